What follows belongs to an exercise in optimizing a design on an open flow for a short achievable clock period and few clock cycles; a production flow would make more cautious choices.
At most, simulation tests tie the RTL to the original design; equivalence was not proved.
The runs stand in the order in which they began. Some may have run side by side, so a run need not build on the results above it, and the first need not be the original design.
Not every run is shown, and edits may drop behaviour that the tests do not exercise.
Function not checked in runs 4 and 5: the RTL went through the layout flow alone.

==> flow/design.v <==
`default_nettype none
module arm_multicycle_core #(
  parameter int          ADDR_W    = 32,
  parameter logic [31:0] RESET_PC  = 32'h0,
  parameter int          SHIFT_EN  = 1,
  parameter int          UNDEF_NOP = 0
) (
  input  logic              clk,
  input  logic              rst_n,
  output logic              o_instr_req,
  output logic [ADDR_W-1:0] o_instr_addr,
  input  logic              i_instr_valid,
  input  logic [31:0]       i_instr,
  output logic              o_mem_req,
  output logic              o_mem_we,
  output logic [ADDR_W-1:0] o_mem_addr,
  output logic [31:0]       o_mem_wdata,
  input  logic              i_mem_ack,
  input  logic [31:0]       i_mem_rdata,
  output logic [ADDR_W-1:0] o_pc,
  output logic [3:0]        o_flags,
  output logic              o_halted
);
  typedef enum logic [2:0] {
    S_FETCH  = 3'd0,
    S_DECODE = 3'd1,
    S_EXEC   = 3'd2,
    S_MEM    = 3'd3,
    S_WB     = 3'd4,
    S_HALT   = 3'd5
  } state_t;
  localparam logic [3:0] c_AND = 4'b0000;
  localparam logic [3:0] c_EOR = 4'b0001;
  localparam logic [3:0] c_SUB = 4'b0010;
  localparam logic [3:0] c_RSB = 4'b0011;
  localparam logic [3:0] c_ADD = 4'b0100;
  localparam logic [3:0] c_CMP = 4'b1010;
  localparam logic [3:0] c_ORR = 4'b1100;
  localparam logic [3:0] c_MOV = 4'b1101;
  state_t            r_state, w_next;
  logic [ADDR_W-1:0] r_pc;
  logic [31:0]       r_ir;
  logic [31:0]       r_regs [0:15];    
  logic [3:0]        r_flags;
  logic [31:0]       r_opa, r_opb, r_rdv, r_result;
  logic              r_shc;
  logic [ADDR_W-1:0] r_maddr;
  logic [3:0] w_cond, w_cmd, w_rn, w_rd, w_rm, w_rot;
  logic [1:0] w_op, w_sh;
  logic [4:0] w_imm5;
  logic       w_i, w_s;
  assign w_cond = r_ir[31:28];
  assign w_op   = r_ir[27:26];
  assign w_i    = r_ir[25];
  assign w_cmd  = r_ir[24:21];
  assign w_s    = r_ir[20];         
  assign w_rn   = r_ir[19:16];
  assign w_rd   = r_ir[15:12];
  assign w_rot  = r_ir[11:8];
  assign w_imm5 = r_ir[11:7];
  assign w_sh   = r_ir[6:5];
  assign w_rm   = r_ir[3:0];
  logic [31:0]       w_pc32, w_pc8, w_rn_val, w_rd_val, w_rm_val;
  logic [ADDR_W-1:0] w_pc_inc;
  always_comb begin
    w_pc32             = '0;
    w_pc32[ADDR_W-1:0] = r_pc;
  end
  assign w_pc8    = w_pc32 + 32'd8;
  assign w_pc_inc = r_pc + ADDR_W'(4);
  assign w_rn_val = (w_rn == 4'd15) ? w_pc8 : r_regs[w_rn];
  assign w_rd_val = (w_rd == 4'd15) ? w_pc8 : r_regs[w_rd];
  assign w_rm_val = (w_rm == 4'd15) ? w_pc8 : r_regs[w_rm];
  logic w_n, w_z, w_c, w_v, w_cond_pass;
  assign {w_n, w_z, w_c, w_v} = r_flags;
  always_comb begin
    w_cond_pass = 1'b0;
    case (w_cond)
      4'b0000: w_cond_pass = w_z;
      4'b0001: w_cond_pass = ~w_z;
      4'b0010: w_cond_pass = w_c;
      4'b0011: w_cond_pass = ~w_c;
      4'b0100: w_cond_pass = w_n;
      4'b0101: w_cond_pass = ~w_n;
      4'b0110: w_cond_pass = w_v;
      4'b0111: w_cond_pass = ~w_v;
      4'b1000: w_cond_pass = w_c & ~w_z;
      4'b1001: w_cond_pass = ~w_c | w_z;
      4'b1010: w_cond_pass = (w_n == w_v);
      4'b1011: w_cond_pass = (w_n != w_v);
      4'b1100: w_cond_pass = ~w_z & (w_n == w_v);
      4'b1101: w_cond_pass = w_z | (w_n != w_v);
      4'b1110: w_cond_pass = 1'b1;
      default: w_cond_pass = 1'b0;
    endcase
  end
  logic w_cmd_ok, w_is_dp, w_is_ls, w_is_b, w_undef, w_is_cmp;
  always_comb begin
    case (w_cmd)
      c_AND, c_EOR, c_SUB, c_RSB, c_ADD, c_ORR, c_MOV, c_CMP: w_cmd_ok = 1'b1;
      default:                                                w_cmd_ok = 1'b0;
    endcase
  end
  assign w_is_dp  = (w_op == 2'b00) & w_cmd_ok & ~(~w_i & r_ir[4]);
  assign w_is_ls  = (w_op == 2'b01) & ~w_i & ~r_ir[22] & r_ir[24] & ~r_ir[21];
  assign w_is_b   = (w_op == 2'b10) & r_ir[25] & ~r_ir[24];
  assign w_undef  = ~(w_is_dp | w_is_ls | w_is_b);
  assign w_is_cmp = (w_cmd == c_CMP);
  logic [31:0] w_op2;
  logic        w_shc;
  logic [32:0] w_t33;
  logic [63:0] w_t64;
  always_comb begin
    w_op2 = w_rm_val;
    w_shc = w_c;
    w_t33 = '0;
    w_t64 = '0;
    if (w_i) begin
      w_t64 = {24'd0, r_ir[7:0], 24'd0, r_ir[7:0]} >> {w_rot, 1'b0};
      w_op2 = w_t64[31:0];
      w_shc = (w_rot == 4'd0) ? w_c : w_op2[31];
    end else if ((SHIFT_EN != 0) && (w_imm5 != 5'd0)) begin
      case (w_sh)
        2'b00: begin
          w_t33 = {1'b0, w_rm_val} << w_imm5;
          w_op2 = w_t33[31:0];
          w_shc = w_t33[32];
        end
        2'b01: begin
          w_t33 = {w_rm_val, 1'b0} >> w_imm5;
          w_op2 = w_t33[32:1];
          w_shc = w_t33[0];
        end
        2'b10: begin
          w_t33 = 33'($signed({w_rm_val, 1'b0}) >>> w_imm5);
          w_op2 = w_t33[32:1];
          w_shc = w_t33[0];
        end
        default: begin
          w_t64 = {w_rm_val, w_rm_val} >> w_imm5;
          w_op2 = w_t64[31:0];
          w_shc = w_op2[31];
        end
      endcase
    end
  end
  logic [31:0] w_alu_res;
  logic [3:0]  w_alu_flags;
  logic [32:0] w_sum;
  always_comb begin
    w_alu_res   = '0;
    w_sum       = '0;
    w_alu_flags = r_flags;
    case (w_cmd)
      c_AND: w_alu_res = r_opa & r_opb;
      c_EOR: w_alu_res = r_opa ^ r_opb;
      c_ORR: w_alu_res = r_opa | r_opb;
      c_MOV: w_alu_res = r_opb;
      c_SUB, c_CMP: begin
        w_sum          = {1'b0, r_opa} + {1'b0, ~r_opb} + 33'd1;
        w_alu_res      = w_sum[31:0];
        w_alu_flags[1] = w_sum[32];
        w_alu_flags[0] = (r_opa[31] ^ r_opb[31]) & (w_alu_res[31] ^ r_opa[31]);
      end
      c_RSB: begin
        w_sum          = {1'b0, r_opb} + {1'b0, ~r_opa} + 33'd1;
        w_alu_res      = w_sum[31:0];
        w_alu_flags[1] = w_sum[32];
        w_alu_flags[0] = (r_opb[31] ^ r_opa[31]) & (w_alu_res[31] ^ r_opb[31]);
      end
      c_ADD: begin
        w_sum          = {1'b0, r_opa} + {1'b0, r_opb};
        w_alu_res      = w_sum[31:0];
        w_alu_flags[1] = w_sum[32];
        w_alu_flags[0] = ~(r_opa[31] ^ r_opb[31]) & (w_alu_res[31] ^ r_opa[31]);
      end
      default: w_alu_res = '0;
    endcase
    if ((w_cmd == c_AND) || (w_cmd == c_EOR) || (w_cmd == c_ORR) || (w_cmd == c_MOV))
      w_alu_flags[1] = r_shc;
    w_alu_flags[3] = w_alu_res[31];
    w_alu_flags[2] = (w_alu_res == 32'd0);
  end
  logic [31:0] w_ea, w_btgt, w_res_al;
  assign w_ea     = r_ir[23] ? (r_opa + {20'd0, r_ir[11:0]}) : (r_opa - {20'd0, r_ir[11:0]});
  assign w_btgt   = w_pc8 + {{6{r_ir[23]}}, r_ir[23:0], 2'b00};
  assign w_res_al = {r_result[31:2], 2'b00};
  always_comb begin
    w_next      = r_state;
    o_instr_req = 1'b0;
    o_mem_req   = 1'b0;
    o_mem_we    = 1'b0;
    o_halted    = 1'b0;
    case (r_state)
      S_FETCH: begin
        o_instr_req = rst_n;      
        if (i_instr_valid) w_next = S_DECODE;
      end
      S_DECODE: begin
        if (!w_cond_pass)  w_next = S_FETCH;
        else if (w_undef)  w_next = (UNDEF_NOP != 0) ? S_FETCH : S_HALT;
        else               w_next = S_EXEC;
      end
      S_EXEC: begin
        if (w_is_dp)      w_next = w_is_cmp ? S_FETCH : S_WB;
        else if (w_is_ls) w_next = S_MEM;
        else              w_next = S_FETCH;
      end
      S_MEM: begin
        o_mem_req = 1'b1;
        o_mem_we  = ~w_s;
        if (i_mem_ack) w_next = w_s ? S_WB : S_FETCH;
      end
      S_WB:    w_next = S_FETCH;
      S_HALT: begin
        o_halted = 1'b1;
        w_next   = S_HALT;
      end
      default: w_next = S_FETCH;
    endcase
  end
  always_ff @(posedge clk or negedge rst_n) begin
    if (!rst_n) r_state <= S_FETCH;
    else        r_state <= w_next;
  end
  always_ff @(posedge clk or negedge rst_n) begin
    if (!rst_n) begin
      r_pc     <= RESET_PC[ADDR_W-1:0];
      r_ir     <= '0;
      r_flags  <= '0;
      r_opa    <= '0;
      r_opb    <= '0;
      r_rdv    <= '0;
      r_result <= '0;
      r_shc    <= 1'b0;
      r_maddr  <= '0;
      for (int i = 0; i < 16; i++) r_regs[i] <= '0;
    end else begin
      case (r_state)
        S_FETCH: if (i_instr_valid) r_ir <= i_instr;
        S_DECODE: begin
          r_opa <= w_rn_val;
          r_opb <= w_op2;
          r_shc <= w_shc;
          r_rdv <= w_rd_val;
          if (!w_cond_pass || (w_undef && (UNDEF_NOP != 0))) r_pc <= w_pc_inc;
        end
        S_EXEC: begin
          if (w_is_dp) begin
            r_result <= w_alu_res;
            if (w_s || w_is_cmp) r_flags <= w_alu_flags;
            if (w_is_cmp)        r_pc    <= w_pc_inc;
          end else if (w_is_ls) begin
            r_maddr <= {w_ea[ADDR_W-1:2], 2'b00};
          end else if (w_is_b) begin
            r_pc <= w_btgt[ADDR_W-1:0];
          end
        end
        S_MEM: begin
          if (i_mem_ack) begin
            if (w_s) r_result <= i_mem_rdata;
            else     r_pc     <= w_pc_inc;
          end
        end
        S_WB: begin
          if (w_rd == 4'd15) begin
            r_pc <= w_res_al[ADDR_W-1:0];
          end else begin
            r_regs[w_rd] <= r_result;
            r_pc         <= w_pc_inc;
          end
        end
        default: ;
      endcase
    end
  end
  assign o_instr_addr = r_pc;
  assign o_pc         = r_pc;
  assign o_flags      = r_flags;
  assign o_mem_addr   = r_maddr;
  assign o_mem_wdata  = r_rdv;
endmodule
`default_nettype wire
==> flow/run.sh <==
#!/bin/bash
# synth_recipe.tcl (not shown) runs the flow's synth.tcl, then flattens the netlist and writes it again
# the make line also repeats each setting of config.mk as NAME=value (left out here)
make -C /OpenROAD-flow-scripts/flow DESIGN_CONFIG=/design/flow/config.mk WORK_HOME=/design/flow/orfs CLKGATE_MAP_FILE= SYNTH_SCRIPT=/design/flow/synth_recipe.tcl finish
==> flow/config.mk <==
export PLATFORM = sky130hd
export DESIGN_NAME = arm_multicycle_core
export DESIGN_NICKNAME = arm_multicycle_core
export VERILOG_FILES = /design/flow/design.v
export SDC_FILE = /design/flow/constraint.sdc
export NUM_CORES = 8
export LEC_CHECK = 0
export CAP_MARGIN = 20
export CORE_MARGIN = 2
export CORE_UTILIZATION = 40
export PLACE_DENSITY = 0.6
export SLEW_MARGIN = 20
==> flow/constraint.sdc <==
create_clock -name core_clock -period 10.0 [get_ports {clk}]
set_input_delay 2.0000 -clock core_clock [delete_from_list [all_inputs] [get_ports {clk}]]
set_output_delay 2.0000 -clock core_clock [all_outputs]
set_load 0.01 [all_outputs]
==> summary.txt, run 1 <==
Layout
  • Fin area: 60720 sq um
  • Area grow syn2layout: 12.20%
  • Utilization after layout: 45.38%
  • Nets: 6246
  • Multi-input gate area: 33830 sq um
  • Layout filler cell count: 12870
  • Storage element area: 17730 sq um
  • Share of cells above drive strength 1: 17.18%

Setup path
  • Worst-path fanout max: 52
  • CP startpoint kind: register
  • Arrival time worst endpoint: 7090 ps
  • CP Cell Sequence: inv_1 -> ha_4 -> inv_1 -> a22o_1 -> buf_4 -> nor4_1 -> a2bb2oi_2 -> o21ai_0 -> a311oi_1 -> nor2_1 -> o21ai_0 -> a21oi_1 -> a21oi_1 -> o21ai_0
  • Worst Path Buf+Inv: 3
  • Cell mode on critical path: o21ai_0
  • CP Capture Type: register
  • CP max stage cell: a2bb2oi_2
  • Setup CP Type: reg2reg
  • CP delay by family, top: compound AO/OA/AOI/OAI gates
  • Req. time, crit path: 10560 ps
  • CP peak stage delay: 900 ps

Clock network
  • Bufs on Longest Clock Path: 3
  • Setup Buffers After CTS: 0
  • # resized after CTS: 0
  • CTS sink cnt: 708
  • Worst-path clk slew: 60 ps
  • CTS root buf: clkbuf_16
  • CTS Buf Count: 86
  • Hold_buf cts: 0
  • H-tree depth: 3
  • TritonCTS clock tree: done
  • Worst-Skew Late Latency: 740 ps

Yosys
  • Main combinational cell family by area after synthesis: compound AO/OA/AOI/OAI gates
  • Simple-Gate Fraction of Synth Area: 13.28%
  • Compound-Gate Fraction of Synth Area: 27.02%
  • Post-synth EDFFs: 0
  • Top-count cell post-synth: dfrtp_1
  • Synthesized area: 54120 sq um
  • Commonest cells post-synth: dfrtp_1 (708), mux2_2 (535), nand2_1 (443)
  • Xor/xnor cell area share of the yosys netlist: 2.049%
  • Adder-cell share of the synthesized area: 4.781%
  • Prevailing post-synth register cell: dfrtp_1
  • Dominant cell type by area after synthesis: dfrtp_1
  • Post-Synthesis Cells: 6065
  • Synth Register Bits: 708
  • Ys async rst share: 100.0%
  • Sequential area share after synthesis: 32.74%
  • Syn avg cell area: 8.923 sq um
  • Area contributors post-synth: dfrtp_1 (33%), mux2_2 (11%), a22oi_1 (6.0%), ha_1 (4.7%), a21oi_1 (3.8%)
  • Syn. warnings: 2
  • Mux share of post-synthesis cell area: 14.61%
  • Yosys top cell area share: 32.74%
  • Distinct cells, synth: 110

Floorplanning
  • Die extent in y: 371.8 um
  • Initial core utilization: 40.45%
  • Core ar.: 133800 sq um
  • Die area: 138200 sq um
  • Site Rows: 134
  • Ports: 204
  • Die X: 371.8 um

Min path
  • Hold Crit Class: reg2reg

Timing
  • Clk_skew: 40.26 ps
  • Setup Viol. Count Final: 0
  • Count of final max-slew check failures: 0
  • Setup_tns: 0 ps
  • RSZ-0062 raised after global routing: no
  • Fin crit period: 6521 ps
  • FMAX: 0.1534 GHz
  • Slew HR: 14.22%
  • Final Hold Vio Count: 0
  • Least-Margin Pin Slew: 1275 ps
  • Part of the cycle the worst path needs: 65.21%

Detailed routing
  • Drt drc: 0
  • Wl on met1: 109.4 mm
  • Vias: 57400
  • Top Layer Used: met5
  • Met2 routed WL: 117.9 mm
  • WL per Instance: 38.42 um
  • Final wirelength: 300.3 mm
  • Initial DRC count: 11400
  • Detail Route Antenna Nets: 0
  • Met3 WL post-DR: 44.90 mm
  • Vias/cell: 7.344
  • First-pass detailed-route iteration total: 13

Placed design
  • Placer Congestion: 1.095
  • Post-DP HPWL: 202.7 mm
  • I/O Buffers: 197
  • Post-DP Area: 57730 sq um

Global routing
  • All-layer global routing usage: 42.03%
  • Initial antenna violation count: 19
  • GRT overflow: 0
  • Pin count of the biggest net entering global routing: 140
  • Global-route wire length before repair: 416.0 mm
  • Vias in the first global route: 53780

Job
  • Max Cap Violations: 0

Outcome
  • Status: no timing/DRC/antenna violations
[through the flow]
| step | std cells | hold WS, ps | setup slack [ps] |
|---|---|---|---|
| after CTS | 7802 | 481.7 | 4039 |
| after global routing | 7804 | 489.4 | 3545 |
| after global placement | 7650 | 463.6 | 3910 |
| after floorplan | 6070 | 485.6 | 5148 |
| final | 7816 | 474.5 | 3479 |
| after detailed placement | 7651 | 469.1 | 4058 |
[cell usage in the layout (no fill, tap or decap), drive strengths merged, types with 34 or more instances in the layout]
cell type	n
dfrtp	708
and3	34
buf	186
a222oi	88
nand2b	52
xor2	40
o22ai	78
nand4	100
nor2	406
a21oi	408
a31oi	65
ha	202
a211oi	60
clkbuf	118
inv	156
nor3	95
o211ai	53
nor4	36
o21ai	350
o31ai	60
clkdlybuf4s50	196
nand2	444
a21o	61
xnor2	81
a22oi	435
a221oi	73
o221ai	74
nor2b	39
mux2	536
nand3	152
mux2i	137
[per-layer routing]
metal,global-route usage (%),up-vias
met5,0.9790,-
met1,52.09,27900
met2,57.94,5116
met4,30.49,24
met3,17.71,1456
li1,-,22910
[worst reg2reg max path, stage by stage (launching register included)]
cell       delay, ps
dfrtp_1          550
inv_1            330
ha_4             740
inv_1            410
a22o_1           470
buf_4            340
nor4_1           770
a2bb2oi_2        900
o21ai_0          200
a311oi_1         810
nor2_1           170
o21ai_0          230
a21oi_1          100
a21oi_1          250
o21ai_0          120
[kinds of logic (layout without fill, tap and decap cells)]
family,Yosys count,count (layout)
flip-flops,708,708
buffers and inverters,727,693
AND/OR/NAND/NOR,1502,1502
multiplexers,695,695
other,1,18
AO/OA/AOI/OAI,2106,2106
XOR/XNOR,121,121
adder cells (fa/ha/maj),205,205
[registers in the layout, summed over array words and instances, names as in the netlist]
| name | cells |
|---|---|
| r_result | 32 |
| r_opb | 32 |
| r_rdv | 32 |
| r_opa | 32 |
| r_flags | 4 |
| r_state | 3 |
| r_ir | 32 |
| r_pc | 30 |
| r_regs | 480 |
| r_maddr | 30 |
| r_shc | 1 |
[path summary, 6_finish.rpt]
| check | startpoint | cells after the start | endpoint | slack [ps] |
|---|---|---|---|---|
| min in group asynchronous | rst_n | 1 | r_ir[24] | 1220 |
| hold reg to reg | r_maddr[13] | 2 | r_maddr[13] | 470 |
| max in group asynchronous | rst_n | 5 | r_regs[0][9] | 5120 |
| hold / removal | r_maddr[13] | 2 | r_maddr[13] | 470 |
| setup reg to reg | r_ir[1] | 14 | r_opb[1] | 3480 |
| setup / recovery | r_ir[1] | 14 | r_opb[1] | 3480 |
[layout make-up]
cell class              count  share of cell area [%]
diodes                     12                 0.04946
repair buffers            382                   5.582
clock buffers             118                   4.008
flip-flops and latches    708                   29.21
well taps                1768                   3.643
inverters                 160                  0.9891
clock inverters            33                  0.8057
multi-input cells        4635                   55.72
Testbench counts, summed over its fixed seeds: cycles 519,838.
Power of run 1 is not shown: the default activity estimate is doubtful for this run.
==> inputs of run 2 (changes only) <==
==> flow/design.v (replaced) <==
`default_nettype none
module arm_multicycle_core #(
  parameter int          ADDR_W    = 32,
  parameter logic [31:0] RESET_PC  = 32'h0,
  parameter int          SHIFT_EN  = 1,
  parameter int          UNDEF_NOP = 0
) (
  input  logic              clk,
  input  logic              rst_n,
  output logic              o_instr_req,
  output logic [ADDR_W-1:0] o_instr_addr,
  input  logic              i_instr_valid,
  input  logic [31:0]       i_instr,
  output logic              o_mem_req,
  output logic              o_mem_we,
  output logic [ADDR_W-1:0] o_mem_addr,
  output logic [31:0]       o_mem_wdata,
  input  logic              i_mem_ack,
  input  logic [31:0]       i_mem_rdata,
  output logic [ADDR_W-1:0] o_pc,
  output logic [3:0]        o_flags,
  output logic              o_halted
);
  localparam logic [3:0] c_AND = 4'b0000;
  localparam logic [3:0] c_EOR = 4'b0001;
  localparam logic [3:0] c_SUB = 4'b0010;
  localparam logic [3:0] c_RSB = 4'b0011;
  localparam logic [3:0] c_ADD = 4'b0100;
  localparam logic [3:0] c_CMP = 4'b1010;
  localparam logic [3:0] c_ORR = 4'b1100;
  localparam logic [3:0] c_MOV = 4'b1101;
  localparam int NB = 2;                
  logic [29:0] fpc;                     
  logic        f_kill;                  
  logic [29:0] f_tgt;                   
  logic        f_out;                   
  logic [NB-1:0] btb_v;
  logic [29:0] btb_pc [NB];
  logic [29:0] btb_tg [NB];
  logic [0:0]  btb_ptr;               
  logic        halt_pend, halted, ldpc_wait;
  logic [3:0]  r_flags;
  logic [31:0] rf [15];
  logic [14:0] rv;
  logic        id_valid, id_pred;
  logic [31:0] id_ir;
  logic [29:0] id_pc;
  logic        ex_valid;
  logic [29:0] ex_pc, ex_pc1, ex_btgt;
  logic [3:0]  ex_cond, ex_rd, ex_rn, ex_rm;
  logic        ex_dp, ex_ls, ex_isb, ex_undef, ex_pred;
  logic        ex_arith, ex_inva, ex_invb, ex_cin;
  logic        ex_and, ex_eor, ex_orr, ex_mov;
  logic        ex_setf, ex_wr, ex_pcw, ex_load, ex_ldpc, ex_u;
  logic        ex_use_a, ex_use_b, ex_use_d;
  logic [11:0] ex_imm;
  logic [31:0] ex_a, ex_bv, ex_d;
  logic        ex_sc, ex_scv;
  logic        sa_alu, sa_ld, sb_alu, sb_ld, sd_alu, sd_ld;
  logic [31:0] ex_res, ld_data;
  logic        lw_ld_v;
  logic [3:0]  lw_ld_rd;
  logic        m_valid, m_we, q_valid, q_we;
  logic [31:0] m_addr, m_wdata, q_addr, q_wdata;
  logic [3:0]  m_rd, q_rd;
  logic halt_st;
  assign halt_st = halt_pend | halted;
  function automatic logic cond_ok(input logic [3:0] c, input logic [3:0] f);
    logic n, z, cc, v;
    {n, z, cc, v} = f;
    case (c)
      4'b0000: cond_ok = z;
      4'b0001: cond_ok = ~z;
      4'b0010: cond_ok = cc;
      4'b0011: cond_ok = ~cc;
      4'b0100: cond_ok = n;
      4'b0101: cond_ok = ~n;
      4'b0110: cond_ok = v;
      4'b0111: cond_ok = ~v;
      4'b1000: cond_ok = cc & ~z;
      4'b1001: cond_ok = ~cc | z;
      4'b1010: cond_ok = (n == v);
      4'b1011: cond_ok = (n != v);
      4'b1100: cond_ok = ~z & (n == v);
      4'b1101: cond_ok = z | (n != v);
      4'b1110: cond_ok = 1'b1;
      default: cond_ok = 1'b0;
    endcase
  endfunction
  function automatic logic ld_pend(input logic [3:0] r);
    ld_pend = (m_valid & ~m_we & (m_rd == r)) | (q_valid & ~q_we & (q_rd == r));
  endfunction
  logic [3:0] i_cond, i_cmd, i_rn, i_rd, i_rm, i_rot;
  logic [1:0] i_op, i_sh;
  logic [4:0] i_imm5;
  logic       i_I, i_S;
  assign i_cond = id_ir[31:28];
  assign i_op   = id_ir[27:26];
  assign i_I    = id_ir[25];
  assign i_cmd  = id_ir[24:21];
  assign i_S    = id_ir[20];
  assign i_rn   = id_ir[19:16];
  assign i_rd   = id_ir[15:12];
  assign i_rot  = id_ir[11:8];
  assign i_imm5 = id_ir[11:7];
  assign i_sh   = id_ir[6:5];
  assign i_rm   = id_ir[3:0];
  logic i_cmd_ok, i_dp, i_ls, i_b, i_undef, i_nv, i_btaken;
  always_comb begin
    case (i_cmd)
      c_AND, c_EOR, c_SUB, c_RSB, c_ADD, c_ORR, c_MOV, c_CMP: i_cmd_ok = 1'b1;
      default:                                                i_cmd_ok = 1'b0;
    endcase
  end
  assign i_dp     = (i_op == 2'b00) & i_cmd_ok & ~(~i_I & id_ir[4]);
  assign i_ls     = (i_op == 2'b01) & ~i_I & ~id_ir[22] & id_ir[24] & ~id_ir[21];
  assign i_b      = (i_op == 2'b10) & id_ir[25] & ~id_ir[24];
  assign i_undef  = ~(i_dp | i_ls | i_b);
  assign i_nv     = (i_cond == 4'b1111);
  assign i_btaken = i_b & ~i_nv;        
  logic [29:0] i_pc1, i_pc2, i_btgt;
  assign i_pc1  = id_pc + 30'd1;
  assign i_pc2  = id_pc + 30'd2;
  assign i_btgt = i_pc2 + {{6{id_ir[23]}}, id_ir[23:0]};
  function automatic logic [31:0] rd_reg(input logic [3:0] r, input logic [29:0] pc2);
    if (r == 4'd15) rd_reg = {pc2, 2'b00};
    else            rd_reg = rf[r] & {32{rv[r]}};
  endfunction
  logic [31:0] i_rn_val, i_rd_val, i_rm_val;
  assign i_rn_val = rd_reg(i_rn, i_pc2);
  assign i_rd_val = rd_reg(i_rd, i_pc2);
  assign i_rm_val = rd_reg(i_rm, i_pc2);
  logic [31:0] i_op2;
  logic        i_sc, i_scv, i_shifted;
  logic [32:0] i_t33;
  logic [63:0] i_t64;
  always_comb begin
    i_op2 = i_rm_val;
    i_sc  = 1'b0;
    i_scv = 1'b0;
    i_t33 = '0;
    i_t64 = '0;
    if (i_I) begin
      i_t64 = {24'd0, id_ir[7:0], 24'd0, id_ir[7:0]} >> {i_rot, 1'b0};
      i_op2 = i_t64[31:0];
      i_sc  = i_op2[31];
      i_scv = (i_rot != 4'd0);
    end else if ((SHIFT_EN != 0) && (i_imm5 != 5'd0)) begin
      i_scv = 1'b1;
      case (i_sh)
        2'b00: begin
          i_t33 = {1'b0, i_rm_val} << i_imm5;
          i_op2 = i_t33[31:0];
          i_sc  = i_t33[32];
        end
        2'b01: begin
          i_t33 = {i_rm_val, 1'b0} >> i_imm5;
          i_op2 = i_t33[32:1];
          i_sc  = i_t33[0];
        end
        2'b10: begin
          i_t33 = 33'($signed({i_rm_val, 1'b0}) >>> i_imm5);
          i_op2 = i_t33[32:1];
          i_sc  = i_t33[0];
        end
        default: begin
          i_t64 = {i_rm_val, i_rm_val} >> i_imm5;
          i_op2 = i_t64[31:0];
          i_sc  = i_op2[31];
        end
      endcase
    end
  end
  assign i_shifted = ~i_I & (SHIFT_EN != 0) & (i_imm5 != 5'd0);
  logic i_use_a, i_use_b, i_use_d, i_wr_any;
  assign i_use_a  = (i_dp & (i_cmd != c_MOV)) | i_ls;
  assign i_use_b  = i_dp & ~i_I;
  assign i_use_d  = i_ls & ~i_S;
  logic ex_wr_any;                      
  assign ex_wr_any = (ex_wr | (ex_load & (ex_rd != 4'd15)));
  logic ex_hold;
  assign ex_hold = ex_valid & (
      (ex_use_a & (ex_rn != 4'd15) & ld_pend(ex_rn)) |
      (ex_use_b & (ex_rm != 4'd15) & ld_pend(ex_rm)) |
      (ex_use_d & (ex_rd != 4'd15) & ld_pend(ex_rd)) |
      ((ex_wr | ex_load) & ld_pend(ex_rd)) |
      (ex_ls & q_valid));
  logic commit, pass, exe;
  assign commit = ex_valid & ~ex_hold & ~halt_st;
  assign pass   = cond_ok(ex_cond, r_flags);
  assign exe    = commit & pass;
  logic [31:0] a, b, d;
  assign a = sa_alu ? ex_res : (sa_ld ? ld_data : ex_a);
  assign b = sb_alu ? ex_res : (sb_ld ? ld_data : ex_bv);
  assign d = sd_alu ? ex_res : (sd_ld ? ld_data : ex_d);
  logic [31:0] x, y, res, lres;
  logic [32:0] sum;
  logic        f_n, f_z, f_c, f_v;
  assign x    = ex_inva ? ~a : a;
  assign y    = ex_invb ? ~b : b;
  assign sum  = {1'b0, x} + {1'b0, y} + {32'd0, ex_cin};
  assign lres = ({32{ex_and}} & (a & b)) | ({32{ex_eor}} & (a ^ b)) |
                ({32{ex_orr}} & (a | b)) | ({32{ex_mov}} & b);
  assign res  = ex_arith ? sum[31:0] : lres;
  assign f_n  = res[31];
  assign f_z  = (res == 32'd0);
  assign f_c  = ex_arith ? sum[32] : (ex_scv ? ex_sc : r_flags[1]);
  assign f_v  = ex_arith ? ((x[31] == y[31]) & (res[31] != x[31])) : r_flags[0];
  logic [31:0] ea;
  assign ea = ex_u ? (a + {20'd0, ex_imm}) : (a - {20'd0, ex_imm});
  logic alu_w, push, br_mis, pc_w, ex_redir, ex_squash, halt_now;
  logic [29:0] ex_tgt;
  assign alu_w     = exe & ex_dp & ex_wr;
  assign push      = exe & ex_ls;
  assign br_mis    = commit & ex_isb & (pass != ex_pred);
  assign pc_w      = exe & ex_dp & ex_pcw;
  assign ex_redir  = br_mis | pc_w;
  assign ex_tgt    = ex_dp ? res[31:2] : (pass ? ex_btgt : ex_pc1);
  assign halt_now  = exe & ex_undef;
  assign ex_squash = ex_redir | (push & ex_ldpc) | halt_now;
  logic m_ack, m_free, ld_w;
  assign m_ack  = m_valid & i_mem_ack;
  assign m_free = ~m_valid | i_mem_ack;
  assign ld_w   = m_ack & ~m_we;
  logic id_shz, ex_adv, id_move, id_stay, id_redir;
  logic [29:0] id_tgt;
  assign id_shz = i_dp & i_shifted & (i_rm != 4'd15) &
                  ((ex_valid & ex_wr_any & (ex_rd == i_rm)) | ld_pend(i_rm));
  assign ex_adv   = ~ex_valid | commit;
  assign id_move  = id_valid & ex_adv & ~id_shz & ~ex_squash & ~halt_st & ~ldpc_wait;
  assign id_stay  = id_valid & ~id_move & ~ex_squash & ~halt_st & ~ldpc_wait;
  assign id_redir = id_move & (i_btaken != id_pred);
  assign id_tgt   = i_btaken ? i_btgt : i_pc1;
  logic ldpc_go;
  assign ldpc_go = ldpc_wait & lw_ld_v & (lw_ld_rd == 4'd15);
  logic        any_redir;
  logic [29:0] redir_tgt;
  always_comb begin
    any_redir = 1'b1;
    if (ex_redir)      redir_tgt = ex_tgt;
    else if (ldpc_go)  redir_tgt = ld_data[31:2];
    else if (id_redir) redir_tgt = id_tgt;
    else begin
      any_redir = 1'b0;
      redir_tgt = ex_tgt;
    end
  end
  logic req, fdone, deliver, btb_hit;
  logic [29:0] btb_t, pred_next;
  always_comb begin
    btb_hit = 1'b0;
    btb_t   = '0;
    for (int k = 0; k < NB; k++) begin
      if (btb_v[k] && (btb_pc[k] == fpc)) begin
        btb_hit = 1'b1;
        btb_t   = btb_t | btb_tg[k];
      end
    end
  end
  assign pred_next = btb_hit ? btb_t : fpc + 30'd1;
  assign req     = halted ? 1'b0 : (halt_pend ? f_out : 1'b1);
  assign fdone   = req & i_instr_valid;
  assign deliver = fdone & ~any_redir & ~f_kill & ~ex_squash & ~halt_st &
                   ~ldpc_wait & ~id_stay;
  logic drained;
  assign drained = m_free & ~q_valid & ~(req & ~i_instr_valid);
  always_ff @(posedge clk or negedge rst_n) begin
    if (!rst_n) begin
      fpc       <= RESET_PC[31:2];
      f_kill    <= 1'b0;
      f_out     <= 1'b0;
      btb_v     <= '0;
      btb_ptr   <= '0;
      halt_pend <= 1'b0;
      halted    <= 1'b0;
      ldpc_wait <= 1'b0;
      r_flags   <= '0;
      rv        <= '0;
      id_valid  <= 1'b0;
      ex_valid  <= 1'b0;
      lw_ld_v   <= 1'b0;
      m_valid   <= 1'b0;
      q_valid   <= 1'b0;
    end else begin
      f_out <= req & ~i_instr_valid;
      if (any_redir) begin
        if (fdone) begin
          fpc    <= redir_tgt;
          f_kill <= 1'b0;
        end else begin
          f_kill <= 1'b1;
        end
      end else if (f_kill) begin
        if (fdone) begin
          fpc    <= f_tgt;
          f_kill <= 1'b0;
        end
      end else if (deliver) begin
        fpc <= pred_next;
      end
      if (id_move & i_btaken & ~id_pred) begin
        btb_v[btb_ptr] <= 1'b1;
        btb_ptr        <= btb_ptr + 1'b1;
      end
      id_valid <= id_stay | deliver;
      if (ex_adv & ~halt_st) ex_valid <= id_move;
      if (halt_now) begin
        if (drained) halted <= 1'b1;
        else         halt_pend <= 1'b1;
      end else if (halt_pend & drained) begin
        halt_pend <= 1'b0;
        halted    <= 1'b1;
      end
      if (push & ex_ldpc) ldpc_wait <= 1'b1;
      else if (ldpc_go)   ldpc_wait <= 1'b0;
      if (exe & ex_dp & ex_setf) r_flags <= {f_n, f_z, f_c, f_v};
      for (int r = 0; r < 15; r++)
        if ((alu_w & (ex_rd == 4'(r))) | (ld_w & (m_rd == 4'(r)))) rv[r] <= 1'b1;
      lw_ld_v <= ld_w;
      if (m_free) begin
        if (q_valid) begin
          m_valid <= 1'b1;
          q_valid <= push;
        end else begin
          m_valid <= push;
        end
      end else if (push) begin
        q_valid <= 1'b1;
      end
    end
  end
  always_ff @(posedge clk) begin
    if (any_redir & ~fdone) f_tgt <= redir_tgt;
    if (id_move & i_btaken & ~id_pred) begin
      btb_pc[btb_ptr] <= id_pc;
      btb_tg[btb_ptr] <= i_btgt;
    end
    if (deliver) begin
      id_ir   <= i_instr;
      id_pc   <= fpc;
      id_pred <= btb_hit;
    end
    for (int r = 0; r < 15; r++) begin
      if (alu_w & (ex_rd == 4'(r)))          rf[r] <= res;
      else if (ld_w & (m_rd == 4'(r)))       rf[r] <= i_mem_rdata;
    end
    if (alu_w) ex_res <= res;
    if (ld_w) begin
      ld_data  <= i_mem_rdata;
      lw_ld_rd <= m_rd;
    end
    if (id_move) begin
      ex_pc    <= id_pc;
      ex_pc1   <= i_pc1;
      ex_btgt  <= i_btgt;
      ex_cond  <= i_cond;
      ex_rd    <= i_rd;
      ex_rn    <= i_rn;
      ex_rm    <= i_rm;
      ex_dp    <= i_dp;
      ex_ls    <= i_ls;
      ex_isb     <= i_b;
      ex_undef <= i_undef;
      ex_pred  <= i_btaken;
      ex_arith <= (i_cmd == c_SUB) | (i_cmd == c_RSB) | (i_cmd == c_ADD) | (i_cmd == c_CMP);
      ex_inva  <= (i_cmd == c_RSB);
      ex_invb  <= (i_cmd == c_SUB) | (i_cmd == c_CMP);
      ex_cin   <= (i_cmd == c_SUB) | (i_cmd == c_CMP) | (i_cmd == c_RSB);
      ex_and   <= (i_cmd == c_AND);
      ex_eor   <= (i_cmd == c_EOR);
      ex_orr   <= (i_cmd == c_ORR);
      ex_mov   <= (i_cmd == c_MOV);
      ex_setf  <= i_S | (i_cmd == c_CMP);
      ex_wr    <= i_dp & (i_cmd != c_CMP) & (i_rd != 4'd15);
      ex_pcw   <= (i_cmd != c_CMP) & (i_rd == 4'd15);
      ex_load  <= i_ls & i_S;
      ex_ldpc  <= i_S & (i_rd == 4'd15);
      ex_u     <= id_ir[23];
      ex_use_a <= i_use_a;
      ex_use_b <= i_use_b & ~i_shifted;
      ex_use_d <= i_use_d;
      ex_imm   <= id_ir[11:0];
      ex_a     <= i_rn_val;
      ex_bv   <= i_op2;
      ex_d     <= i_rd_val;
      ex_sc    <= i_sc;
      ex_scv   <= i_scv;
      sa_alu   <= alu_w & (ex_rd == i_rn);
      sb_alu   <= alu_w & (ex_rd == i_rm) & i_use_b & ~i_shifted;
      sd_alu   <= alu_w & (ex_rd == i_rd);
      sa_ld    <= ld_w & (m_rd == i_rn);
      sb_ld    <= ld_w & (m_rd == i_rm) & i_use_b & ~i_shifted;
      sd_ld    <= ld_w & (m_rd == i_rd);
    end else if (ex_valid) begin
      ex_a   <= a;
      ex_bv   <= b;
      ex_d   <= d;
      sa_alu <= 1'b0;
      sb_alu <= 1'b0;
      sd_alu <= 1'b0;
      sa_ld  <= ld_w & (m_rd == ex_rn);
      sb_ld  <= ld_w & (m_rd == ex_rm) & ex_use_b;
      sd_ld  <= ld_w & (m_rd == ex_rd);
    end
    if (m_free) begin
      if (q_valid) begin
        m_we    <= q_we;
        m_addr  <= q_addr;
        m_wdata <= q_wdata;
        m_rd    <= q_rd;
      end else begin
        m_we    <= ~ex_load;
        m_addr  <= {ea[31:2], 2'b00};
        m_wdata <= d;
        m_rd    <= ex_rd;
      end
    end
    if (push & ~(m_free & ~q_valid)) begin
      q_we    <= ~ex_load;
      q_addr  <= {ea[31:2], 2'b00};
      q_wdata <= d;
      q_rd    <= ex_rd;
    end
  end
  assign o_instr_req  = req & rst_n;
  assign o_instr_addr = {fpc, 2'b00};
  assign o_mem_req    = m_valid;
  assign o_mem_we     = m_we;
  assign o_mem_addr   = m_addr;
  assign o_mem_wdata  = m_wdata;
  assign o_pc         = {ex_pc, 2'b00};
  assign o_flags      = r_flags;
  assign o_halted     = halted;
endmodule
`default_nettype wire
==> summary.txt, run 2 <==
Yosys
  • Xor/xnor cell area share of the yosys netlist: 3.829%
  • Distinct cells, synth: 110
  • Sequential area share after synthesis: 46.81%
  • Synth Register Bits: 1198
  • Top-count cell post-synth: edfxtp_1
  • Yosys top cell area share: 44.74%
  • Ys async rst share: 5.175%
  • Mux share of post-synthesis cell area: 7.367%
  • Synthesized area: 76170 sq um
  • Syn. warnings: 2
  • Dominant cell type by area after synthesis: edfxtp_1
  • Adder-cell share of the synthesized area: 2.720%
  • Simple-Gate Fraction of Synth Area: 12.57%
  • Syn avg cell area: 9.880 sq um
  • Main combinational cell family by area after synthesis: compound AO/OA/AOI/OAI gates
  • Prevailing post-synth register cell: edfxtp_1
  • Commonest cells post-synth: edfxtp_1 (1135), nand2_1 (902), o21ai_0 (748)
  • Post-synth EDFFs: 1135
  • Area contributors post-synth: edfxtp_1 (45%), o21ai_0 (4.9%), nand2_1 (4.4%), a22oi_1 (4.0%), mux2i_1 (3.5%)
  • Post-Synthesis Cells: 7710
  • Compound-Gate Fraction of Synth Area: 21.92%

Floorplanning
  • Die area: 193900 sq um
  • Die X: 440.4 um
  • Core ar.: 189800 sq um
  • Ports: 204
  • Site Rows: 160
  • Initial core utilization: 40.14%
  • Die extent in y: 440.4 um

Timing
  • Min Hold Slack: 455.4 ps
  • Least-Margin Pin Slew: 1384 ps
  • Count of final max-slew check failures: 0
  • RSZ-0062 raised after global routing: no
  • Final Hold Vio Count: 0
  • Clk_skew: 48.85 ps
  • Part of the cycle the worst path needs: 72.06%
  • Setup Viol. Count Final: 0
  • FMAX: 0.1388 GHz
  • Slew HR: 7.707%
  • Setup_tns: 0 ps
  • Fin crit period: 7206 ps

Setup path
  • Req. time, crit path: 10560 ps
  • R2R depth: 14
  • Worst setup path start: id_ir[2]
  • Worst-path fanout max: 64
  • CP Capture Type: register
  • CP startpoint kind: register
  • Critical Path End: ex_bv[7]
  • Arrival time worst endpoint: 7760 ps
  • Worst r2r src: id_ir[2]
  • Setup CP Type: reg2reg
  • Reg-to-reg setup timing slack: 2790 ps
  • Reg2reg end: ex_bv[7]

Clock network
  • Bufs on Longest Clock Path: 3
  • Worst-path clk slew: 70 ps
  • Worst-Skew Late Latency: 850 ps
  • Setup Buffers After CTS: 0
  • CTS sink cnt: 1198
  • TritonCTS clock tree: done
  • CTS Buf Count: 141
  • Hold_buf cts: 0
  • H-tree depth: 4
  • # resized after CTS: 0
  • CTS root buf: clkbuf_16

Layout
  • Utilization after layout: 45.39%
  • Nets: 7892
  • Layout filler cell count: 17840
  • Storage element area: 35660 sq um
  • Share of cells above drive strength 1: 11.79%
  • Number of flip-flops in the largest register: 480
  • Top flop regs: rf x480, btb_pc x60, btb_tg x60
  • Area grow syn2layout: 13.08%
  • Multi-input gate area: 37610 sq um
  • Most frequent cells in the layout: edfxtp_1 (1135), nand2_1 (887), o21ai_0 (730)
  • Commonest non-fill, non-tap cell in the layout: edfxtp_1
  • Biggest register: rf

Detailed routing
  • WL per Instance: 40.81 um
  • Vias: 73720
  • Final wirelength: 420.7 mm
  • Vias/cell: 7.152
  • Initial DRC count: 15430
  • First-pass detailed-route iteration total: 13
  • Detail Route Antenna Nets: 0
  • Drt drc: 0

Global routing
  • Initial antenna violation count: 54
  • GRT overflow: 0
  • All-layer global routing usage: 42.08%
  • Global-route wire length before repair: 564.6 mm
  • Pin count of the biggest net entering global routing: 119
  • Vias in the first global route: 66830

Placed design
  • I/O Buffers: 197
  • Post-DP HPWL: 280.8 mm
  • Placer Congestion: 1.076

Outcome
  • Status: no timing/DRC/antenna violations

Job
  • Max Cap Violations: 0

Min path
  • Hold Crit Class: reg2reg
[run 2: worst min path at each step]
stage,end,from,depth (start not counted)
global placement,ex_cond[2],id_ir[30],0
floorplan,lw_ld_rd[0],m_rd[0],0
global route,ex_cond[2],id_ir[30],0
detailed placement,ex_cond[2],id_ir[30],0
finish,ex_cond[2],id_ir[30],0
CTS,ex_cond[2],id_ir[30],0
[run 2: final cells by class]
cell class	count	area share (%)
Multi-Input combinational cell	5617	43.66
Sequential cell	1198	41.39
Timing Repair Buffer	465	4.696
Clock buffer	173	4.358
Tap cell	2511	3.647
Clock inverter	79	1.118
Inverter	238	1.047
Antenna cell	27	0.07844
[run 2: worst max-delay path: stages (launching register included)]
cell,delay (ps)
edfxtp_1,320
buf_4,420
buf_4,870
buf_4,550
nor2b_2,750
buf_4,420
a32o_1,210
nor4_1,70
a221oi_1,1130
o22ai_1,380
mux2i_1,370
inv_1,70
mux4_2,540
a31o_2,260
a21oi_1,490
[run 2: cell families (layout without fill, tap and decap cells)]
kind of cell / count (synthesis) / after routing
and+or+nand+nor: 2063 / 2063
buffers and inverters: 900 / 955
xor gates and xnor gates: 333 / 333
AOI/OAI and AO/OA: 2556 / 2556
other: 1 / 33
muxes: 495 / 495
DFF: 1198 / 1198
adders and majority gates: 164 / 164
[run 2: per-layer routing]
metal,vias to the layer above,part of all wire (%),global-route usage [%]
li1,29370,-,-
met1,35510,36,53.25
met2,6972,39,57.36
met3,1832,15,17.20
met4,38,9.1,30.28
met5,-,0.14,1.439
[run 2: metrics by stage]
| step | area [sq um] | std cells | setup slack (ps) |
|---|---|---|---|
| 2_1_floorplan | 76190 | 7715 | 1128 |
| 3_3_place_gp | 81260 | 10030 | 3298 |
| 3_5_place_dp | 81310 | 10030 | 3212 |
| 4_1_cts | 86030 | 10280 | 3139 |
| 5_1_grt | 86080 | 10290 | 2804 |
| 6_report | 86140 | 10310 | 2794 |
Testbench counts for the RTL of run 2, summed over its fixed seeds: cycles 153,080.
Power of run 2 is not shown: the default activity estimate is doubtful for this run.
==> inputs of run 3 (changes only) <==
--- a/flow/design.v
+++ b/flow/design.v
@@ -39,4 +39,6 @@
   logic [29:0] btb_tg [NB];
-  logic [0:0]  btb_ptr;               
-  logic        halt_pend, halted, ldpc_wait;
+  logic [3:0]  btb_cd [NB];
+  logic [0:0]  btb_ptr;
+  logic        halt_pend, halted;
+  logic        lr_wait, lr_alu, lr_go;  
   logic [3:0]  r_flags;
@@ -44,9 +46,10 @@
   logic [14:0] rv;
-  logic        id_valid, id_pred;
+  logic        id_valid, id_rdone, id_fold;
   logic [31:0] id_ir;
-  logic [29:0] id_pc;
+  logic [29:0] id_pc, id_pc1, id_pc2, id_ftgt;
+  logic [3:0]  id_fcond;
   logic        ex_valid;
-  logic [29:0] ex_pc, ex_pc1, ex_btgt;
-  logic [3:0]  ex_cond, ex_rd, ex_rn, ex_rm;
-  logic        ex_dp, ex_ls, ex_isb, ex_undef, ex_pred;
+  logic [29:0] ex_pc, ex_pc1, ex_pc2, ex_btgt, ex_ftgt;
+  logic [3:0]  ex_cond, ex_rd, ex_rn, ex_rm, ex_fcond;
+  logic        ex_dp, ex_ls, ex_isb, ex_undef, ex_pred, ex_fold, ex_fexp;
   logic        ex_arith, ex_inva, ex_invb, ex_cin;
@@ -58,4 +61,10 @@
   logic        ex_sc, ex_scv;
-  logic        sa_alu, sa_ld, sb_alu, sb_ld, sd_alu, sd_ld;
-  logic [31:0] ex_res, ld_data;
+  logic [29:0] opc;                     
+  logic        bchk_v, bchk_exp;
+  logic [3:0]  bchk_cond;
+  logic [29:0] bchk_ft, bchk_tgt;
+  logic [31:0] ex_res;
+  logic        wb_v;
+  logic [3:0]  wb_rd;
+  logic [31:0] ld_data;
   logic        lw_ld_v;
@@ -120,28 +129,28 @@
   assign i_btaken = i_b & ~i_nv;        
-  logic [29:0] i_pc1, i_pc2, i_btgt;
-  assign i_pc1  = id_pc + 30'd1;
-  assign i_pc2  = id_pc + 30'd2;
-  assign i_btgt = i_pc2 + {{6{id_ir[23]}}, id_ir[23:0]};
-  function automatic logic [31:0] rd_reg(input logic [3:0] r, input logic [29:0] pc2);
-    if (r == 4'd15) rd_reg = {pc2, 2'b00};
-    else            rd_reg = rf[r] & {32{rv[r]}};
+  logic [29:0] i_btgt;
+  assign i_btgt = id_pc2 + {{6{id_ir[23]}}, id_ir[23:0]};
+  function automatic logic [31:0] rd_reg(input logic [3:0] r);
+    if (r == 4'd15)                 rd_reg = {id_pc2, 2'b00};
+    else if (wb_v && (wb_rd == r))  rd_reg = ex_res;
+    else                            rd_reg = rf[r] & {32{rv[r]}};
   endfunction
   logic [31:0] i_rn_val, i_rd_val, i_rm_val;
-  assign i_rn_val = rd_reg(i_rn, i_pc2);
-  assign i_rd_val = rd_reg(i_rd, i_pc2);
-  assign i_rm_val = rd_reg(i_rm, i_pc2);
-  logic [31:0] i_op2;
+  assign i_rn_val = rd_reg(i_rn);
+  assign i_rd_val = rd_reg(i_rd);
+  assign i_rm_val = rd_reg(i_rm);
+  logic [31:0] i_op2, i_imm32;
   logic        i_sc, i_scv, i_shifted;
   logic [32:0] i_t33;
-  logic [63:0] i_t64;
+  logic [63:0] i_t64, i_r64;
   always_comb begin
-    i_op2 = i_rm_val;
-    i_sc  = 1'b0;
-    i_scv = 1'b0;
-    i_t33 = '0;
-    i_t64 = '0;
+    i_r64   = {24'd0, id_ir[7:0], 24'd0, id_ir[7:0]} >> {i_rot, 1'b0};
+    i_imm32 = i_r64[31:0];
+    i_op2   = i_rm_val;
+    i_sc    = 1'b0;
+    i_scv   = 1'b0;
+    i_t33   = '0;
+    i_t64   = '0;
     if (i_I) begin
-      i_t64 = {24'd0, id_ir[7:0], 24'd0, id_ir[7:0]} >> {i_rot, 1'b0};
-      i_op2 = i_t64[31:0];
-      i_sc  = i_op2[31];
+      i_op2 = i_imm32;
+      i_sc  = i_imm32[31];
       i_scv = (i_rot != 4'd0);
@@ -174,3 +183,3 @@
   assign i_shifted = ~i_I & (SHIFT_EN != 0) & (i_imm5 != 5'd0);
-  logic i_use_a, i_use_b, i_use_d, i_wr_any;
+  logic i_use_a, i_use_b, i_use_d;
   assign i_use_a  = (i_dp & (i_cmd != c_MOV)) | i_ls;
@@ -179,3 +188,3 @@
   logic ex_wr_any;                      
-  assign ex_wr_any = (ex_wr | (ex_load & (ex_rd != 4'd15)));
+  assign ex_wr_any = ex_wr | (ex_load & (ex_rd != 4'd15));
   logic ex_hold;
@@ -187,4 +196,5 @@
       (ex_ls & q_valid));
-  logic commit, pass, exe;
-  assign commit = ex_valid & ~ex_hold & ~halt_st;
+  logic bfail, commit, pass, exe;
+  assign bfail  = bchk_v & (cond_ok(bchk_cond, r_flags) != bchk_exp);
+  assign commit = ex_valid & ~ex_hold & ~halt_st & ~bfail;
   assign pass   = cond_ok(ex_cond, r_flags);
@@ -192,6 +202,6 @@
   logic [31:0] a, b, d;
-  assign a = sa_alu ? ex_res : (sa_ld ? ld_data : ex_a);
-  assign b = sb_alu ? ex_res : (sb_ld ? ld_data : ex_bv);
-  assign d = sd_alu ? ex_res : (sd_ld ? ld_data : ex_d);
-  logic [31:0] x, y, res, lres;
+  assign a = ex_a;
+  assign b = ex_bv;
+  assign d = ex_d;
+  logic [31:0] x, y, res, lres, zc;
   logic [32:0] sum;
@@ -204,10 +214,10 @@
   assign res  = ex_arith ? sum[31:0] : lres;
+  assign zc   = (x ^ y) ^ {x[30:0] | y[30:0], ex_cin};
   assign f_n  = res[31];
-  assign f_z  = (res == 32'd0);
+  assign f_z  = ex_arith ? (zc == 32'd0) : (lres == 32'd0);
   assign f_c  = ex_arith ? sum[32] : (ex_scv ? ex_sc : r_flags[1]);
-  assign f_v  = ex_arith ? ((x[31] == y[31]) & (res[31] != x[31])) : r_flags[0];
+  assign f_v  = ex_arith ? ((x[31] == y[31]) & (sum[31] != x[31])) : r_flags[0];
   logic [31:0] ea;
   assign ea = ex_u ? (a + {20'd0, ex_imm}) : (a - {20'd0, ex_imm});
-  logic alu_w, push, br_mis, pc_w, ex_redir, ex_squash, halt_now;
-  logic [29:0] ex_tgt;
+  logic alu_w, push, br_mis, pc_w, ex_squash, halt_now;
   assign alu_w     = exe & ex_dp & ex_wr;
@@ -216,6 +226,4 @@
   assign pc_w      = exe & ex_dp & ex_pcw;
-  assign ex_redir  = br_mis | pc_w;
-  assign ex_tgt    = ex_dp ? res[31:2] : (pass ? ex_btgt : ex_pc1);
   assign halt_now  = exe & ex_undef;
-  assign ex_squash = ex_redir | (push & ex_ldpc) | halt_now;
+  assign ex_squash = br_mis | pc_w | (push & ex_ldpc) | halt_now;
   logic m_ack, m_free, ld_w;
@@ -224,13 +232,29 @@
   assign ld_w   = m_ack & ~m_we;
-  logic id_shz, ex_adv, id_move, id_stay, id_redir;
+  logic kill_id, id_shz, ex_free, id_move, id_hold;
+  assign kill_id = ex_squash | bfail | halt_st | lr_wait;
+  assign id_shz  = i_dp & i_shifted & (i_rm != 4'd15) &
+                   ((ex_valid & ex_wr_any & (ex_rd == i_rm)) | ld_pend(i_rm));
+  assign ex_free = ~ex_valid | commit;
+  assign id_move = id_valid & ex_free & ~id_shz & ~kill_id;
+  assign id_hold = id_valid & ~(ex_free & ~id_shz) & ~kill_id;
+  logic id_keep, ex_keep;
+  assign ex_keep = ex_valid & (ex_hold | halt_st);
+  assign id_keep = id_valid & (id_shz | ex_keep);
+  logic i_fz_ok, i_fnt, id_redir;
   logic [29:0] id_tgt;
-  assign id_shz = i_dp & i_shifted & (i_rm != 4'd15) &
-                  ((ex_valid & ex_wr_any & (ex_rd == i_rm)) | ld_pend(i_rm));
-  assign ex_adv   = ~ex_valid | commit;
-  assign id_move  = id_valid & ex_adv & ~id_shz & ~ex_squash & ~halt_st & ~ldpc_wait;
-  assign id_stay  = id_valid & ~id_move & ~ex_squash & ~halt_st & ~ldpc_wait;
-  assign id_redir = id_move & (i_btaken != id_pred);
-  assign id_tgt   = i_btaken ? i_btgt : i_pc1;
-  logic ldpc_go;
-  assign ldpc_go = ldpc_wait & lw_ld_v & (lw_ld_rd == 4'd15);
+  logic [15:0] i_eq;
+  always_comb begin
+    for (int r = 0; r < 15; r++)
+      i_eq[r] = rv[r] ? (rf[r] == {24'd0, id_ir[7:0]}) : (id_ir[7:0] == 8'd0);
+    i_eq[15] = 1'b0;
+  end
+  logic i_fz;
+  assign i_fz     = (wb_v & (wb_rd == i_rn)) ? (ex_res == {24'd0, id_ir[7:0]}) : i_eq[i_rn];
+  assign i_fz_ok  = id_fold & (id_fcond[3:1] == 3'b000) & i_dp & i_I & (i_rot == 4'd0) &
+                    (i_cond == 4'b1110) & (i_rn != 4'd15) &
+                    ((i_cmd == c_CMP) | ((i_cmd == c_SUB) & i_S & (i_rd != 4'd15))) &
+                    ~(ex_valid & ex_wr_any & (ex_rd == i_rn)) & ~ld_pend(i_rn);
+  assign i_fnt    = i_fz_ok & (i_fz == id_fcond[0]);
+  assign id_redir = id_valid & ~id_rdone & (i_btaken | i_fnt);
+  assign id_tgt   = i_btaken ? i_btgt : id_pc2;
   logic        any_redir;
@@ -239,4 +263,5 @@
     any_redir = 1'b1;
-    if (ex_redir)      redir_tgt = ex_tgt;
-    else if (ldpc_go)  redir_tgt = ld_data[31:2];
+    if (bfail)         redir_tgt = bchk_exp ? bchk_ft : bchk_tgt;
+    else if (br_mis)   redir_tgt = pass ? ex_btgt : ex_pc1;
+    else if (lr_go)    redir_tgt = lr_alu ? ex_res[31:2] : ld_data[31:2];
     else if (id_redir) redir_tgt = id_tgt;
@@ -244,7 +269,8 @@
       any_redir = 1'b0;
-      redir_tgt = ex_tgt;
+      redir_tgt = id_tgt;
     end
   end
-  logic req, fdone, deliver, btb_hit;
+  logic req, fdone, btb_hit, f_adv, id_load;
   logic [29:0] btb_t, pred_next;
+  logic [3:0]  btb_c;
   always_comb begin
@@ -252,2 +278,3 @@
     btb_t   = '0;
+    btb_c   = '0;
     for (int k = 0; k < NB; k++) begin
@@ -256,2 +283,3 @@
         btb_t   = btb_t | btb_tg[k];
+        btb_c   = btb_c | btb_cd[k];
       end
@@ -260,6 +288,6 @@
   assign pred_next = btb_hit ? btb_t : fpc + 30'd1;
-  assign req     = halted ? 1'b0 : (halt_pend ? f_out : 1'b1);
-  assign fdone   = req & i_instr_valid;
-  assign deliver = fdone & ~any_redir & ~f_kill & ~ex_squash & ~halt_st &
-                   ~ldpc_wait & ~id_stay;
+  assign req       = halted ? 1'b0 : (halt_pend ? f_out : 1'b1);
+  assign fdone     = req & i_instr_valid;
+  assign id_load   = fdone & ~id_keep;
+  assign f_adv     = id_load & ~f_kill & ~halt_st & ~lr_wait;
   logic drained;
@@ -275,3 +303,4 @@
       halted    <= 1'b0;
-      ldpc_wait <= 1'b0;
+      lr_wait   <= 1'b0;
+      lr_go     <= 1'b0;
       r_flags   <= '0;
@@ -279,4 +308,7 @@
       id_valid  <= 1'b0;
+      id_rdone  <= 1'b0;
       ex_valid  <= 1'b0;
+      bchk_v    <= 1'b0;
       lw_ld_v   <= 1'b0;
+      wb_v      <= 1'b0;
       m_valid   <= 1'b0;
@@ -297,6 +329,6 @@
         end
-      end else if (deliver) begin
+      end else if (f_adv) begin
         fpc <= pred_next;
       end
-      if (id_move & i_btaken & ~id_pred) begin
+      if (id_redir & i_btaken) begin
         btb_v[btb_ptr] <= 1'b1;
@@ -304,4 +336,6 @@
       end
-      id_valid <= id_stay | deliver;
-      if (ex_adv & ~halt_st) ex_valid <= id_move;
+      id_valid <= id_hold | (f_adv & ~any_redir & ~kill_id);
+      id_rdone <= id_hold & (id_rdone | id_redir);
+      if ((ex_free | bfail) & ~halt_st) ex_valid <= id_move;
+      bchk_v <= commit & ex_fold & ~ex_squash;
       if (halt_now) begin
@@ -313,8 +347,14 @@
       end
-      if (push & ex_ldpc) ldpc_wait <= 1'b1;
-      else if (ldpc_go)   ldpc_wait <= 1'b0;
+      if (pc_w | (push & ex_ldpc)) begin
+        lr_wait <= 1'b1;
+        lr_alu  <= pc_w;
+      end else if (lr_go) begin
+        lr_wait <= 1'b0;
+      end
+      lr_go <= lr_wait & ~lr_go & (lr_alu | (lw_ld_v & (lw_ld_rd == 4'd15)));
       if (exe & ex_dp & ex_setf) r_flags <= {f_n, f_z, f_c, f_v};
       for (int r = 0; r < 15; r++)
-        if ((alu_w & (ex_rd == 4'(r))) | (ld_w & (m_rd == 4'(r)))) rv[r] <= 1'b1;
+        if ((wb_v & (wb_rd == 4'(r))) | (ld_w & (m_rd == 4'(r)))) rv[r] <= 1'b1;
       lw_ld_v <= ld_w;
+      wb_v    <= alu_w;
       if (m_free) begin
@@ -332,17 +372,24 @@
   always_ff @(posedge clk) begin
-    if (any_redir & ~fdone) f_tgt <= redir_tgt;
-    if (id_move & i_btaken & ~id_pred) begin
-      btb_pc[btb_ptr] <= id_pc;
+    if (any_redir) f_tgt <= redir_tgt;
+    if (id_redir & i_btaken) begin
+      btb_pc[btb_ptr] <= id_pc - 30'd1;
       btb_tg[btb_ptr] <= i_btgt;
+      btb_cd[btb_ptr] <= i_cond;
     end
-    if (deliver) begin
-      id_ir   <= i_instr;
-      id_pc   <= fpc;
-      id_pred <= btb_hit;
+    if (id_load) begin
+      id_ir    <= i_instr;
+      id_pc    <= fpc;
+      id_pc1   <= fpc + 30'd1;
+      id_pc2   <= fpc + 30'd2;
+      id_fold  <= btb_hit;
+      id_fcond <= btb_c;
+      id_ftgt  <= btb_t;
     end
     for (int r = 0; r < 15; r++) begin
-      if (alu_w & (ex_rd == 4'(r)))          rf[r] <= res;
-      else if (ld_w & (m_rd == 4'(r)))       rf[r] <= i_mem_rdata;
+      if (ld_w & (m_rd == 4'(r)))            rf[r] <= i_mem_rdata;
+      else if (wb_v & (wb_rd == 4'(r)))      rf[r] <= ex_res;
     end
-    if (alu_w) ex_res <= res;
+    if (exe & ex_dp) ex_res <= res;
+    wb_rd <= ex_rd;
+    if (halt_now) opc <= ex_pc;
     if (ld_w) begin
@@ -351,5 +398,10 @@
     end
-    if (id_move) begin
+    bchk_cond <= ex_fcond;
+    bchk_ft   <= ex_pc2;
+    bchk_tgt  <= ex_ftgt;
+    bchk_exp  <= ex_fexp;
+    if (!ex_keep) begin
       ex_pc    <= id_pc;
-      ex_pc1   <= i_pc1;
+      ex_pc1   <= id_pc1;
+      ex_pc2   <= id_pc2;
       ex_btgt  <= i_btgt;
@@ -361,5 +413,9 @@
       ex_ls    <= i_ls;
-      ex_isb     <= i_b;
+      ex_isb   <= i_b;
       ex_undef <= i_undef;
       ex_pred  <= i_btaken;
+      ex_fold  <= id_fold & ~i_btaken;
+      ex_fcond <= id_fcond;
+      ex_ftgt  <= id_ftgt;
+      ex_fexp  <= ~(i_fnt & (id_rdone | id_redir));
       ex_arith <= (i_cmd == c_SUB) | (i_cmd == c_RSB) | (i_cmd == c_ADD) | (i_cmd == c_CMP);
@@ -382,23 +438,17 @@
       ex_imm   <= id_ir[11:0];
-      ex_a     <= i_rn_val;
-      ex_bv   <= i_op2;
-      ex_d     <= i_rd_val;
       ex_sc    <= i_sc;
       ex_scv   <= i_scv;
-      sa_alu   <= alu_w & (ex_rd == i_rn);
-      sb_alu   <= alu_w & (ex_rd == i_rm) & i_use_b & ~i_shifted;
-      sd_alu   <= alu_w & (ex_rd == i_rd);
-      sa_ld    <= ld_w & (m_rd == i_rn);
-      sb_ld    <= ld_w & (m_rd == i_rm) & i_use_b & ~i_shifted;
-      sd_ld    <= ld_w & (m_rd == i_rd);
-    end else if (ex_valid) begin
-      ex_a   <= a;
-      ex_bv   <= b;
-      ex_d   <= d;
-      sa_alu <= 1'b0;
-      sb_alu <= 1'b0;
-      sd_alu <= 1'b0;
-      sa_ld  <= ld_w & (m_rd == ex_rn);
-      sb_ld  <= ld_w & (m_rd == ex_rm) & ex_use_b;
-      sd_ld  <= ld_w & (m_rd == ex_rd);
+      if (alu_w & (ex_rd == i_rn))                          ex_a <= res;
+      else if (ld_w & (m_rd == i_rn))                       ex_a <= i_mem_rdata;
+      else                                                  ex_a <= i_rn_val;
+      if (alu_w & (ex_rd == i_rm) & i_use_b & ~i_shifted)   ex_bv <= res;
+      else if (ld_w & (m_rd == i_rm) & i_use_b & ~i_shifted) ex_bv <= i_mem_rdata;
+      else                                                  ex_bv <= i_op2;
+      if (alu_w & (ex_rd == i_rd))                          ex_d <= res;
+      else if (ld_w & (m_rd == i_rd))                       ex_d <= i_mem_rdata;
+      else                                                  ex_d <= i_rd_val;
+    end else begin
+      if (ld_w & (m_rd == ex_rn))             ex_a  <= i_mem_rdata;
+      if (ld_w & (m_rd == ex_rm) & ex_use_b)  ex_bv <= i_mem_rdata;
+      if (ld_w & (m_rd == ex_rd))             ex_d  <= i_mem_rdata;
     end
@@ -417,3 +467,3 @@
     end
-    if (push & ~(m_free & ~q_valid)) begin
+    if (push) begin
       q_we    <= ~ex_load;
@@ -430,3 +480,3 @@
   assign o_mem_wdata  = m_wdata;
-  assign o_pc         = {ex_pc, 2'b00};
+  assign o_pc         = {opc, 2'b00};
   assign o_flags      = r_flags;
--- a/flow/config.mk
+++ b/flow/config.mk
@@ -7,2 +7,3 @@
 export LEC_CHECK = 0
+export ABC_CLOCK_PERIOD_IN_PS = 2500
 export CAP_MARGIN = 20
@@ -11,2 +12,3 @@
 export PLACE_DENSITY = 0.6
+export SETUP_SLACK_MARGIN = 5
 export SLEW_MARGIN = 20
==> summary.txt, run 3 <==
Setup path
  • CP startpoint kind: register
  • CP max stage cell: nor4_1
  • Setup CP Type: reg2reg
  • Req. time, crit path: 10590 ps
  • Worst-path fanout max: 49
  • CP Capture Type: register
  • CP peak stage delay: 830 ps
  • Arrival time worst endpoint: 5820 ps
  • CP delay by family, top: compound AO/OA/AOI/OAI gates
  • CP Cell Sequence: buf_16 -> and3b_1 -> buf_4 -> a22oi_1 -> o2111ai_1 -> nor4_1 -> o31a_1 -> mux2i_1 -> mux2i_1 -> a21oi_1 -> a22oi_1 -> o221ai_1 -> a221oi_2 -> nor3_1
  • Worst Path Buf+Inv: 2

Yosys
  • Sequential area share after synthesis: 48.24%
  • Post-synth EDFFs: 1324
  • Distinct cells, synth: 118
  • Commonest cells post-synth: edfxtp_1 (1324), mux2_2 (673), clkbuf_1 (518)
  • Area contributors post-synth: edfxtp_1 (45%), mux2_2 (8.5%), a22oi_1 (3.4%), xnor2_1 (3.1%), ha_1 (2.7%)
  • Prevailing post-synth register cell: edfxtp_1
  • Synthesized area: 88740 sq um
  • Top-count cell post-synth: edfxtp_1
  • Ys async rst share: 4.521%
  • Yosys top cell area share: 44.80%
  • Synth Register Bits: 1460
  • Post-Synthesis Cells: 8014
  • Syn. warnings: 2
  • Dominant cell type by area after synthesis: edfxtp_1
  • Syn avg cell area: 11.07 sq um

Timing
  • Setup_tns: 0 ps
  • Slew HR: 12.50%
  • Part of the cycle the worst path needs: 52.32%
  • Fin crit period: 5232 ps
  • Setup Viol. Count Final: 0
  • FMAX: 0.1911 GHz
  • Clk_skew: 57.03 ps
  • Count of final max-slew check failures: 0
  • Final Hold Vio Count: 0
  • RSZ-0062 raised after global routing: yes
  • Least-Margin Pin Slew: 1276 ps

Floorplanning
  • Die X: 475.0 um
  • Ports: 204
  • Core ar.: 220200 sq um
  • Site Rows: 172
  • Die extent in y: 475.0 um
  • Die area: 225600 sq um
  • Initial core utilization: 40.31%

Placed design
  • Post-DP HPWL: 363.1 mm
  • I/O Buffers: 197
  • Placer Congestion: 1.154

Global routing
  • Initial antenna violation count: 57
  • Global-route wire length before repair: 694.8 mm
  • Pin count of the biggest net entering global routing: 74
  • Vias in the first global route: 75970
  • All-layer global routing usage: 45.35%
  • GRT overflow: 0

Clock network
  • Bufs on Longest Clock Path: 3
  • H-tree depth: 4
  • Worst-path clk slew: 60 ps
  • Hold_buf cts: 0
  • Worst-Skew Late Latency: 910 ps
  • CTS sink cnt: 1460
  • CTS root buf: clkbuf_16
  • CTS Buf Count: 167
  • TritonCTS clock tree: done

Detailed routing
  • WL per Instance: 46.84 um
  • Detail Route Antenna Nets: 0
  • Vias: 82480
  • Initial DRC count: 16350
  • Vias/cell: 7.354
  • Drt drc: 0
  • First-pass detailed-route iteration total: 14
  • Final wirelength: 525.3 mm

Layout
  • Area grow syn2layout: 14.96%
  • Share of cells above drive strength 1: 20.90%
  • Most frequent cells in the layout: edfxtp_1 (1324), mux2_2 (673), nand2_1 (502)
  • Top flop regs: rf x480, btb_pc x60, btb_tg x60
  • Commonest non-fill, non-tap cell in the layout: edfxtp_1
  • Nets: 8331
  • Biggest register: rf
  • Number of flip-flops in the largest register: 480

Outcome
  • Status: no timing/DRC/antenna violations

Min path
  • Hold Crit Class: reg2reg

Job
  • Max Cap Violations: 0
run 3: path summary, 6_finish.rpt:
kind | cells after the start | end | slack [ps] | start
setup / recovery | 14 | ex_bv[26] | 4770 | id_ir[0]
hold / removal | 0 | bchk_ft[11] | 320 | ex_pc2[11]
setup reg to reg | 14 | ex_bv[26] | 4770 | id_ir[0]
hold reg to reg | 0 | bchk_ft[11] | 320 | ex_pc2[11]
max in group asynchronous | 2 | f_kill | 8170 | rst_n
min in group asynchronous | 1 | rv[8] | 940 | rst_n
run 3: cell families after synthesis:
| group | share of synthesized area, % |
|---|---|
| other | 0.004226 |
| muxes | 12.41 |
| buffers and inverters | 4.581 |
| DFF | 48.24 |
| and+or+nand+nor | 9.702 |
| AOI/OAI and AO/OA | 17.07 |
| adders and majority gates | 2.772 |
| xor gates and xnor gates | 5.216 |
run 3: through the flow:
stage                     hold slack (ps)  cell area (sq um)  worst slack, ps  utilization, %  std cells
after CTS                           323.5             101300             4802           46.02      11160
final                               320.3             102000             4768           46.34      11220
after global placement              323.7              94670             2708           43.00      10810
after detailed placement            326.9              94710             3515           43.02      10810
after floorplan                     323.3              88800             4403               -       8019
after global routing                323.9             101900             4911           46.29      11180
run 3: layout make-up:
| cell class | instances | area (sq um) |
|---|---|---|
| clock buffers | 220 | 4508 |
| well taps | 2958 | 3701 |
| repair buffers | 597 | 5424 |
| diodes | 43 | 107.6 |
| inverters | 268 | 1037 |
| clock inverters | 95 | 1124 |
| flip-flops and latches | 1460 | 42820 |
| multi-input cells | 5575 | 43290 |
| fillers | 20160 | 118100 |
run 3: routing by layer:
layer | global-route usage, % | wire, um | vias up
li1 | - | - | 31180
met1 | 57.81 | 194800 | 41340
met2 | 61.58 | 206000 | 7694
met3 | 17.60 | 73930 | 2262
met4 | 33.73 | 50480 | 16
met5 | 0.3245 | 143 | -
run 3: what timing repair did:
item	in CTS	in global routing
setup endpoints to repair	299	205
endpoints found under the hold margin	0	0
gates resized for setup	127	103
cloned	7	0
setup buffers	26	12
pin swaps	10	14
Testbench counts for the RTL of run 3, summed over its fixed seeds: cycles 133,780.
Power of run 3 is not shown: the default activity estimate is doubtful for this run.
==> inputs of run 4 (changes only) <==
--- a/flow/design.v
+++ b/flow/design.v
@@ -35,3 +35,3 @@
   logic [29:0] f_tgt;                   
-  logic        f_out;                   
+  logic        req;                     
   logic [NB-1:0] btb_v;
@@ -58,3 +58,3 @@
   logic        ex_use_a, ex_use_b, ex_use_d;
-  logic [11:0] ex_imm;
+  logic [31:0] ex_off;                  
   logic [31:0] ex_a, ex_bv, ex_d;
@@ -65,5 +65,7 @@
   logic [29:0] bchk_ft, bchk_tgt;
-  logic [31:0] ex_res;
-  logic        wb_v;
-  logic [3:0]  wb_rd;
+  logic [31:0] ex_res, wb1;
+  logic        wb_v, wb1_v;
+  logic [3:0]  wb_rd, wb1_rd;           
+  logic [31:0] raw_n, raw_m, raw_d;
+  logic        sw_n, sw_m, sw_d, s1_n, s1_m, s1_d, sl_n, sl_m, sl_d;
   logic [31:0] ld_data;
@@ -131,11 +133,18 @@
   assign i_btgt = id_pc2 + {{6{id_ir[23]}}, id_ir[23:0]};
-  function automatic logic [31:0] rd_reg(input logic [3:0] r);
-    if (r == 4'd15)                 rd_reg = {id_pc2, 2'b00};
-    else if (wb_v && (wb_rd == r))  rd_reg = ex_res;
-    else                            rd_reg = rf[r] & {32{rv[r]}};
+  function automatic logic [31:0] rd_raw(input logic [3:0] r);
+    if (r == 4'd15) rd_raw = '0;
+    else            rd_raw = rf[r] & {32{rv[r]}};
+  endfunction
+  function automatic logic [31:0] byp(input logic [3:0] r, input logic [31:0] raw,
+                                      input logic sw, input logic s1, input logic sl);
+    if (r == 4'd15) byp = {id_pc2, 2'b00};
+    else if (sw)    byp = ex_res;
+    else if (s1)    byp = wb1;
+    else if (sl)    byp = ld_data;
+    else            byp = raw;
   endfunction
   logic [31:0] i_rn_val, i_rd_val, i_rm_val;
-  assign i_rn_val = rd_reg(i_rn);
-  assign i_rd_val = rd_reg(i_rd);
-  assign i_rm_val = rd_reg(i_rm);
+  assign i_rn_val = byp(i_rn, raw_n, sw_n, s1_n, sl_n);
+  assign i_rd_val = byp(i_rd, raw_d, sw_d, s1_d, sl_d);
+  assign i_rm_val = byp(i_rm, raw_m, sw_m, s1_m, sl_m);
   logic [31:0] i_op2, i_imm32;
@@ -183,2 +192,5 @@
   assign i_shifted = ~i_I & (SHIFT_EN != 0) & (i_imm5 != 5'd0);
+  logic i_inva, i_invb;
+  assign i_inva = i_dp & (i_cmd == c_RSB);
+  assign i_invb = i_dp & ((i_cmd == c_SUB) | (i_cmd == c_CMP));
   logic i_use_a, i_use_b, i_use_d;
@@ -208,4 +220,4 @@
   logic        f_n, f_z, f_c, f_v;
-  assign x    = ex_inva ? ~a : a;
-  assign y    = ex_invb ? ~b : b;
+  assign x    = a;
+  assign y    = b;
   assign sum  = {1'b0, x} + {1'b0, y} + {32'd0, ex_cin};
@@ -220,3 +232,3 @@
   logic [31:0] ea;
-  assign ea = ex_u ? (a + {20'd0, ex_imm}) : (a - {20'd0, ex_imm});
+  assign ea = a + ex_off;
   logic alu_w, push, br_mis, pc_w, ex_squash, halt_now;
@@ -234,4 +246,7 @@
   assign kill_id = ex_squash | bfail | halt_st | lr_wait;
-  assign id_shz  = i_dp & i_shifted & (i_rm != 4'd15) &
-                   ((ex_valid & ex_wr_any & (ex_rd == i_rm)) | ld_pend(i_rm));
+  assign id_shz  = (ex_valid & ex_wr & ((i_use_a & (ex_rd == i_rn)) |
+                                        (i_use_b & (ex_rd == i_rm)) |
+                                        (i_use_d & (ex_rd == i_rd)))) |
+                   (i_dp & i_shifted & (i_rm != 4'd15) &
+                    ((ex_valid & ex_load & (ex_rd == i_rm)) | ld_pend(i_rm)));
   assign ex_free = ~ex_valid | commit;
@@ -244,10 +259,4 @@
   logic [29:0] id_tgt;
-  logic [15:0] i_eq;
-  always_comb begin
-    for (int r = 0; r < 15; r++)
-      i_eq[r] = rv[r] ? (rf[r] == {24'd0, id_ir[7:0]}) : (id_ir[7:0] == 8'd0);
-    i_eq[15] = 1'b0;
-  end
   logic i_fz;
-  assign i_fz     = (wb_v & (wb_rd == i_rn)) ? (ex_res == {24'd0, id_ir[7:0]}) : i_eq[i_rn];
+  assign i_fz     = (i_rn_val == {24'd0, id_ir[7:0]});
   assign i_fz_ok  = id_fold & (id_fcond[3:1] == 3'b000) & i_dp & i_I & (i_rot == 4'd0) &
@@ -272,3 +281,3 @@
   end
-  logic req, fdone, btb_hit, f_adv, id_load;
+  logic fdone, btb_hit, f_adv, id_load;
   logic [29:0] btb_t, pred_next;
@@ -288,3 +297,2 @@
   assign pred_next = btb_hit ? btb_t : fpc + 30'd1;
-  assign req       = halted ? 1'b0 : (halt_pend ? f_out : 1'b1);
   assign fdone     = req & i_instr_valid;
@@ -292,4 +300,10 @@
   assign f_adv     = id_load & ~f_kill & ~halt_st & ~lr_wait;
-  logic drained;
-  assign drained = m_free & ~q_valid & ~(req & ~i_instr_valid);
+  logic [3:0] f_rn, f_rd, f_rm;         
+  assign f_rn = id_keep ? id_ir[19:16] : i_instr[19:16];
+  assign f_rd = id_keep ? id_ir[15:12] : i_instr[15:12];
+  assign f_rm = id_keep ? id_ir[3:0]   : i_instr[3:0];
+  logic drained, halted_nx, halt_pend_nx;
+  assign drained      = m_free & ~q_valid & ~(req & ~i_instr_valid);
+  assign halted_nx    = halted | ((halt_now | halt_pend) & drained);
+  assign halt_pend_nx = (halt_now | halt_pend) & ~drained;
   always_ff @(posedge clk or negedge rst_n) begin
@@ -298,3 +312,3 @@
       f_kill    <= 1'b0;
-      f_out     <= 1'b0;
+      req       <= 1'b0;
       btb_v     <= '0;
@@ -313,2 +327,3 @@
       wb_v      <= 1'b0;
+      wb1_v     <= 1'b0;
       m_valid   <= 1'b0;
@@ -316,3 +331,3 @@
     end else begin
-      f_out <= req & ~i_instr_valid;
+      req <= ~halted_nx & (~halt_pend_nx | (req & ~i_instr_valid));
       if (any_redir) begin
@@ -340,9 +355,4 @@
       bchk_v <= commit & ex_fold & ~ex_squash;
-      if (halt_now) begin
-        if (drained) halted <= 1'b1;
-        else         halt_pend <= 1'b1;
-      end else if (halt_pend & drained) begin
-        halt_pend <= 1'b0;
-        halted    <= 1'b1;
-      end
+      halted    <= halted_nx;
+      halt_pend <= halt_pend_nx;
       if (pc_w | (push & ex_ldpc)) begin
@@ -359,2 +369,3 @@
       wb_v    <= alu_w;
+      wb1_v   <= wb_v;
       if (m_free) begin
@@ -392,3 +403,17 @@
     if (exe & ex_dp) ex_res <= res;
-    wb_rd <= ex_rd;
+    wb_rd  <= ex_rd;
+    wb1    <= ex_res;
+    wb1_rd <= wb_rd;
+    raw_n  <= id_keep ? i_rn_val : rd_raw(i_instr[19:16]);
+    raw_d  <= id_keep ? i_rd_val : rd_raw(i_instr[15:12]);
+    raw_m  <= id_keep ? i_rm_val : rd_raw(i_instr[3:0]);
+    sw_n   <= alu_w & (ex_rd == f_rn);
+    sw_d   <= alu_w & (ex_rd == f_rd);
+    sw_m   <= alu_w & (ex_rd == f_rm);
+    s1_n   <= wb_v & (wb_rd == f_rn);
+    s1_d   <= wb_v & (wb_rd == f_rd);
+    s1_m   <= wb_v & (wb_rd == f_rm);
+    sl_n   <= ld_w & (m_rd == f_rn);
+    sl_d   <= ld_w & (m_rd == f_rd);
+    sl_m   <= ld_w & (m_rd == f_rm);
     if (halt_now) opc <= ex_pc;
@@ -421,4 +446,4 @@
       ex_arith <= (i_cmd == c_SUB) | (i_cmd == c_RSB) | (i_cmd == c_ADD) | (i_cmd == c_CMP);
-      ex_inva  <= (i_cmd == c_RSB);
-      ex_invb  <= (i_cmd == c_SUB) | (i_cmd == c_CMP);
+      ex_inva  <= i_inva;
+      ex_invb  <= i_invb;
       ex_cin   <= (i_cmd == c_SUB) | (i_cmd == c_CMP) | (i_cmd == c_RSB);
@@ -437,17 +462,14 @@
       ex_use_d <= i_use_d;
-      ex_imm   <= id_ir[11:0];
+      ex_off   <= id_ir[23] ? {20'd0, id_ir[11:0]} : -{20'd0, id_ir[11:0]};
       ex_sc    <= i_sc;
       ex_scv   <= i_scv;
-      if (alu_w & (ex_rd == i_rn))                          ex_a <= res;
-      else if (ld_w & (m_rd == i_rn))                       ex_a <= i_mem_rdata;
-      else                                                  ex_a <= i_rn_val;
-      if (alu_w & (ex_rd == i_rm) & i_use_b & ~i_shifted)   ex_bv <= res;
-      else if (ld_w & (m_rd == i_rm) & i_use_b & ~i_shifted) ex_bv <= i_mem_rdata;
-      else                                                  ex_bv <= i_op2;
-      if (alu_w & (ex_rd == i_rd))                          ex_d <= res;
-      else if (ld_w & (m_rd == i_rd))                       ex_d <= i_mem_rdata;
-      else                                                  ex_d <= i_rd_val;
+      if (ld_w & (m_rd == i_rn))                       ex_a  <= i_mem_rdata ^ {32{i_inva}};
+      else                                             ex_a  <= i_rn_val ^ {32{i_inva}};
+      if (ld_w & (m_rd == i_rm) & i_use_b & ~i_shifted) ex_bv <= i_mem_rdata ^ {32{i_invb}};
+      else                                             ex_bv <= i_op2 ^ {32{i_invb}};
+      if (ld_w & (m_rd == i_rd))                       ex_d  <= i_mem_rdata;
+      else                                             ex_d  <= i_rd_val;
     end else begin
-      if (ld_w & (m_rd == ex_rn))             ex_a  <= i_mem_rdata;
-      if (ld_w & (m_rd == ex_rm) & ex_use_b)  ex_bv <= i_mem_rdata;
+      if (ld_w & (m_rd == ex_rn))             ex_a  <= i_mem_rdata ^ {32{ex_inva}};
+      if (ld_w & (m_rd == ex_rm) & ex_use_b)  ex_bv <= i_mem_rdata ^ {32{ex_invb}};
       if (ld_w & (m_rd == ex_rd))             ex_d  <= i_mem_rdata;
@@ -474,3 +496,3 @@
   end
-  assign o_instr_req  = req & rst_n;
+  assign o_instr_req  = req;
   assign o_instr_addr = {fpc, 2'b00};
==> flow/flow/run.sh (new file) <==
#!/bin/bash
set -euo pipefail
SETUP_MARGIN=7
bash standard.sh SETUP_SLACK_MARGIN=$SETUP_MARGIN finish > flow_make.log 2>&1
==> flow/standard.sh (new file) <==
#!/bin/bash
# synth_recipe.tcl (not shown) runs the flow's synth.tcl, then flattens the netlist and writes it again
# the make line also repeats each setting of config.mk as NAME=value (left out here)
make -C /OpenROAD-flow-scripts/flow DESIGN_CONFIG=/design/flow/config.mk WORK_HOME=/design/flow/orfs CLKGATE_MAP_FILE= SYNTH_SCRIPT=/design/flow/synth_recipe.tcl "${@:-finish}"
removed: flow/run.sh
==> summary.txt, run 4 <==
Yosys
  • Dominant cell type by area after synthesis: edfxtp_1
  • Area contributors post-synth: edfxtp_1 (45%), mux2_2 (4.7%), dfxtp_1 (4.6%), a22oi_1 (4.0%), o21ai_0 (3.4%)
  • Sequential area share after synthesis: 51.60%
  • Post-synth EDFFs: 1339
  • Post-Synthesis Cells: 8198
  • Syn. warnings: 2
  • Distinct cells, synth: 100
  • Syn avg cell area: 10.87 sq um
  • Ys async rst share: 4.094%
  • Commonest cells post-synth: edfxtp_1 (1339), nand2_1 (731), o21ai_0 (609)
  • Yosys top cell area share: 45.10%
  • Synthesized area: 89150 sq um
  • Prevailing post-synth register cell: edfxtp_1
  • Synth Register Bits: 1612
  • Top-count cell post-synth: edfxtp_1

Floorplanning
  • Ports: 204
  • Die X: 476.1 um
  • Site Rows: 173
  • Die extent in y: 476.1 um
  • Initial core utilization: 40.18%

Clock network
  • H-tree depth: 4
  • CTS Buf Count: 180
  • Bufs on Longest Clock Path: 3
  • CTS root buf: clkbuf_16
  • CTS sink cnt: 1612

Placed design
  • Post-DP HPWL: 285.3 mm
  • Post-DP Area: 96400 sq um
  • I/O Buffers: 197
  • Placed Cells: 10940
  • Placer Congestion: 1.062

Outcome
  • Status: stopped before the end
  • Halt Stage: 5_1_grt
  • Log Error: [ERROR GRT-0232] Routing congestion too high. Check the congestion heatmap in the GUI.

Global routing
  • GRT overflow: 5
  • Pin count of the biggest net entering global routing: 73
  • All-layer global routing usage: 53.86%
==> run 4: cell count changes after synthesis, sizes merged, moves of 76 or more <==
cell / previous run / this run
mux2: 680 / 377
o21ai: 345 / 616
nand2: 514 / 731
dfxtp: 70 / 207
nor2: 313 / 449
o22ai: 174 / 59
nor4: 149 / 43
inv: 263 / 169
a221oi: 37 / 123
xnor2: 312 / 228
clkbuf: 519 / 598
a22oi: 397 / 473
==> run 4: per-layer routing <==
layer  global-route usage (%)  overflow
met1                    58.58         1
met2                    64.98         3
met3                    40.86         0
met4                    45.73         1
met5                    23.76         0
==> run 4: how the worst max path moves through the flow <==
stage	from	to
2_1_floorplan	i_instr_valid	id_fcond[0]
3_3_place_gp	sl_n	fpc[29]
3_5_place_dp	sl_n	fpc[28]
4_1_cts	sl_n	fpc[3]
==> run 4: cells by family after synthesis <==
logic type | Yosys count | share of synthesized area, %
AND/OR/NAND/NOR | 1918 | 10.02
buffers and inverters | 907 | 3.962
XOR/XNOR | 408 | 4.024
adder cells (fa/ha/maj) | 133 | 1.889
flip-flops | 1612 | 51.60
other | 1 | 0.004206
AO/OA/AOI/OAI | 2515 | 19.19
multiplexers | 704 | 9.316
==> run 4: per-stage QoR <==
stage / setup slack, ps / hold slack (ps)
floorplan: 4942 / 323.3
global placement: 3471 / 323.9
detailed placement: 3402 / 326.9
CTS: 5990 / 322.2
==> run 4: repair_timing <==
item                        CTS
hold buffers                  0
gates cloned                222
pin swaps                   373
setup endpoints to repair  2348
setup buffers               784
gates resized for setup    2578
==> inputs of run 5 (changes only) <==
--- a/flow/design.v
+++ b/flow/design.v
@@ -33,2 +33,3 @@
   logic [29:0] fpc;                     
+  logic [29:0] fpc_o;                   
   logic        f_kill;                  
@@ -46,3 +47,3 @@
   logic [14:0] rv;
-  logic        id_valid, id_rdone, id_fold;
+  logic        id_valid, id_rdone, id_fold, id_pred;
   logic [31:0] id_ir;
@@ -235,2 +236,4 @@
   assign alu_w     = exe & ex_dp & ex_wr;
+  logic lg_w;                           
+  assign lg_w      = alu_w & ~ex_arith;
   assign push      = exe & ex_ls;
@@ -246,5 +249,6 @@
   assign kill_id = ex_squash | bfail | halt_st | lr_wait;
-  assign id_shz  = (ex_valid & ex_wr & ((i_use_a & (ex_rd == i_rn)) |
-                                        (i_use_b & (ex_rd == i_rm)) |
-                                        (i_use_d & (ex_rd == i_rd)))) |
+  assign id_shz  = (ex_valid & ex_wr & ex_arith & ((i_use_a & (ex_rd == i_rn)) |
+                                                   (i_use_b & (ex_rd == i_rm)) |
+                                                   (i_use_d & (ex_rd == i_rd)))) |
+                   (ex_valid & ex_wr & ~ex_arith & i_use_b & i_shifted & (ex_rd == i_rm)) |
                    (i_dp & i_shifted & (i_rm != 4'd15) &
@@ -266,3 +270,3 @@
   assign i_fnt    = i_fz_ok & (i_fz == id_fcond[0]);
-  assign id_redir = id_valid & ~id_rdone & (i_btaken | i_fnt);
+  assign id_redir = id_valid & ~id_rdone & ((i_btaken & ~id_pred) | i_fnt);
   assign id_tgt   = i_btaken ? i_btgt : id_pc2;
@@ -296,3 +300,8 @@
   end
-  assign pred_next = btb_hit ? btb_t : fpc + 30'd1;
+  logic        f_isb;
+  logic [29:0] f_off, f_btgt;
+  assign f_isb     = (i_instr[27:24] == 4'b1010) & (i_instr[31:28] != 4'b1111);
+  assign f_off     = {{6{i_instr[23]}}, i_instr[23:0]} + 30'd2;
+  assign f_btgt    = fpc + f_off;
+  assign pred_next = f_isb ? f_btgt : (btb_hit ? btb_t : fpc + 30'd1);
   assign fdone     = req & i_instr_valid;
@@ -304,2 +313,13 @@
   assign f_rm = id_keep ? id_ir[3:0]   : i_instr[3:0];
+  logic [29:0] fpc_nx;
+  always_comb begin
+    fpc_nx = fpc;
+    if (any_redir) begin
+      if (fdone) fpc_nx = redir_tgt;
+    end else if (f_kill) begin
+      if (fdone) fpc_nx = f_tgt;
+    end else if (f_adv) begin
+      fpc_nx = pred_next;
+    end
+  end
   logic drained, halted_nx, halt_pend_nx;
@@ -332,18 +352,6 @@
       req <= ~halted_nx & (~halt_pend_nx | (req & ~i_instr_valid));
-      if (any_redir) begin
-        if (fdone) begin
-          fpc    <= redir_tgt;
-          f_kill <= 1'b0;
-        end else begin
-          f_kill <= 1'b1;
-        end
-      end else if (f_kill) begin
-        if (fdone) begin
-          fpc    <= f_tgt;
-          f_kill <= 1'b0;
-        end
-      end else if (f_adv) begin
-        fpc <= pred_next;
-      end
-      if (id_redir & i_btaken) begin
+      fpc <= fpc_nx;
+      if (any_redir)  f_kill <= ~fdone;
+      else if (fdone) f_kill <= 1'b0;
+      if (id_move & i_btaken) begin
         btb_v[btb_ptr] <= 1'b1;
@@ -384,3 +392,4 @@
     if (any_redir) f_tgt <= redir_tgt;
-    if (id_redir & i_btaken) begin
+    fpc_o <= fpc_nx;
+    if (id_move & i_btaken) begin
       btb_pc[btb_ptr] <= id_pc - 30'd1;
@@ -395,2 +404,3 @@
       id_fold  <= btb_hit;
+      id_pred  <= f_isb;
       id_fcond <= btb_c;
@@ -466,6 +476,9 @@
       if (ld_w & (m_rd == i_rn))                       ex_a  <= i_mem_rdata ^ {32{i_inva}};
+      else if (lg_w & (ex_rd == i_rn))                 ex_a  <= lres ^ {32{i_inva}};
       else                                             ex_a  <= i_rn_val ^ {32{i_inva}};
       if (ld_w & (m_rd == i_rm) & i_use_b & ~i_shifted) ex_bv <= i_mem_rdata ^ {32{i_invb}};
+      else if (lg_w & (ex_rd == i_rm) & i_use_b & ~i_shifted) ex_bv <= lres ^ {32{i_invb}};
       else                                             ex_bv <= i_op2 ^ {32{i_invb}};
       if (ld_w & (m_rd == i_rd))                       ex_d  <= i_mem_rdata;
+      else if (lg_w & (ex_rd == i_rd))                 ex_d  <= lres;
       else                                             ex_d  <= i_rd_val;
@@ -497,3 +510,3 @@
   assign o_instr_req  = req;
-  assign o_instr_addr = {fpc, 2'b00};
+  assign o_instr_addr = {fpc_o, 2'b00};
   assign o_mem_req    = m_valid;
==> flow/flow/run.sh (replaced) <==
#!/bin/bash
set -euo pipefail
SETUP_MARGIN=7
ROUTE_MARGIN=5
bash standard.sh SETUP_SLACK_MARGIN=$SETUP_MARGIN cts > flow_make_cts.log 2>&1
bash standard.sh SETUP_SLACK_MARGIN=$ROUTE_MARGIN finish > flow_make_finish.log 2>&1
--- a/flow/config.mk
+++ b/flow/config.mk
@@ -10,3 +10,3 @@
 export CORE_MARGIN = 2
-export CORE_UTILIZATION = 40
+export CORE_UTILIZATION = 35
 export PLACE_DENSITY = 0.6
==> summary.txt, run 5 <==
Timing
  • Clk_skew: 87.73 ps
  • Setup_tns: 0 ps
  • Final Hold Vio Count: 0
  • Least-Margin Pin Slew: 1407 ps
  • Slew HR: 3.530%
  • FMAX: 0.1925 GHz
  • Setup Viol. Count Final: 0
  • Fin crit period: 5195 ps
  • Count of final max-slew check failures: 0
  • Part of the cycle the worst path needs: 51.95%
  • RSZ-0062 raised after global routing: yes

Placed design
  • Post-DP HPWL: 323.2 mm
  • I/O Buffers: 197
  • Placer Congestion: 1.061

Clock network
  • CTS Buf Count: 180
  • TritonCTS clock tree: done
  • Worst-path clk slew: 70 ps
  • Bufs on Longest Clock Path: 3
  • CTS sink cnt: 1643
  • Worst-Skew Late Latency: 920 ps
  • Hold_buf cts: 0
  • CTS root buf: clkbuf_16
  • H-tree depth: 4

Global routing
  • Initial antenna violation count: 92
  • Vias in the first global route: 90240
  • All-layer global routing usage: 40.88%
  • Pin count of the biggest net entering global routing: 69
  • Global-route wire length before repair: 770.6 mm
  • GRT overflow: 0

Detailed routing
  • Vias/cell: 7.173
  • Initial DRC count: 22010
  • Final wirelength: 576.0 mm
  • Drt drc: 0
  • Detail Route Antenna Nets: 0
  • First-pass detailed-route iteration total: 15
  • Vias: 97790
  • WL per Instance: 42.25 um

Layout
  • Area grow syn2layout: 36.21%
  • Most frequent cells in the layout: edfxtp_1 (1340), nand2_1 (791), buf_4 (693)
  • Nets: 10100
  • Biggest register: rf
  • Number of flip-flops in the largest register: 480
  • Multi-input gate area: 50630 sq um
  • Layout filler cell count: 23460
  • Top flop regs: rf x480, btb_pc x60, btb_tg x60
  • Commonest non-fill, non-tap cell in the layout: edfxtp_1
  • Share of cells above drive strength 1: 32.64%
  • Storage element area: 46730 sq um

Setup path
  • Reg2reg end: fpc_o[16]
  • CP startpoint kind: primary input
  • Req. time, crit path: 10780 ps
  • Worst-path fanout max: 4
  • Reg-to-reg setup timing slack: 5050 ps
  • Setup CP Type: in2reg
  • CP Capture Type: register
  • Worst r2r src: sl_n
  • R2R depth: 15
  • Arrival time worst endpoint: 5970 ps

Job
  • Max Cap Violations: 0

Yosys
  • Syn. warnings: 2
  • Prevailing post-synth register cell: edfxtp_1
  • Dominant cell type by area after synthesis: edfxtp_1
  • Ys async rst share: 4.017%
  • Yosys top cell area share: 42.79%
  • Area contributors post-synth: edfxtp_1 (43%), dfxtp_1 (5.0%), mux2_2 (4.7%), nand2_1 (3.4%), a22oi_1 (3.2%)
  • Post-synth EDFFs: 1340
  • Top-count cell post-synth: edfxtp_1
  • Sequential area share after synthesis: 49.59%
  • Commonest cells post-synth: edfxtp_1 (1340), nand2_1 (858), clkbuf_1 (606)
  • Synth Register Bits: 1643
  • Post-Synthesis Cells: 8905
  • Syn avg cell area: 10.56 sq um
  • Synthesized area: 94030 sq um
  • Distinct cells, synth: 100

Floorplanning
  • Die area: 272800 sq um
  • Ports: 204
  • Die X: 522.3 um
  • Initial core utilization: 35.13%
  • Site Rows: 190
  • Die extent in y: 522.3 um
  • Core ar.: 267700 sq um

Min path
  • Hold_sp: ex_ftgt[11]
  • Worst Hold Path EP: bchk_tgt[11]
  • Hold Path Cell Cnt: 0
  • Hold Crit Class: reg2reg

Outcome
  • Status: no timing/DRC/antenna violations
run 5: cell types whose count changed after synthesis, sizes merged, moves of 39 or more:
| cell | before | now |
|---|---|---|
| nand2 | 731 | 858 |
| o22ai | 59 | 148 |
| a22oi | 473 | 395 |
| o31ai | 50 | 117 |
| nor2 | 449 | 514 |
| nand3 | 136 | 197 |
| a22o | 50 | 109 |
| o21ai | 616 | 562 |
| xnor2 | 228 | 280 |
| a211oi | 72 | 120 |
| nor3 | 92 | 132 |
| nand2b | 72 | 111 |
run 5: final cells by class:
cell class | instances | share of cell area [%]
multi-input combinational | 6321 | 39.53
sequential | 1643 | 36.48
timing repair buffer | 1530 | 14.84
clock buffer | 235 | 3.862
tap | 3552 | 3.470
clock inverter | 99 | 0.9563
inverter | 187 | 0.6555
antenna | 58 | 0.1133
timing repair inverter | 8 | 0.09378
run 5: how the worst max path moves through the flow:
stage / startpoint / endpoint / slack [ps] / depth (start not counted)
floorplan: i_instr[5] / fpc[29] / 4560 / 20
global placement: i_instr[15] / fpc[29] / 2540 / 18
detailed placement: i_instr[15] / fpc[29] / 2570 / 18
CTS: i_instr[6] / fpc_o[29] / 4860 / 21
global route: i_instr[6] / fpc[29] / 4700 / 22
finish: i_instr[6] / fpc_o[29] / 4810 / 22
run 5: cells by family (layout without fill, tap and decap cells):
kind of cell,after synthesis,count (layout),share of synthesized area (%)
flip-flops,1643,1643,49.59
XOR/XNOR,453,453,4.234
adder cells (fa/ha/maj),164,164,2.211
buffers and inverters,964,2059,3.968
multiplexers,739,740,9.272
AND/OR/NAND/NOR,2304,2319,11.44
AO/OA/AOI/OAI,2637,2639,19.27
other,1,64,0.003988
run 5: what timing repair did:
item	CTS	global route
setup buffers	826	13
endpoints found under the hold margin	0	0
gates cloned	178	0
resized for setup	2656	22
endpoints found under the setup margin	2404	12
pin swaps	466	24
run 5: critical path, cell delays in order:
cell      delay [ps]
buf_8             70
and3_4           200
and3_4           200
nand3_4           90
buf_6            150
nor3_4           200
nand2_4          130
nor3_4           200
xor2_1           100
ha_1             300
and2_4           150
and3_4           230
o211ai_1          90
buf_4            160
o2111a_2         170
nor3_4           190
a41oi_2          180
a21oi_2          170
xor2_1           100
a41o_1           260
or4_4            530
o311ai_4          90
run 5: metal layers:
metal	wire, um	global-route usage, %	part of all wire (%)	vias to the layer above
met1	196100	48.05	34	47400
met3	100600	23.26	17	3401
met2	217400	53.49	38	10560
li1	-	-	-	36360
met4	60120	32.17	10	66
met5	1702	4.142	0.30	-
run 5: stage by stage:
stage	utilization, %	instance area, sq um	hold slack, ps	instances	setup WS (ps)
after floorplan	-	94990	323.3	8910	4558
after global placement	37.83	101300	325.1	12220	2543
after detailed placement	37.84	101300	327.8	12220	2572
after CTS	47.70	127700	307.1	13560	4857
after global routing	47.80	128000	315.3	13580	4700
final	47.85	128100	307.0	13630	4805
Power of run 5 is not shown: the default activity estimate is doubtful for this run.
==> inputs of run 6 (changes only) <==
==> flow/design.v (replaced) <==
`default_nettype none
module arm_multicycle_core #(
  parameter int          ADDR_W    = 32,
  parameter logic [31:0] RESET_PC  = 32'h0,
  parameter int          SHIFT_EN  = 1,
  parameter int          UNDEF_NOP = 0
) (
  input  logic              clk,
  input  logic              rst_n,
  output logic              o_instr_req,
  output logic [ADDR_W-1:0] o_instr_addr,
  input  logic              i_instr_valid,
  input  logic [31:0]       i_instr,
  output logic              o_mem_req,
  output logic              o_mem_we,
  output logic [ADDR_W-1:0] o_mem_addr,
  output logic [31:0]       o_mem_wdata,
  input  logic              i_mem_ack,
  input  logic [31:0]       i_mem_rdata,
  output logic [ADDR_W-1:0] o_pc,
  output logic [3:0]        o_flags,
  output logic              o_halted
);
  localparam logic [3:0] c_AND = 4'b0000;
  localparam logic [3:0] c_EOR = 4'b0001;
  localparam logic [3:0] c_SUB = 4'b0010;
  localparam logic [3:0] c_RSB = 4'b0011;
  localparam logic [3:0] c_ADD = 4'b0100;
  localparam logic [3:0] c_CMP = 4'b1010;
  localparam logic [3:0] c_ORR = 4'b1100;
  localparam logic [3:0] c_MOV = 4'b1101;
  localparam int NB = 2;                
  localparam int NC = 16;               
  logic [29:0] fpc;                     
  logic [29:0] fpc_o;                   
  logic [29:0] fpc2r;                   
  logic        f_kill;                  
  logic [29:0] f_tgt, f_tgt2;           
  logic        req;                     
  logic [NB-1:0] btb_v;
  logic [29:0] btb_pc [NB];
  logic [29:0] btb_pm [NB];             
  logic [29:0] btb_tg [NB];
  logic [29:0] btb_t2 [NB];             
  logic [3:0]  btb_cd [NB];
  logic [NB-1:0] btb_x;                 
  logic [0:0]  btb_ptr;
  logic [NC-1:0] ic_v;
  logic [25:0] ic_tag [NC];
  logic [31:0] ic_ir  [NC];
  logic        halt_pend, halted;
  logic        lr_wait, lr_alu, lr_go;  
  logic [3:0]  r_flags;
  logic [31:0] rf [15];
  logic [14:0] rv;
  logic [1:0]        s_v, s_pred, s_fold, s_fx, s_fidx;
  logic              a_rdone;
  logic [1:0][31:0]  s_ir;
  logic [1:0][29:0]  s_pc, s_pc1, s_pc2, s_ftgt;
  logic [1:0][29:0]  s_pc4, s_ftgt2;    
  logic [1:0][3:0]   s_fcond;
  logic [1:0][31:0]  raw_n, raw_m, raw_d;
  logic [1:0][4:0]   sel_n, sel_m, sel_d;
  logic [1:0]        z_n, z_m, z_d;       
  logic              ex_valid, ex1_v;   
  logic [29:0]       ex_pc, ex_pc1, ex_btgt, ex_pc3, ex_btgt2;    
  logic              ex_isb, ex_undef, ex_pred, ex_pcw, ex_ldpc;
  logic [1:0][29:0]  e_pc2, e_ftgt, e_pc4, e_ftgt2;
  logic [1:0][3:0]   e_cond, e_rd, e_rn, e_rm, e_fcond;
  logic [1:0]        e_dp, e_ls, e_fold, e_fexp;
  logic [1:0]        e_arith, e_inva, e_invb, e_cin;
  logic [1:0]        e_and, e_eor, e_orr, e_mov;
  logic [1:0]        e_setf, e_wr, e_load;
  logic [1:0]        e_use_a, e_use_b, e_use_d;
  logic [1:0][31:0]  e_off;             
  logic [1:0][31:0]  e_a, e_b, e_d;
  logic [1:0]        e_sc, e_scv;
  logic [29:0]       opc;               
  logic        bchk_v, bchk_exp;
  logic [3:0]  bchk_cond;
  logic [29:0] bchk_ft, bchk_tgt, bchk_ft2, bchk_tgt2;
  logic [1:0][31:0]  w_res, w1_res;
  logic [1:0]        w_v, w1_v;
  logic [1:0][3:0]   w_rd, w1_rd;
  logic [31:0] ld_data;
  logic        lw_ld_v;
  logic [3:0]  lw_ld_rd;
  logic        m_valid, m_we, q_valid, q_we;
  logic [31:0] m_addr, m_wdata, q_addr, q_wdata;
  logic [3:0]  m_rd, q_rd;
  logic halt_st;
  assign halt_st = halt_pend | halted;
  function automatic logic cond_ok(input logic [3:0] c, input logic [3:0] f);
    logic n, z, cc, v;
    {n, z, cc, v} = f;
    case (c)
      4'b0000: cond_ok = z;
      4'b0001: cond_ok = ~z;
      4'b0010: cond_ok = cc;
      4'b0011: cond_ok = ~cc;
      4'b0100: cond_ok = n;
      4'b0101: cond_ok = ~n;
      4'b0110: cond_ok = v;
      4'b0111: cond_ok = ~v;
      4'b1000: cond_ok = cc & ~z;
      4'b1001: cond_ok = ~cc | z;
      4'b1010: cond_ok = (n == v);
      4'b1011: cond_ok = (n != v);
      4'b1100: cond_ok = ~z & (n == v);
      4'b1101: cond_ok = z | (n != v);
      4'b1110: cond_ok = 1'b1;
      default: cond_ok = 1'b0;
    endcase
  endfunction
  function automatic logic ld_pend(input logic [3:0] r);
    ld_pend = (m_valid & ~m_we & (m_rd == r)) | (q_valid & ~q_we & (q_rd == r));
  endfunction
  function automatic logic [31:0] rd_raw(input logic [3:0] r);
    if (r == 4'd15) rd_raw = '0;
    else            rd_raw = rf[r];
  endfunction
  function automatic logic rd_z(input logic [3:0] r);    
    if (r == 4'd15) rd_z = 1'b0;
    else            rd_z = ~rv[r];
  endfunction
  function automatic logic [31:0] byp(input logic [3:0] r, input logic [31:0] raw,
                                      input logic [4:0] sel, input logic z,
                                      input logic [29:0] pc2);
    if (r == 4'd15)  byp = {pc2, 2'b00};
    else if (sel[1]) byp = w_res[1];
    else if (sel[0]) byp = w_res[0];
    else if (sel[3]) byp = w1_res[1];
    else if (sel[2]) byp = w1_res[0];
    else if (sel[4]) byp = ld_data;
    else if (z)      byp = '0;
    else             byp = raw;
  endfunction
  logic [1:0] e_v;                      
  assign e_v = {ex_valid & ex1_v, ex_valid};
  logic [1:0] e_wrany;                  
  always_comb
    for (int l = 0; l < 2; l++)
      e_wrany[l] = e_wr[l] | (e_load[l] & (e_rd[l] != 4'd15));
  logic [1:0][3:0]  i_cond, i_cmd, i_rn, i_rd, i_rm, i_rot;
  logic [1:0]       i_I, i_S, i_dp, i_ls, i_b, i_undef, i_btaken, i_shifted;
  logic [1:0]       i_use_a, i_use_b, i_use_d, i_inva, i_invb, i_arith, i_logic;
  logic [1:0]       i_setf, i_wr, i_load, i_wrany, i_pcw, i_ldpc, i_simple;
  logic [1:0][31:0] i_rn_val, i_rm_val, i_rd_val, i_op2, i_imm32;
  logic [1:0]       i_sc, i_scv, i_shz;
  logic [1:0]       i_fz_ok, i_ftk, i_fmis, i_fnx;
  logic [29:0]      i_btgt, i_btgt2;    
  for (genvar s = 0; s < 2; s++) begin : g_id
    logic [31:0] ir;
    logic        cmd_ok;
    assign ir = s_ir[s];
    assign i_cond[s] = ir[31:28];
    assign i_I[s]    = ir[25];
    assign i_cmd[s]  = ir[24:21];
    assign i_S[s]    = ir[20];
    assign i_rn[s]   = ir[19:16];
    assign i_rd[s]   = ir[15:12];
    assign i_rot[s]  = ir[11:8];
    assign i_rm[s]   = ir[3:0];
    always_comb begin
      case (ir[24:21])
        c_AND, c_EOR, c_SUB, c_RSB, c_ADD, c_ORR, c_MOV, c_CMP: cmd_ok = 1'b1;
        default:                                                cmd_ok = 1'b0;
      endcase
    end
    assign i_dp[s]     = (ir[27:26] == 2'b00) & cmd_ok & ~(~ir[25] & ir[4]);
    assign i_ls[s]     = (ir[27:26] == 2'b01) & ~ir[25] & ~ir[22] & ir[24] & ~ir[21];
    assign i_b[s]      = (ir[27:26] == 2'b10) & ir[25] & ~ir[24];
    assign i_undef[s]  = ~(i_dp[s] | i_ls[s] | i_b[s]);
    assign i_btaken[s] = i_b[s] & (ir[31:28] != 4'b1111);
    assign i_shifted[s] = ~ir[25] & (SHIFT_EN != 0) & (ir[11:7] != 5'd0);
    assign i_use_a[s]  = (i_dp[s] & (ir[24:21] != c_MOV)) | i_ls[s];
    assign i_use_b[s]  = i_dp[s] & ~ir[25];
    assign i_use_d[s]  = i_ls[s] & ~ir[20];
    assign i_inva[s]   = i_dp[s] & (ir[24:21] == c_RSB);
    assign i_invb[s]   = i_dp[s] & ((ir[24:21] == c_SUB) | (ir[24:21] == c_CMP));
    assign i_arith[s]  = (ir[24:21] == c_SUB) | (ir[24:21] == c_RSB) |
                         (ir[24:21] == c_ADD) | (ir[24:21] == c_CMP);
    assign i_logic[s]  = ~i_arith[s];
    assign i_setf[s]   = i_dp[s] & (ir[20] | (ir[24:21] == c_CMP));
    assign i_wr[s]     = i_dp[s] & (ir[24:21] != c_CMP) & (ir[15:12] != 4'd15);
    assign i_load[s]   = i_ls[s] & ir[20];
    assign i_wrany[s]  = i_wr[s] | (i_load[s] & (ir[15:12] != 4'd15));
    assign i_pcw[s]    = i_dp[s] & (ir[24:21] != c_CMP) & (ir[15:12] == 4'd15);
    assign i_ldpc[s]   = i_load[s] & (ir[15:12] == 4'd15);
    assign i_simple[s] = (i_dp[s] & ~i_pcw[s]) | (i_ls[s] & ~i_ldpc[s]);
    assign i_rn_val[s] = byp(ir[19:16], raw_n[s], sel_n[s], z_n[s], s_pc2[s]);
    assign i_rd_val[s] = byp(ir[15:12], raw_d[s], sel_d[s], z_d[s], s_pc2[s]);
    assign i_rm_val[s] = byp(ir[3:0],   raw_m[s], sel_m[s], z_m[s], s_pc2[s]);
    logic [32:0] t33;
    logic [63:0] t64, r64;
    logic [31:0] rmv;
    assign rmv = i_rm_val[s];
    always_comb begin
      r64          = {24'd0, ir[7:0], 24'd0, ir[7:0]} >> {ir[11:8], 1'b0};
      i_imm32[s]   = r64[31:0];
      i_op2[s]     = rmv;
      i_sc[s]      = 1'b0;
      i_scv[s]     = 1'b0;
      t33          = '0;
      t64          = '0;
      if (ir[25]) begin
        i_op2[s] = r64[31:0];
        i_sc[s]  = r64[31];
        i_scv[s] = (ir[11:8] != 4'd0);
      end else if ((SHIFT_EN != 0) && (ir[11:7] != 5'd0)) begin
        i_scv[s] = 1'b1;
        case (ir[6:5])
          2'b00: begin
            t33      = {1'b0, rmv} << ir[11:7];
            i_op2[s] = t33[31:0];
            i_sc[s]  = t33[32];
          end
          2'b01: begin
            t33      = {rmv, 1'b0} >> ir[11:7];
            i_op2[s] = t33[32:1];
            i_sc[s]  = t33[0];
          end
          2'b10: begin
            t33      = 33'($signed({rmv, 1'b0}) >>> ir[11:7]);
            i_op2[s] = t33[32:1];
            i_sc[s]  = t33[0];
          end
          default: begin
            t64      = {rmv, rmv} >> ir[11:7];
            i_op2[s] = t64[31:0];
            i_sc[s]  = t64[31];
          end
        endcase
      end
    end
    logic dep;
    always_comb begin
      dep = 1'b0;
      for (int l = 0; l < 2; l++)
        dep = dep | (e_v[l] & e_wrany[l] & (e_rd[l] == ir[3:0]));
      i_shz[s] = i_dp[s] & i_shifted[s] & (ir[3:0] != 4'd15) & (dep | ld_pend(ir[3:0]));
    end
    logic fz, fz2, fresh;
    logic [5:0] eq1, eq2;
    logic [31:0] k1, k2;
    assign k1 = {24'd0, ir[7:0]};
    assign k2 = {23'd0, ir[7:0], 1'b0};
    assign eq1 = {(z_n[s] ? 32'd0 : raw_n[s]) == k1, ld_data == k1, w1_res[0] == k1, w1_res[1] == k1,
                  w_res[0] == k1, w_res[1] == k1};
    assign eq2 = {(z_n[s] ? 32'd0 : raw_n[s]) == k2, ld_data == k2, w1_res[0] == k2, w1_res[1] == k2,
                  w_res[0] == k2, w_res[1] == k2};
    always_comb begin
      if (sel_n[s][1])      begin fz = eq1[0]; fz2 = eq2[0]; end
      else if (sel_n[s][0]) begin fz = eq1[1]; fz2 = eq2[1]; end
      else if (sel_n[s][3]) begin fz = eq1[2]; fz2 = eq2[2]; end
      else if (sel_n[s][2]) begin fz = eq1[3]; fz2 = eq2[3]; end
      else if (sel_n[s][4]) begin fz = eq1[4]; fz2 = eq2[4]; end
      else                  begin fz = eq1[5]; fz2 = eq2[5]; end
    end
    always_comb begin
      fresh = ~ld_pend(ir[19:16]);
      for (int l = 0; l < 2; l++)
        fresh = fresh & ~(e_v[l] & e_wrany[l] & (e_rd[l] == ir[19:16]));
    end
    assign i_fz_ok[s] = s_fold[s] & (s_fcond[s][3:1] == 3'b000) & i_dp[s] & ir[25] &
                        (ir[11:8] == 4'd0) & (ir[31:28] == 4'b1110) & (ir[19:16] != 4'd15) &
                        ((ir[24:21] == c_CMP) | ((ir[24:21] == c_SUB) & ir[20] &
                                                 (ir[15:12] != 4'd15))) & fresh;
    assign i_ftk[s]  = (fz != s_fcond[s][0]);             
    assign i_fmis[s] = i_fz_ok[s] & (i_ftk[s] == s_fx[s]);  
    assign i_fnx[s]  = i_fz_ok[s] & (ir[24:21] == c_SUB) & (ir[15:12] == ir[19:16]) &
                       (fz2 == s_fcond[s][0]);
  end
  assign i_btgt  = s_pc2[0] + {{6{s_ir[0][23]}}, s_ir[0][23:0]};
  assign i_btgt2 = s_pc4[0] + {{6{s_ir[0][23]}}, s_ir[0][23:0]};
  logic pair_ok;
  assign pair_ok = s_v[1] & ~i_shz[1] & i_simple[0] & i_simple[1] & ~s_fold[0] &
                   ~(i_ls[0] & i_ls[1]) &
                   ~(i_wrany[0] & ((i_use_a[1] & (i_rd[0] == i_rn[1])) |
                                   (i_use_b[1] & (i_rd[0] == i_rm[1])) |
                                   (i_use_d[1] & (i_rd[0] == i_rd[1])) |
                                   (i_wrany[1] & (i_rd[0] == i_rd[1])))) &
                   ~(i_setf[0] & (i_cond[1] != 4'b1110)) &
                   ~(i_setf[0] & i_setf[1] & i_logic[1]);
  logic ex_hold;
  always_comb begin
    ex_hold = 1'b0;
    for (int l = 0; l < 2; l++)
      ex_hold = ex_hold | (e_v[l] & (
          (e_use_a[l] & (e_rn[l] != 4'd15) & ld_pend(e_rn[l])) |
          (e_use_b[l] & (e_rm[l] != 4'd15) & ld_pend(e_rm[l])) |
          (e_use_d[l] & (e_rd[l] != 4'd15) & ld_pend(e_rd[l])) |
          ((e_wr[l] | e_load[l]) & ld_pend(e_rd[l])) |
          (e_ls[l] & q_valid)));
  end
  logic bfail, commit;
  logic [1:0] pass, exe;
  assign bfail  = bchk_v & (cond_ok(bchk_cond, r_flags) != bchk_exp);
  assign commit = ex_valid & ~ex_hold & ~halt_st & ~bfail;
  always_comb
    for (int l = 0; l < 2; l++) begin
      pass[l] = cond_ok(e_cond[l], r_flags);
      exe[l]  = commit & e_v[l] & pass[l];
    end
  logic [1:0][31:0] res, lres, zc, ea;
  logic [1:0]       alu_w;
  logic [1:0][32:0] sum;
  logic [1:0][3:0]  fl;
  for (genvar l = 0; l < 2; l++) begin : g_alu
    logic [31:0] x, y;
    assign x = e_a[l];
    assign y = e_b[l];
    assign sum[l]  = {1'b0, x} + {1'b0, y} + {32'd0, e_cin[l]};
    assign lres[l] = ({32{e_and[l]}} & (x & y)) | ({32{e_eor[l]}} & (x ^ y)) |
                     ({32{e_orr[l]}} & (x | y)) | ({32{e_mov[l]}} & y);
    assign res[l]  = e_arith[l] ? sum[l][31:0] : lres[l];
    assign zc[l]   = (x ^ y) ^ {x[30:0] | y[30:0], e_cin[l]};
    assign fl[l][3] = res[l][31];
    assign fl[l][2] = e_arith[l] ? (zc[l] == 32'd0) : (lres[l] == 32'd0);
    assign fl[l][1] = e_arith[l] ? sum[l][32] : (e_scv[l] ? e_sc[l] : r_flags[1]);
    assign fl[l][0] = e_arith[l] ? ((x[31] == y[31]) & (sum[l][31] != x[31])) : r_flags[0];
    assign ea[l]   = x + e_off[l];
  end
  logic [1:0] pushl;
  logic push, br_mis, pc_w, ex_squash, halt_now, plane;
  always_comb
    for (int l = 0; l < 2; l++) begin
      alu_w[l] = exe[l] & e_dp[l] & e_wr[l];
      pushl[l] = exe[l] & e_ls[l];
    end
  assign push      = |pushl;
  assign plane     = pushl[1];          
  assign br_mis    = commit & ex_isb & (pass[0] != ex_pred);
  assign pc_w      = exe[0] & e_dp[0] & ex_pcw;
  assign halt_now  = exe[0] & ex_undef;
  assign ex_squash = br_mis | pc_w | (pushl[0] & ex_ldpc) | halt_now;
  logic [31:0] p_addr, p_wdata;
  logic        p_we;
  logic [3:0]  p_rd;
  assign p_addr  = {(plane ? ea[1][31:2] : ea[0][31:2]), 2'b00};
  assign p_wdata = plane ? e_d[1] : e_d[0];
  assign p_we    = plane ? ~e_load[1] : ~e_load[0];
  assign p_rd    = plane ? e_rd[1] : e_rd[0];
  logic m_ack, m_free, ld_w;
  assign m_ack  = m_valid & i_mem_ack;
  assign m_free = ~m_valid | i_mem_ack;
  assign ld_w   = m_ack & ~m_we;
  logic kill_id, ex_free, ex_keep;
  assign kill_id = ex_squash | bfail | halt_st | lr_wait;
  assign ex_free = ~ex_valid | commit;
  assign ex_keep = ex_valid & (ex_hold | halt_st);
  logic iss_a, iss_b, keep_a, move_ba, ca_e;
  assign iss_a   = s_v[0] & ex_free & ~i_shz[0] & ~kill_id;
  assign iss_b   = iss_a & pair_ok;
  assign keep_a  = s_v[0] & (i_shz[0] | ex_keep);
  assign move_ba = ~keep_a & s_v[1] & ~pair_ok;
  assign ca_e    = ~keep_a & ~move_ba;   
  logic redir_a, redir_b, id_redir;
  logic [29:0] tgt_a, tgt_b, id_tgt, tgt_a2, tgt_b2, id_tgt2;
  assign redir_a  = s_v[0] & ~a_rdone & i_btaken[0] & ~s_pred[0];
  assign redir_b  = 1'b0;
  assign id_redir = redir_a;
  assign id_tgt   = i_btgt;
  assign id_tgt2  = i_btgt2;
  logic        any_redir;
  logic [29:0] redir_tgt, redir_tgt2;
  always_comb begin
    any_redir = 1'b1;
    if (bfail) begin
      redir_tgt  = bchk_exp ? bchk_ft : bchk_tgt;
      redir_tgt2 = bchk_exp ? bchk_ft2 : bchk_tgt2;
    end else if (br_mis) begin
      redir_tgt  = pass[0] ? ex_btgt : ex_pc1;
      redir_tgt2 = pass[0] ? ex_btgt2 : ex_pc3;
    end else if (lr_go) begin
      redir_tgt  = lr_alu ? w_res[0][31:2] : ld_data[31:2];
      redir_tgt2 = lr_alu ? w_res[0][31:2] + 30'd2 : ld_data[31:2] + 30'd2;
    end else if (id_redir) begin
      redir_tgt  = id_tgt;
      redir_tgt2 = id_tgt2;
    end else begin
      any_redir  = 1'b0;
      redir_tgt  = id_tgt;
      redir_tgt2 = id_tgt2;
    end
  end
  logic [1:0]       bt_hit, bt_x, bt_i;
  logic [1:0][29:0] bt_t, bt_t2;
  logic [1:0][3:0]  bt_c;
  always_comb begin
    bt_hit = '0;
    bt_x   = '0;
    bt_i   = '0;
    bt_t   = '0;
    bt_t2  = '0;
    bt_c   = '0;
    for (int k = 0; k < NB; k++) begin
      if (btb_v[k] && (btb_pc[k] == fpc)) begin
        bt_hit[0] = 1'b1;
        bt_t[0]   = bt_t[0] | btb_tg[k];
        bt_t2[0]  = bt_t2[0] | btb_t2[k];
        bt_c[0]   = bt_c[0] | btb_cd[k];
        bt_x[0]   = bt_x[0] | btb_x[k];
        bt_i[0]   = bt_i[0] | 1'(k);
      end
      if (btb_v[k] && (btb_pm[k] == fpc)) begin
        bt_hit[1] = 1'b1;
        bt_t[1]   = bt_t[1] | btb_tg[k];
        bt_t2[1]  = bt_t2[1] | btb_t2[k];
        bt_c[1]   = bt_c[1] | btb_cd[k];
        bt_x[1]   = bt_x[1] | btb_x[k];
        bt_i[1]   = bt_i[1] | 1'(k);
      end
    end
  end
  logic        c_hit, c_isb;
  logic [31:0] c_ir;
  assign c_ir  = ic_ir[fpc[3:0]];
  logic [NC-1:0] c_tm;                  
  always_comb
    for (int i = 0; i < NC; i++) c_tm[i] = ic_v[i] & (ic_tag[i] == fpc[29:4]);
  assign c_hit = c_tm[fpc[3:0]];
  assign c_isb = (c_ir[27:24] == 4'b1010) & (c_ir[31:28] != 4'b1111);
  logic        f_isb;
  logic [29:0] f_btgt, f_btgt2, fpc1, fpc2, fpc3, fpc4, fpc5;
  assign f_isb   = (i_instr[27:24] == 4'b1010) & (i_instr[31:28] != 4'b1111);
  assign fpc1    = fpc + 30'd1;
  assign fpc2    = fpc2r;
  assign fpc3    = fpc2r + 30'd1;
  assign fpc4    = fpc2r + 30'd2;
  assign fpc5    = fpc2r + 30'd3;
  assign f_btgt  = fpc2 + {{6{i_instr[23]}}, i_instr[23:0]};
  assign f_btgt2 = fpc4 + {{6{i_instr[23]}}, i_instr[23:0]};
  logic fdone, f_adv, two_ok, two;
  assign fdone  = req & i_instr_valid;
  assign f_adv  = fdone & ~(keep_a & s_v[1]) & ~f_kill & ~halt_st & ~lr_wait;
  assign two_ok = c_hit & ~f_isb & ~bt_hit[0] & ~c_isb;
  assign two    = f_adv & ca_e & two_ok;
  logic [29:0] pred_next, pred_next2;
  always_comb begin
    if (f_isb)          begin pred_next = f_btgt; pred_next2 = f_btgt2; end
    else if (bt_hit[0]) begin
      pred_next  = bt_x[0] ? fpc2 : bt_t[0];
      pred_next2 = bt_x[0] ? fpc4 : bt_t2[0];
    end else if (two) begin
      pred_next  = bt_hit[1] ? (bt_x[1] ? fpc3 : bt_t[1]) : fpc2;
      pred_next2 = bt_hit[1] ? (bt_x[1] ? fpc5 : bt_t2[1]) : fpc4;
    end else            begin pred_next = fpc1; pred_next2 = fpc3; end
  end
  logic [29:0] fpc_nx, fpc2_nx;
  always_comb begin
    fpc_nx  = fpc;
    fpc2_nx = fpc2r;
    if (any_redir) begin
      if (fdone) begin fpc_nx = redir_tgt; fpc2_nx = redir_tgt2; end
    end else if (f_kill) begin
      if (fdone) begin fpc_nx = f_tgt; fpc2_nx = f_tgt2; end
    end else if (f_adv) begin
      fpc_nx  = pred_next;
      fpc2_nx = pred_next2;
    end
  end
  logic drained, halted_nx, halt_pend_nx;
  assign drained      = m_free & ~q_valid & ~(req & ~i_instr_valid);
  assign halted_nx    = halted | ((halt_now | halt_pend) & drained);
  assign halt_pend_nx = (halt_now | halt_pend) & ~drained;
  logic [1:0]       n_fromid;           
  logic [1:0]       n_src;              
  always_comb begin
    if (keep_a)       begin n_fromid = {s_v[1], 1'b1}; n_src = {s_v[1], 1'b0}; end
    else if (move_ba) begin n_fromid = 2'b01;          n_src = 2'b01;            end
    else              begin n_fromid = 2'b00;          n_src = 2'b10;            end
  end
  logic [1:0][3:0] n_rn, n_rm, n_rd;
  always_comb
    for (int s = 0; s < 2; s++) begin
      if (n_fromid[s]) begin
        n_rn[s] = i_rn[n_src[s]];
        n_rm[s] = i_rm[n_src[s]];
        n_rd[s] = i_rd[n_src[s]];
      end else begin
        n_rn[s] = n_src[s] ? c_ir[19:16] : i_instr[19:16];
        n_rm[s] = n_src[s] ? c_ir[3:0]   : i_instr[3:0];
        n_rd[s] = n_src[s] ? c_ir[15:12] : i_instr[15:12];
      end
    end
  function automatic logic [4:0] nsel(input logic [3:0] r);
    nsel = {ld_w & (m_rd == r), w_v[1] & (w_rd[1] == r), w_v[0] & (w_rd[0] == r),
            alu_w[1] & (e_rd[1] == r), alu_w[0] & (e_rd[0] == r)};
  endfunction
  logic [31:0] f0_n, f0_m, f0_d, f1_n, f1_m, f1_d;
  assign f0_n = rd_raw(i_instr[19:16]);
  assign f0_m = rd_raw(i_instr[3:0]);
  assign f0_d = rd_raw(i_instr[15:12]);
  assign f1_n = rd_raw(c_ir[19:16]);
  assign f1_m = rd_raw(c_ir[3:0]);
  assign f1_d = rd_raw(c_ir[15:12]);
  always_ff @(posedge clk or negedge rst_n) begin
    if (!rst_n) begin
      fpc       <= RESET_PC[31:2];
      fpc2r     <= RESET_PC[31:2] + 30'd2;
      f_kill    <= 1'b0;
      req       <= 1'b0;
      btb_v     <= '0;
      btb_x     <= '0;
      btb_ptr   <= '0;
      ic_v      <= '0;
      halt_pend <= 1'b0;
      halted    <= 1'b0;
      lr_wait   <= 1'b0;
      lr_go     <= 1'b0;
      r_flags   <= '0;
      rv        <= '0;
      s_v       <= '0;
      a_rdone   <= 1'b0;
      ex_valid  <= 1'b0;
      ex1_v     <= 1'b0;
      bchk_v    <= 1'b0;
      lw_ld_v   <= 1'b0;
      w_v       <= '0;
      w1_v      <= '0;
      m_valid   <= 1'b0;
      q_valid   <= 1'b0;
    end else begin
      req <= ~halted_nx & (~halt_pend_nx | (req & ~i_instr_valid));
      fpc   <= fpc_nx;
      fpc2r <= fpc2_nx;
      if (any_redir)  f_kill <= ~fdone;
      else if (fdone) f_kill <= 1'b0;
      if (fdone) ic_v[4'(fpc - 30'd1)] <= 1'b1;
      if (iss_a & i_btaken[0]) begin
        btb_v[btb_ptr] <= 1'b1;
        btb_x[btb_ptr] <= 1'b0;
        btb_ptr        <= btb_ptr + 1'b1;
      end
      if (iss_a & s_fold[0] & ~i_btaken[0]) btb_x[s_fidx[0]] <= i_fnx[0];
      if (iss_b & s_fold[1])                btb_x[s_fidx[1]] <= i_fnx[1];
      s_v[0] <= ~kill_id & (keep_a | (move_ba & ~redir_a) | (ca_e & f_adv & ~any_redir));
      s_v[1] <= ~kill_id & ~redir_a &
                ((keep_a & s_v[1]) |
                 (((keep_a & ~s_v[1]) | move_ba) & f_adv & ~any_redir) |
                 (two & ~any_redir));
      a_rdone <= keep_a & ~kill_id & (a_rdone | redir_a);
      if ((ex_free | bfail) & ~halt_st) begin
        ex_valid <= iss_a;
        ex1_v    <= iss_b;
      end
      bchk_v <= commit & (e_fold[0] | (e_v[1] & e_fold[1])) & ~ex_squash;
      halted    <= halted_nx;
      halt_pend <= halt_pend_nx;
      if (pc_w | (pushl[0] & ex_ldpc)) begin
        lr_wait <= 1'b1;
        lr_alu  <= pc_w;
      end else if (lr_go) begin
        lr_wait <= 1'b0;
      end
      lr_go <= lr_wait & ~lr_go & (lr_alu | (lw_ld_v & (lw_ld_rd == 4'd15)));
      if (exe[1] & e_dp[1] & e_setf[1])      r_flags <= fl[1];
      else if (exe[0] & e_dp[0] & e_setf[0]) r_flags <= fl[0];
      for (int r = 0; r < 15; r++)
        if ((w_v[0] & (w_rd[0] == 4'(r))) | (w_v[1] & (w_rd[1] == 4'(r))) |
            (ld_w & (m_rd == 4'(r)))) rv[r] <= 1'b1;
      lw_ld_v <= ld_w;
      w_v     <= alu_w;
      w1_v    <= w_v;
      if (m_free) begin
        if (q_valid) begin
          m_valid <= 1'b1;
          q_valid <= push;
        end else begin
          m_valid <= push;
        end
      end else if (push) begin
        q_valid <= 1'b1;
      end
    end
  end
  always_ff @(posedge clk) begin
    if (any_redir) begin
      f_tgt  <= redir_tgt;
      f_tgt2 <= redir_tgt2;
    end
    fpc_o <= fpc_nx;
    if (fdone) begin
      ic_tag[4'(fpc - 30'd1)] <= 26'((fpc - 30'd1) >> 4);
      ic_ir[4'(fpc - 30'd1)]  <= i_instr;
    end
    if (iss_a & i_btaken[0]) begin
      btb_pc[btb_ptr] <= s_pc[0] - 30'd1;
      btb_pm[btb_ptr] <= s_pc[0] - 30'd2;
      btb_tg[btb_ptr] <= i_btgt;
      btb_t2[btb_ptr] <= i_btgt2;
      btb_cd[btb_ptr] <= i_cond[0];
    end
    for (int s = 0; s < 2; s++) begin
      if (n_fromid[s]) begin
        s_ir[s]    <= s_ir[n_src[s]];
        s_pc[s]    <= s_pc[n_src[s]];
        s_pc1[s]   <= s_pc1[n_src[s]];
        s_pc2[s]   <= s_pc2[n_src[s]];
        s_pc4[s]   <= s_pc4[n_src[s]];
        s_ftgt2[s] <= s_ftgt2[n_src[s]];
        s_pred[s]  <= s_pred[n_src[s]];
        s_fold[s]  <= s_fold[n_src[s]];
        s_fx[s]    <= s_fx[n_src[s]];
        s_fidx[s]  <= s_fidx[n_src[s]];
        s_fcond[s] <= s_fcond[n_src[s]];
        s_ftgt[s]  <= s_ftgt[n_src[s]];
        raw_n[s]   <= i_rn_val[n_src[s]];
        raw_m[s]   <= i_rm_val[n_src[s]];
        raw_d[s]   <= i_rd_val[n_src[s]];
        z_n[s]     <= 1'b0;
        z_m[s]     <= 1'b0;
        z_d[s]     <= 1'b0;
      end else if (!n_src[s]) begin
        s_ir[s]    <= i_instr;
        s_pc[s]    <= fpc;
        s_pc1[s]   <= fpc1;
        s_pc2[s]   <= fpc2;
        s_pc4[s]   <= fpc4;
        s_ftgt2[s] <= bt_t2[0];
        s_pred[s]  <= f_isb;
        s_fold[s]  <= bt_hit[0];
        s_fx[s]    <= bt_hit[0] & bt_x[0];
        s_fidx[s]  <= bt_i[0];
        s_fcond[s] <= bt_c[0];
        s_ftgt[s]  <= bt_t[0];
        raw_n[s]   <= f0_n;
        raw_m[s]   <= f0_m;
        raw_d[s]   <= f0_d;
        z_n[s]     <= rd_z(i_instr[19:16]);
        z_m[s]     <= rd_z(i_instr[3:0]);
        z_d[s]     <= rd_z(i_instr[15:12]);
      end else begin
        s_ir[s]    <= c_ir;
        s_pc[s]    <= fpc1;
        s_pc1[s]   <= fpc2;
        s_pc2[s]   <= fpc3;
        s_pc4[s]   <= fpc5;
        s_ftgt2[s] <= bt_t2[1];
        s_pred[s]  <= 1'b0;
        s_fold[s]  <= bt_hit[1];
        s_fx[s]    <= bt_hit[1] & bt_x[1];
        s_fidx[s]  <= bt_i[1];
        s_fcond[s] <= bt_c[1];
        s_ftgt[s]  <= bt_t[1];
        raw_n[s]   <= f1_n;
        raw_m[s]   <= f1_m;
        raw_d[s]   <= f1_d;
        z_n[s]     <= rd_z(c_ir[19:16]);
        z_m[s]     <= rd_z(c_ir[3:0]);
        z_d[s]     <= rd_z(c_ir[15:12]);
      end
      sel_n[s] <= nsel(n_rn[s]);
      sel_m[s] <= nsel(n_rm[s]);
      sel_d[s] <= nsel(n_rd[s]);
    end
    for (int r = 0; r < 15; r++) begin
      if (ld_w & (m_rd == 4'(r)))              rf[r] <= i_mem_rdata;
      else if (w_v[1] & (w_rd[1] == 4'(r)))    rf[r] <= w_res[1];
      else if (w_v[0] & (w_rd[0] == 4'(r)))    rf[r] <= w_res[0];
    end
    if (exe[0] & e_dp[0]) w_res[0] <= res[0];
    if (exe[1] & e_dp[1]) w_res[1] <= res[1];
    w_rd   <= e_rd;
    w1_res <= w_res;
    w1_rd  <= w_rd;
    if (halt_now) opc <= ex_pc;
    if (ld_w) begin
      ld_data  <= i_mem_rdata;
      lw_ld_rd <= m_rd;
    end
    if (e_v[1] & e_fold[1]) begin
      bchk_cond <= e_fcond[1];
      bchk_ft   <= e_pc2[1];
      bchk_tgt  <= e_ftgt[1];
      bchk_ft2  <= e_pc4[1];
      bchk_tgt2 <= e_ftgt2[1];
      bchk_exp  <= e_fexp[1];
    end else begin
      bchk_cond <= e_fcond[0];
      bchk_ft   <= e_pc2[0];
      bchk_tgt  <= e_ftgt[0];
      bchk_ft2  <= e_pc4[0];
      bchk_tgt2 <= e_ftgt2[0];
      bchk_exp  <= e_fexp[0];
    end
    if (!ex_keep) begin
      ex_pc    <= s_pc[0];
      ex_pc1   <= s_pc1[0];
      ex_btgt  <= i_btgt;
      ex_btgt2 <= i_btgt2;
      ex_pc3   <= s_pc2[0] + 30'd1;
      ex_isb   <= i_b[0];
      ex_undef <= i_undef[0];
      ex_pred  <= i_btaken[0];
      ex_pcw   <= i_pcw[0];
      ex_ldpc  <= i_ldpc[0];
      e_fexp[0] <= ~s_fx[0];
      e_fexp[1] <= ~s_fx[1];
      for (int l = 0; l < 2; l++) begin
        e_pc2[l]   <= s_pc2[l];
        e_pc4[l]   <= s_pc4[l];
        e_ftgt2[l] <= s_ftgt2[l];
        e_cond[l]  <= i_cond[l];
        e_rd[l]    <= i_rd[l];
        e_rn[l]    <= i_rn[l];
        e_rm[l]    <= i_rm[l];
        e_dp[l]    <= i_dp[l];
        e_ls[l]    <= i_ls[l];
        e_fold[l]  <= s_fold[l] & ~i_btaken[l];
        e_fcond[l] <= s_fcond[l];
        e_ftgt[l]  <= s_ftgt[l];
        e_arith[l] <= i_arith[l];
        e_inva[l]  <= i_inva[l];
        e_invb[l]  <= i_invb[l];
        e_cin[l]   <= (i_cmd[l] == c_SUB) | (i_cmd[l] == c_CMP) | (i_cmd[l] == c_RSB);
        e_and[l]   <= (i_cmd[l] == c_AND);
        e_eor[l]   <= (i_cmd[l] == c_EOR);
        e_orr[l]   <= (i_cmd[l] == c_ORR);
        e_mov[l]   <= (i_cmd[l] == c_MOV);
        e_setf[l]  <= i_S[l] | (i_cmd[l] == c_CMP);
        e_wr[l]    <= i_wr[l];
        e_load[l]  <= i_load[l];
        e_use_a[l] <= i_use_a[l];
        e_use_b[l] <= i_use_b[l] & ~i_shifted[l];
        e_use_d[l] <= i_use_d[l];
        e_off[l]   <= s_ir[l][23] ? {20'd0, s_ir[l][11:0]} : -{20'd0, s_ir[l][11:0]};
        e_sc[l]    <= i_sc[l];
        e_scv[l]   <= i_scv[l];
        if (ld_w & (m_rd == i_rn[l]))           e_a[l] <= i_mem_rdata ^ {32{i_inva[l]}};
        else if (alu_w[1] & (e_rd[1] == i_rn[l])) e_a[l] <= res[1] ^ {32{i_inva[l]}};
        else if (alu_w[0] & (e_rd[0] == i_rn[l])) e_a[l] <= res[0] ^ {32{i_inva[l]}};
        else                                     e_a[l] <= i_rn_val[l] ^ {32{i_inva[l]}};
        if (i_use_b[l] & ~i_shifted[l] & ld_w & (m_rd == i_rm[l]))
                                                 e_b[l] <= i_mem_rdata ^ {32{i_invb[l]}};
        else if (i_use_b[l] & ~i_shifted[l] & alu_w[1] & (e_rd[1] == i_rm[l]))
                                                 e_b[l] <= res[1] ^ {32{i_invb[l]}};
        else if (i_use_b[l] & ~i_shifted[l] & alu_w[0] & (e_rd[0] == i_rm[l]))
                                                 e_b[l] <= res[0] ^ {32{i_invb[l]}};
        else                                     e_b[l] <= i_op2[l] ^ {32{i_invb[l]}};
        if (ld_w & (m_rd == i_rd[l]))           e_d[l] <= i_mem_rdata;
        else if (alu_w[1] & (e_rd[1] == i_rd[l])) e_d[l] <= res[1];
        else if (alu_w[0] & (e_rd[0] == i_rd[l])) e_d[l] <= res[0];
        else                                     e_d[l] <= i_rd_val[l];
      end
    end else begin
      for (int l = 0; l < 2; l++) begin
        if (ld_w & (m_rd == e_rn[l]))                e_a[l] <= i_mem_rdata ^ {32{e_inva[l]}};
        if (ld_w & (m_rd == e_rm[l]) & e_use_b[l])   e_b[l] <= i_mem_rdata ^ {32{e_invb[l]}};
        if (ld_w & (m_rd == e_rd[l]))                e_d[l] <= i_mem_rdata;
      end
    end
    if (m_free) begin
      if (q_valid) begin
        m_we    <= q_we;
        m_addr  <= q_addr;
        m_wdata <= q_wdata;
        m_rd    <= q_rd;
      end else begin
        m_we    <= p_we;
        m_addr  <= p_addr;
        m_wdata <= p_wdata;
        m_rd    <= p_rd;
      end
    end
    if (push) begin
      q_we    <= p_we;
      q_addr  <= p_addr;
      q_wdata <= p_wdata;
      q_rd    <= p_rd;
    end
  end
  assign o_instr_req  = req;
  assign o_instr_addr = {fpc_o, 2'b00};
  assign o_mem_req    = m_valid;
  assign o_mem_we     = m_we;
  assign o_mem_addr   = m_addr;
  assign o_mem_wdata  = m_wdata;
  assign o_pc         = {opc, 2'b00};
  assign o_flags      = r_flags;
  assign o_halted     = halted;
endmodule
`default_nettype wire
--- a/flow/flow/run.sh
+++ b/flow/flow/run.sh
@@ -2,3 +2,3 @@
 set -euo pipefail
-SETUP_MARGIN=7
+SETUP_MARGIN=6.5
 ROUTE_MARGIN=5
--- a/flow/config.mk
+++ b/flow/config.mk
@@ -10,4 +10,4 @@
 export CORE_MARGIN = 2
-export CORE_UTILIZATION = 35
-export PLACE_DENSITY = 0.6
+export CORE_UTILIZATION = 30
+export PLACE_DENSITY = 0.55
 export SETUP_SLACK_MARGIN = 5
==> summary.txt, run 6 <==
Outcome
  • Status: no timing/DRC/antenna violations

Layout
  • Most frequent cells in the layout: edfxtp_1 (3100), buf_4 (1772), nand2_1 (1734)
  • Commonest non-fill, non-tap cell in the layout: edfxtp_1
  • Number of flip-flops in the largest register: 512
  • Share of cells above drive strength 1: 31.71%
  • Top flop regs: ic_ir x512, rf x480, ic_tag x416
  • Area grow syn2layout: 39.09%
  • Nets: 25360
  • Biggest register: ic_ir

Clock network
  • Worst-Skew Late Latency: 1340 ps
  • Hold_buf cts: 0
  • Bufs on Longest Clock Path: 4
  • CTS Buf Count: 423
  • CTS root buf: clkbuf_16
  • CTS sink cnt: 3706
  • H-tree depth: 5
  • Worst-path clk slew: 60 ps
  • TritonCTS clock tree: done

Min path
  • Hold Crit Class: reg2reg

Yosys
  • Adder-cell share of the synthesized area: 1.847%
  • Synth Register Bits: 3706
  • Mux share of post-synthesis cell area: 9.070%
  • Distinct cells, synth: 128
  • Sequential area share after synthesis: 45.99%
  • Synthesized area: 230100 sq um
  • Ys async rst share: 3.157%
  • Prevailing post-synth register cell: edfxtp_1
  • Top-count cell post-synth: edfxtp_1
  • Post-Synthesis Cells: 22830
  • Compound-Gate Fraction of Synth Area: 20.73%
  • Simple-Gate Fraction of Synth Area: 12.34%
  • Main combinational cell family by area after synthesis: compound AO/OA/AOI/OAI gates
  • Area contributors post-synth: edfxtp_1 (40%), dfxtp_1 (4.3%), a21oi_1 (3.9%), mux2i_1 (3.9%), xnor2_1 (3.6%)
  • Post-synth EDFFs: 3100
  • Syn avg cell area: 10.08 sq um
  • Syn. warnings: 2
  • Yosys top cell area share: 40.46%
  • Xor/xnor cell area share of the yosys netlist: 5.571%
  • Dominant cell type by area after synthesis: edfxtp_1
  • Commonest cells post-synth: edfxtp_1 (3100), nor2_1 (1921), nand2_1 (1865)

Timing
  • FMAX: 0.1969 GHz
  • Final Hold Vio Count: 0
  • Slew HR: 7.738%
  • RSZ-0062 raised after global routing: no
  • Setup Viol. Count Final: 0
  • Count of final max-slew check failures: 0
  • Fin crit period: 5078 ps
  • Clk_skew: 216.2 ps
  • Setup_tns: 0 ps
  • Least-Margin Pin Slew: 1357 ps
  • Part of the cycle the worst path needs: 50.78%

Floorplanning
  • Initial core utilization: 30.10%
  • Die X: 879.7 um
  • Die extent in y: 879.7 um
  • Core ar.: 764300 sq um
  • Site Rows: 321
  • Ports: 204
  • Die area: 773900 sq um

Setup path
  • Arrival time worst endpoint: 6050 ps
  • CP Capture Type: register
  • Req. time, crit path: 10970 ps
  • CP startpoint kind: register
  • Setup CP Type: reg2reg
  • Worst-path fanout max: 7

Detailed routing
  • First-pass detailed-route iteration total: 22
  • Vias: 258400
  • Initial DRC count: 56610
  • WL per Instance: 51.65 um
  • Final wirelength: 1848 mm
  • Drt drc: 0
  • Vias/cell: 7.221
  • Detail Route Antenna Nets: 0

Global routing
  • All-layer global routing usage: 45.90%
  • GRT overflow: 0
  • Pin count of the biggest net entering global routing: 70
  • Vias in the first global route: 230500
  • Initial antenna violation count: 289
  • Global-route wire length before repair: 2377 mm

Placed design
  • I/O Buffers: 197
  • Post-DP HPWL: 1081 mm
  • Placer Congestion: 1.110

Job
  • Max Cap Violations: 0
## run 6: timing repair
| action | CTS | global route |
|---|---|---|
| setup endpoints to repair | 5172 | 3 |
| setup buffers | 2005 | 0 |
| gates cloned | 454 | 0 |
| pin swaps | 1249 | 2 |
| resized for setup | 6645 | 0 |
## run 6: worst max-delay path, cell delays in order, from the launching register on
cell,delay (ps)
dfxtp_4,580
buf_12,160
buf_6,200
nor3b_2,270
a211oi_4,80
buf_4,150
o221a_4,430
buf_4,240
mux4_2,600
a21oi_1,300
o21ai_0,120
a211o_1,480
a32oi_2,340
a21o_1,180
mux2_4,310
o221a_4,210
## run 6: final cells by class
type                    count  area [sq um]
diodes                    290         725.7
repair inverters           12         196.4
well taps               10170         12730
clock inverters           216          2678
multi-input cells       16610        133600
flip-flops and latches   3706        106100
inverters                 405          1744
clock buffers             573         11610
fillers                 71550        444300
repair buffers           3804         50610
## run 6: path summary, 6_finish.rpt
kind                             startpoint           to  slack (ps)  cells after the start
worst min register to register  s_ftgt2[35]  e_ftgt2[35]         310                      0
worst min-delay path            s_ftgt2[35]  e_ftgt2[35]         310                      0
worst max-delay path               sel_m[2]      e_b[29]        4920                     15
max in group asynchronous             rst_n      fpc[26]        7190                      3
worst max register to register     sel_m[2]      e_b[29]        4920                     15
min in group asynchronous             rst_n     btb_v[1]         700                      1
## run 6: cell families after synthesis
logic type	Yosys count
XOR/XNOR	1460
adder cells (fa/ha/maj)	335
multiplexers	1646
buffers and inverters	2549
flip-flops	3706
AND/OR/NAND/NOR	6107
AO/OA/AOI/OAI	7027
other	1
## run 6: per-stage QoR
stage / hold slack (ps) / cell area, sq um / util [%] / std cells / setup WS (ps)
finish: 307.7 / 320000 / 41.87 / 35790 / 4922
floorplan: 346.2 / 230400 / - / 22840 / 5499
detailed placement: 404.5 / 247600 / 32.39 / 32240 / 2804
global placement: 400.3 / 247400 / 32.37 / 32230 / 2285
CTS: 410.7 / 319100 / 41.75 / 35490 / 5382
global route: 371.6 / 319500 / 41.80 / 35590 / 5010
## run 6: per-layer routing
layer | track usage, % | vias up | share of wire, %
met5 | 6.128 | - | 0.31
met2 | 58.32 | 28260 | 36
met4 | 39.72 | 185 | 12
met1 | 52.15 | 128300 | 34
met3 | 28.91 | 9481 | 17
li1 | - | 92160 | -
Testbench counts for the RTL of run 6, summed over its fixed seeds: cycles 99,681.
Power of run 6 is not shown: the default activity estimate is doubtful for this run.

[separate check: timing with driven ports]
The results above use ideal ports. As a check the final layouts listed here were re-extracted and re-timed, cells and wires unchanged.
Step 1, drivers: a clkbuf_16 drives clk and a buf_2 each remaining input, both assumed.
Step 2 also shifts input and output timing later by t, the mid clock arrival at the registers, as if the neighbouring blocks saw the same clock.
a / b / c = no drivers / after step 1 / after step 2; a / b = the first two.
run	t (ns)	setup WS [ns]	worst setup path after step 2
run 1	0.795	3.479 / 3.479 / 3.479	register to register
run 2	0.926	2.794 / 2.794 / 2.794	register to register
run 3	0.988	4.768 / 4.768 / 4.156	input to register
run 5	0.989	4.805 / 4.788 / 3.799	input to register
run 6	1.373	4.922 / 4.922 / 4.357	input to register
After both steps every run listed still meets setup and hold. For run 5, which loses most, drivers alone change the setup slack by -0.017 ns; drivers and shift together by -1.006 ns.
